This design comes from an exercise in tuning for small area on the open sky130 flow, not from production work. Function was checked by simulation only, so behaviour that the tests miss may differ from the original. Runs are listed by start time; runs that overlapped did not see each other's results, and the first one shown may already differ from the original design. Some runs may be left out. An edit can pass the tests and still lose a function that they never use. Power is estimated from default activity; no workload was simulated.

===== flow/design.v =====
`timescale 1ns/1ps
`default_nettype none
module user_logic (
    input  wire  tck,
    input  wire  rst_n_i,
    input  wire  test_logic_reset_i,
    input  wire  ir_is_user_i,
    input  wire  capture_dr_i,
    input  wire  shift_dr_i,
    input  wire  update_dr_i,
    input  wire  tdi_i,
    output logic tdo_o
);
    localparam int NE = 128;
    localparam int NN = 64;
    typedef enum logic [2:0] {
        CS_LOAD, CS_CLEAR, CS_BPASS, CS_SCAN, CS_PULL, CS_WAIT, CS_DONE
    } cstate_e;
    typedef enum logic [2:0] {
        PS_OP, PS_SRC, PS_DST, PS_START, PS_END
    } pstate_e;
    logic [7:0] in_q;
    always_ff @(posedge tck) begin
        if (!rst_n_i || test_logic_reset_i) begin
            in_q <= '0;
        end else if (shift_dr_i && ir_is_user_i) begin
            in_q <= {tdi_i, in_q[7:1]};
        end
    end
    logic upd;
    assign upd = update_dr_i && ir_is_user_i;
    cstate_e    cs_q;
    pstate_e    ps_q;
    logic [5:0] src_q;
    logic [5:0] start_q;
    logic [5:0] end_q;
    logic       ins;
    always_ff @(posedge tck) begin
        if (!rst_n_i) begin
            ps_q    <= PS_OP;
            start_q <= '0;
            end_q   <= '0;
        end else if (upd && cs_q == CS_LOAD) begin
            case (ps_q)
                PS_OP: begin
                    case (in_q)
                        8'h01:   ps_q <= PS_SRC;
                        8'h02:   ps_q <= PS_START;
                        8'h03:   ps_q <= PS_END;
                        default: ps_q <= PS_OP;
                    endcase
                end
                PS_SRC: begin
                    src_q <= in_q[5:0];
                    ps_q  <= PS_DST;
                end
                PS_START: begin
                    start_q <= in_q[5:0];
                    ps_q    <= PS_OP;
                end
                PS_END: begin
                    end_q <= in_q[5:0];
                    ps_q  <= PS_OP;
                end
                default: begin
                    ps_q <= PS_OP;
                end
            endcase
        end
    end
    assign ins = upd && cs_q == CS_LOAD && ps_q == PS_DST;
    logic [11:0] er_q [NE];
    logic [11:0] dl_q [3];
    logic [6:0]  kk_q;
    logic        any_q;
    logic [11:0] coarse;
    logic [11:0] tap;
    assign coarse = er_q[{kk_q[6:2], 2'b00}];
    always_comb begin
        case (kk_q[1:0])
            2'd0:    tap = coarse;
            2'd1:    tap = dl_q[0];
            2'd2:    tap = dl_q[1];
            default: tap = dl_q[2];
        endcase
    end
    always_ff @(posedge tck) begin
        dl_q[0] <= coarse;
        dl_q[1] <= dl_q[0];
        dl_q[2] <= dl_q[1];
        er_q[0] <= ins ? {src_q, in_q[5:0]} : tap;
        for (int i = 1; i < NE; i++) begin
            er_q[i] <= er_q[i-1];
        end
    end
    always_ff @(posedge tck) begin
        if (!rst_n_i) begin
            kk_q  <= '0;
            any_q <= 1'b0;
        end else if (ins) begin
            any_q <= 1'b1;
            if (any_q) begin
                kk_q <= kk_q + 1'b1;
            end
        end
    end
    logic [5:0] e_src;
    logic [5:0] e_dst;
    assign e_src = er_q[0][11:6];
    assign e_dst = er_q[0][5:0];
    logic [16:0] nr_q [NN];
    logic [63:0] br_q;
    logic [5:0]  p_q;
    logic [5:0]  rd_node;
    logic [5:0]  rd_pos;
    logic [16:0] rd;
    assign rd_node = (cs_q == CS_DONE) ? end_q : e_src;
    assign rd_pos  = p_q + ~rd_node;
    assign rd      = nr_q[rd_pos];
    logic [15:0] acc_q;
    logic [5:0]  tgt_q;
    logic [6:0]  pc_q;
    logic [6:0]  sc_q;
    logic        pulled_q;
    logic        wr;
    logic        clr_d;
    logic        bclr;
    logic        bset;
    logic [5:0]  bpos;
    logic        ready_tail;
    logic        pass_end;
    assign wr       = cs_q == CS_WAIT && p_q == tgt_q;
    assign clr_d    = cs_q == CS_LOAD || cs_q == CS_CLEAR;
    assign bclr     = cs_q == CS_BPASS && pc_q == '0;
    assign bset     = cs_q == CS_BPASS && any_q && !rd[16];
    assign bpos     = p_q + ~e_dst;
    assign pass_end = pc_q == kk_q;
    assign ready_tail = !nr_q[NN-1][16] && !br_q[NN-1];
    always_ff @(posedge tck) begin
        if (wr) begin
            nr_q[0] <= {1'b1, acc_q};
        end else begin
            nr_q[0] <= {nr_q[NN-1][16] && !clr_d, nr_q[NN-1][15:0]};
        end
        for (int i = 1; i < NN; i++) begin
            nr_q[i] <= nr_q[i-1];
        end
    end
    always_ff @(posedge tck) begin
        br_q[0] <= (br_q[NN-1] && !bclr) || (bset && bpos == 6'(NN-1));
        for (int i = 1; i < NN; i++) begin
            br_q[i] <= (br_q[i-1] && !bclr) || (bset && bpos == 6'(i-1));
        end
    end
    always_ff @(posedge tck) begin
        if (!rst_n_i) begin
            cs_q <= CS_LOAD;
            p_q  <= '0;
        end else begin
            p_q <= p_q + 1'b1;
            case (cs_q)
                CS_LOAD: begin
                    if (upd && ps_q == PS_OP && in_q == 8'h04) begin
                        cs_q <= CS_CLEAR;
                    end
                end
                CS_CLEAR: begin
                    if (sc_q == 7'd63) begin
                        cs_q <= CS_BPASS;
                    end
                end
                CS_BPASS: begin
                    if (pass_end) begin
                        cs_q <= CS_SCAN;
                    end
                end
                CS_SCAN: begin
                    if (sc_q[6]) begin
                        cs_q <= pulled_q ? CS_BPASS : CS_DONE;
                    end else if (ready_tail) begin
                        cs_q <= CS_PULL;
                    end
                end
                CS_PULL: begin
                    if (pass_end) begin
                        cs_q <= CS_WAIT;
                    end
                end
                CS_WAIT: begin
                    if (wr) begin
                        cs_q <= CS_SCAN;
                    end
                end
                default: begin
                    cs_q <= CS_DONE;
                end
            endcase
        end
    end
    always_ff @(posedge tck) begin
        case (cs_q)
            CS_LOAD: begin
                sc_q <= '0;
            end
            CS_CLEAR: begin
                sc_q <= sc_q + 1'b1;
                pc_q <= '0;
            end
            CS_BPASS: begin
                pc_q     <= pc_q + 1'b1;
                sc_q     <= '0;
                pulled_q <= 1'b0;
            end
            CS_SCAN: begin
                pc_q <= '0;
                if (!sc_q[6]) begin
                    sc_q <= sc_q + 1'b1;
                    if (ready_tail) begin
                        tgt_q    <= p_q;
                        acc_q    <= 16'(p_q == start_q);
                        pulled_q <= 1'b1;
                    end
                end
            end
            CS_PULL: begin
                pc_q <= pc_q + 1'b1;
                if (any_q && e_dst == tgt_q) begin
                    acc_q <= acc_q + rd[15:0];
                end
            end
            default: ;
        endcase
    end
    logic [4:0] pos_q;
    logic       cap_q;
    always_ff @(posedge tck) begin
        if (!rst_n_i || test_logic_reset_i) begin
            pos_q <= 5'd17;
            cap_q <= 1'b0;
        end else if (ir_is_user_i && capture_dr_i) begin
            pos_q <= '0;
            cap_q <= cs_q == CS_DONE;
        end else if (ir_is_user_i && shift_dr_i && pos_q != 5'd17) begin
            pos_q <= pos_q + 1'b1;
        end
    end
    logic [4:0] bit_idx;
    assign bit_idx = pos_q - 1'b1;
    always_comb begin
        if (pos_q == '0) begin
            tdo_o = cap_q;
        end else if (cap_q && pos_q <= 5'd16) begin
            tdo_o = rd[bit_idx[3:0]];
        end else begin
            tdo_o = 1'b0;
        end
    end
endmodule
`default_nettype wire

===== flow/run.sh =====
#!/bin/bash
# synth_recipe.tcl (not shown) runs the flow's synth.tcl, then flattens the netlist and writes it again
# the make line also repeats each setting of config.mk as NAME=value (left out here)
make -C /OpenROAD-flow-scripts/flow DESIGN_CONFIG=/design/flow/config.mk WORK_HOME=/design/flow/orfs CLKGATE_MAP_FILE= SYNTH_SCRIPT=/design/flow/synth_recipe.tcl finish

===== flow/config.mk =====
export PLATFORM = sky130hd
export DESIGN_NAME = user_logic
export DESIGN_NICKNAME = user_logic
export VERILOG_FILES = /design/flow/design.v
export SDC_FILE = /design/flow/constraint.sdc
export NUM_CORES = 4
export LEC_CHECK = 0
export CAP_MARGIN = 30
export CORE_MARGIN = 2
export CORE_UTILIZATION = 40
export SLEW_MARGIN = 20

===== flow/constraint.sdc =====
create_clock -name core_clock -period 10.0 [get_ports {tck}]
set_input_delay 2.0000 -clock core_clock [delete_from_list [all_inputs] [get_ports {tck}]]
set_output_delay 2.0000 -clock core_clock [all_outputs]
set_load 0.01 [all_outputs]

==> results of run 1 <==
[area by class of cell]
type	count	area share (%)
Clock inverter	76	1.13
Inverter	41	0.180
Tap cell	2370	3.46
Multi-Input combinational cell	2184	18.5
Antenna cell	2	0.00585
Timing Repair Buffer	188	1.85
Clock buffer	386	9.37
Sequential cell	2777	65.5
[registers in the layout, summed over array words and instances (netlist names), 6 cells and up]
register,count
p_q,6
kk_q,7
tgt_q,6
in_q,8
acc_q,16
br_q,64
nr_q,1088
src_q,6
start_q,6
sc_q,7
end_q,6
pc_q,7
dl_q,36
er_q,1500
[power by group]
group          switching, mW  internal [mW]
registers              0.259           11.8
clock network           4.14           6.08
logic                   2.30          0.774
[worst max-delay path, cell delays in order (launching register included)]
cell and delay, ns:
dfxtp_1 0.31, buf_4 0.19, nand3b_1 0.36, mux2i_1 0.26, ha_4 0.21, fa_4 1.10, nor2b_2 0.28, buf_4 0.30
o211ai_1 0.24, a211oi_2 0.98, nand2_1 0.20, o31a_1 0.19, a41oi_1 0.26, nor3_1 0.13, o41ai_1 0.41, o32ai_1 0.23
a211oi_2 0.47, buf_4 0.18, clkdlybuf4s50_1 0.53
[cells by family (layout without fill, tap and decap cells)]
kind of cell / Yosys count / count (layout)
compound gates: 1138 / 1138
fa+ha+maj: 40 / 40
buf+inv: 312 / 691
xor+xnor: 79 / 79
flops: 2777 / 2777
mux: 115 / 115
other cells: 0 / 2
simple gates: 810 / 812
[metal layers]
metal	vias to the layer above	global-route usage (%)
met1	21740	30.1
met2	2142	32.8
met4	2	11.1
met5	-	0
met3	596	4.76
li1	19387	-
[final timing paths]
path,from,endpoint,slack (ns),cells after the start
max,cs_q[2],tdo_o,0.19,18
min,er_q[49][10],er_q[50][10],0.29,0
max reg2reg,cs_q[2],acc_q[14],1.58,27
min reg2reg,er_q[49][10],er_q[50][10],0.29,0
[synthesized netlist by cell type (13+ instances only)]
library cell and instances:
edfxtp_1 43, o22ai_1 23, inv_1 41, nor2_1 177, dfxtp_1 2734, nand3_1 141, mux2i_1 79, nand4_1 78
nand2b_1 18, nor3_1 42, mux2_2 34, o22a_1 20, a221o_1 18, a22o_1 198, a221oi_1 139, a222oi_1 39
buf_1 29, a32oi_1 34, xnor2_1 49, nor4_1 17, clkbuf_1 137, buf_2 94, xor2_1 26, nor2b_1 21
nand2_1 201, a21oi_1 135, o211ai_1 42, a32o_1 19, a311oi_1 13, o2111ai_1 14, and2_1 18, ha_1 37
a22oi_1 142, a31oi_1 43, a211oi_1 30, and3_1 32, o21ai_0 86
[per-stage QoR]
stage | std cells | power, mW | setup WS (ns) | hold WS [ns]
after floorplan | 5271 | 13.6 | 3.61 | 0.310
after global placement | 7543 | 15.1 | 0.620 | 0.310
after detailed placement | 7551 | 15.2 | 0.634 | 0.312
after CTS | 8013 | 25.3 | 0.0514 | 0.294
after global routing | 8022 | 26.0 | 0.0518 | 0.300
final | 8024 | 25.3 | 0.189 | 0.287
[cell usage in the layout, fill, tap and decap left out, types with 51 or more instances in the layout]
cell type  count
nor2_1       142
buf_4        166
nand2_1      200
a221oi_1     135
clkbuf_16    286
a22oi_1      142
mux2i_1       79
dfxtp_1     2734
nand3_1      140
clkbuf_1      51
a21oi_1      133
nand4_1       78
o21ai_0       85
a22o_1       198
[repair_timing]
item                                    CTS  global route
resized for setup                         7             3
endpoints found under the setup margin    1             1
endpoints found under the hold margin     0             0
setup buffers                             0             6
pin swaps                                 0             5
gates cloned                              0             2
hold buffers                              0             0
==> qor.yml, run 1 <==
outcome:
  status: "timing/DRC/antenna clean"
timing:
  min_period_ns: 9.81
  max_slew.worst_pin.slew_ns: 1.18
  relSlewSlack_pct: 21.0
  final.setup_skew_ns: 0.0731
  fin_setup_tns_ns: 0
  setup_violations: 0
  rsz0062_at_grt: "no"
  max_freq_ghz: 0.102
  min_period_over_period_pct: 98.1
  drv_slew: 0
  hold_viol_final: 0
setup_path:
  critical_path_required_ns: 8.00
  start_kind: "register"
  arrival_ns: 7.81
  endpoint_kind: "output port"
  criticalPathCategory: "register to output port"
  worstPathMaxFanout: 26
logic_synthesis:
  synth_top_cell_by_area: "dfxtp_1"
  ys_async_sr_fraction_pct: 0
  ys_seq_area_share_pct: 77.1
  synth_comb_area_leader: "compound AO/OA/AOI/OAI gates"
  synthAdderAreaFrac_pct: 0.719
  ys_ff_latch: 2777
  syn_avg_cell_area_sq_um: 13.8
  synth_edf_count: 43
  synth-xor-area-share_pct: 0.993
  synth_flop_cell: "dfxtp_1"
  synth.top_cell.area_share_pct: 75.3
  synth_area_leaders: "dfxtp_1, a22o_1, edfxtp_1, a221oi_1, a22oi_1"
  synthSimpleGateAreaFrac_pct: 5.50
  syn-instance-count: 5271
  synth_cell_types: 90
  synth_compound_area_share_pct: 12.2
  synth_fp_nets: 5319
  muxShareOfSynthArea_pct: 1.68
  yosysWarnings: 4
  syn_area_sq_um: 72700
global_routing:
  grt_pass1_vias: 43118
  grt_pass1_wl_um: 301000
  antenna_found_initial: 7
  overflow: 0
  grt_max_degree: 74
  grtUsageTotal_pct: 22.0
floorplan:
  fp.dieW_um: 430
  die_area_sq_um: 185000
  core_sq_um: 181000
  initial_core_util_pct: 40.2
  die_h_um: 430
  ios: 9
  num_rows: 156
detailed_routing:
  via_count: 43867
  dr.first_iter.drc_count: 4698
  drcViolationCount: 0
  wl_met3_um: 18000
  routed.top_layer: "met5"
  drtPass1Iterations: 8
  m1WireLength_um: 90200
  routed_wl_um: 209000
  antenna_left: 0
  avgViaCountPerCell: 5.47
  wl_met2_um: 89400
  wl_per_cell_um: 26.0
final_layout:
  fin_area_sq_um: 85600
  fin_util_pct: 47.4
  final_nets: 5518
  regArea_sq_um: 56000
  drive_gt1_share_pct: 13.4
  syn_to_final_growth_pct: 17.7
  multi_input_area_sq_um: 15900
  nFillCells: 15781
placed_design:
  place_area_sq_um: 76500
  gp_congestion: 0.943
  io_buffer_count: 8
  dp_hpwl_um: 132000
power:
  p_per_area_nw_per_um2: 296
  p_leak_nw: 32.4
  ir_drop_mv: 0.173
clock_network:
  root_buffer: "clkbuf_16"
  cts_tree: "done"
  cts_buffers: 278
  clkLatencyLatePin_ns: 0.93
  clk_pin_slew_ns: 0.06
  clkSinkCount: 2777
  htree_levels: 5
  clock_path_buffers: 4
hold_path:
  hold_class: "register to register"
job:
  max_cap_violations: 0
==> run 2, diff against run 1 <==
--- a/flow/design.v
+++ b/flow/design.v
@@ -109,7 +109,6 @@
     assign e_src = er_q[0][11:6];
     assign e_dst = er_q[0][5:0];
     logic [16:0] nr_q [NN];
-    logic [63:0] br_q;
     logic [5:0]  p_q;
     logic [5:0]  rd_node;
     logic [5:0]  rd_pos;
@@ -124,32 +123,29 @@
     logic        pulled_q;
     logic        wr;
     logic        clr_d;
-    logic        bclr;
+    logic        clr_b;
+    logic [63:0] hit;
     logic        bset;
     logic [5:0]  bpos;
     logic        ready_tail;
     logic        pass_end;
     assign wr       = cs_q == CS_WAIT && p_q == tgt_q;
     assign clr_d    = cs_q == CS_LOAD || cs_q == CS_CLEAR;
-    assign bclr     = cs_q == CS_BPASS && pc_q == '0;
+    assign clr_b    = clr_d || (cs_q == CS_SCAN && !sc_q[6] && !nr_q[NN-1][16]);
     assign bset     = cs_q == CS_BPASS && any_q && !rd[16];
     assign bpos     = p_q + ~e_dst;
     assign pass_end = pc_q == kk_q;
-    assign ready_tail = !nr_q[NN-1][16] && !br_q[NN-1];
+    assign ready_tail = !nr_q[NN-1][16] && !nr_q[NN-1][0];
+    assign hit        = bset ? (64'd1 << bpos) : 64'd0;
     always_ff @(posedge tck) begin
         if (wr) begin
             nr_q[0] <= {1'b1, acc_q};
         end else begin
-            nr_q[0] <= {nr_q[NN-1][16] && !clr_d, nr_q[NN-1][15:0]};
+            nr_q[0] <= {nr_q[NN-1][16] && !clr_d, nr_q[NN-1][15:1],
+                        (nr_q[NN-1][0] && !clr_b) || hit[NN-1]};
         end
         for (int i = 1; i < NN; i++) begin
-            nr_q[i] <= nr_q[i-1];
-        end
-    end
-    always_ff @(posedge tck) begin
-        br_q[0] <= (br_q[NN-1] && !bclr) || (bset && bpos == 6'(NN-1));
-        for (int i = 1; i < NN; i++) begin
-            br_q[i] <= (br_q[i-1] && !bclr) || (bset && bpos == 6'(i-1));
+            nr_q[i] <= {nr_q[i-1][16:1], nr_q[i-1][0] || hit[i-1]};
         end
     end
     always_ff @(posedge tck) begin
@@ -237,22 +233,14 @@
         if (!rst_n_i || test_logic_reset_i) begin
             pos_q <= 5'd17;
             cap_q <= 1'b0;
+            tdo_o <= 1'b0;
         end else if (ir_is_user_i && capture_dr_i) begin
             pos_q <= '0;
             cap_q <= cs_q == CS_DONE;
+            tdo_o <= cs_q == CS_DONE;
         end else if (ir_is_user_i && shift_dr_i && pos_q != 5'd17) begin
             pos_q <= pos_q + 1'b1;
-        end
-    end
-    logic [4:0] bit_idx;
-    assign bit_idx = pos_q - 1'b1;
-    always_comb begin
-        if (pos_q == '0) begin
-            tdo_o = cap_q;
-        end else if (cap_q && pos_q <= 5'd16) begin
-            tdo_o = rd[bit_idx[3:0]];
-        end else begin
-            tdo_o = 1'b0;
+            tdo_o <= cap_q && !pos_q[4] && rd[pos_q[3:0]];
         end
     end
 endmodule
--- a/flow/config.mk
+++ b/flow/config.mk
@@ -7,5 +7,9 @@
 export LEC_CHECK = 0
 export CAP_MARGIN = 30
 export CORE_MARGIN = 2
-export CORE_UTILIZATION = 40
+export CORE_UTILIZATION = 70
+export CTS_BUF_LIST = sky130_fd_sc_hd__clkbuf_8
+export CTS_CLUSTER_DIAMETER = 50
+export CTS_CLUSTER_SIZE = 16
+export PLACE_DENSITY = 0.8
 export SLEW_MARGIN = 20
==> run 2 against run 1 <==
Compared with the run above:
- power fell by 24%
- hold slack improved by 0.022 ns
- flip-flop and latch count down 63
- critical path type is now register to register
- critical endpoint is now acc_q[14]
- clock power is 49% lower
- sequential power decreased by 3%
- maximum frequency rose by 13%
- sequential share of layout area grew 6.2 points
- setup slack improved by 1.1 ns
- critical path depth rose by 13
==> qor.yml, run 2 <==
power:
  power.switching_mw: 5.37
  p_seq_share_pct: 60.4
  clkPwrFrac_pct: 27.2
  intPower_mw: 13.8
  combPwrFrac_pct: 12.5
  p_sw_share_pct: 28.0
  p_per_area_nw_per_um2: 251
  ir_drop_mv: 0.200
  p_leak_nw: 29.2
hold_path:
  worstHoldStart: "er_q[109][4]"
  hold_class: "register to register"
  holdPathStages: 0
setup_path:
  arrival_ns: 9.40
  start_kind: "register"
  endpoint_kind: "register"
  slowest_delay_ns: 0.78
  reg2regPathDepth: 31
  startpoint: "cs_q[0]"
  r2r-start: "cs_q[0]"
  critical_path_required_ns: 10.69
  crit_path_top_delay_cell: "fa_4"
  worstPathMaxFanout: 30
  criticalPathCategory: "register to register"
placed_design:
  dp_slack_ns: 1.33
  dp_hpwl_um: 135000
  gp_congestion: 1.05
  place_area_sq_um: 73200
  io_buffer_count: 8
global_routing:
  grt_pass1_vias: 42797
  grt_max_degree: 90
  use_met1_pct: 48.3
  grtUsageTotal_pct: 39.0
  grt_pass1_wl_um: 291000
  grtUsageMet2_pct: 60.2
  globalRouteMet3Util_pct: 10.0
  grt.busiest_layer: "met2"
  antenna_found_initial: 8
  overflow: 0
floorplan:
  num_rows: 116
  initial_core_util_pct: 70.8
  ios: 9
  die_h_um: 323
  die_area_sq_um: 104000
  fp.dieW_um: 323
  core_sq_um: 100000
timing:
  setup_violations: 0
  rsz0062_at_grt: "no"
  min_period_ns: 8.71
  fin_setup_tns_ns: 0
  min_period_over_period_pct: 87.1
  final.setup_skew_ns: 0.0395
  fin_ws_ns: 1.29
  max_freq_ghz: 0.115
  hold_ws_ns: 0.309
  hold_viol_final: 0
  relSlewSlack_pct: 20.7
  drv_slew: 0
  max_slew.worst_pin.slew_ns: 1.18
logic_synthesis:
  yosysWarnings: 4
  ys_async_sr_fraction_pct: 0
  syn_avg_cell_area_sq_um: 13.7
  synth_top_cell_by_area: "dfxtp_1"
  synth_area_leaders: "dfxtp_1, edfxtp_1, a22oi_1, a221oi_1, mux2i_1"
  synth_cell_types: 103
  syn_area_sq_um: 71100
  ys_ff_latch: 2714
  synth_fp_nets: 5251
  synth.top_cell.area_share_pct: 75.2
  syn-instance-count: 5205
  synth_most_common_cell: "dfxtp_1"
  ys_seq_area_share_pct: 77.0
  synth_edf_count: 43
  synth_flop_cell: "dfxtp_1"
  synthTopCellsByCount: "dfxtp_1, nand2_1, nor2_1"
clock_network:
  cts_resized: 0
  clock_path_buffers: 3
  cts_hold_buf: 0
  clkSinkCount: 2714
  clkLatencyLatePin_ns: 0.97
  htree_levels: 4
  cts_tree: "done"
  cts_buffers: 197
  root_buffer: "clkbuf_8"
  clk_pin_slew_ns: 0.10
  cts_setup_buffers: 0
final_layout:
  final_cell_mix: "dfxtp_1, nand2_1, clkbuf_8, nor2_1, a22oi_1"
  final_nets: 5340
  top_regs: "er_q x1500, nr_q x1088, dl_q x36"
  fin_util_pct: 76.1
  final_common_cell: "dfxtp_1"
  drive_gt1_share_pct: 9.81
  largest_reg_flops: 1500
  fin_area_sq_um: 76400
  syn_to_final_growth_pct: 7.40
  largest-register: "er_q"
detailed_routing:
  drtPass1Iterations: 6
  wl_per_cell_um: 30.3
  dr.first_iter.drc_count: 5272
  avgViaCountPerCell: 6.48
  antenna_left: 0
  routed_wl_um: 203000
  via_count: 43438
  drcViolationCount: 0
job:
  max_cap_violations: 0
outcome:
  status: "timing/DRC/antenna clean"
-- run 2: changes by cell type after synthesis, sizes merged, moves of 19 or more --
cell | before | now
a21o | 9 | 33
a22o | 198 | 107
a22oi | 143 | 165
dfxtp | 2734 | 2671
mux2i | 79 | 99
nand2 | 203 | 251
nor2 | 183 | 216
o211ai | 42 | 21
o21ai | 91 | 123
o21bai | 6 | 36
o22a | 20 | 1
-- run 2: metrics by stage --
step / power, mW / instances
floorplan: 13.0 / 5205
CTS: 19.1 / 6694
finish: 19.2 / 6705
detailed placement: 14.1 / 6448
global placement: 14.0 / 6438
global route: 19.6 / 6700
-- run 2: kinds of logic (layout without fill, tap and decap cells) --
logic type | count (synthesis) | after routing | synth area share (%)
AOI/OAI and AO/OA | 1086 | 1086 | 11.6
xor gates and xnor gates | 74 | 74 | 0.969
buffers and inverters | 297 | 433 | 1.78
and+or+nand+nor | 848 | 848 | 5.69
adders and majority gates | 38 | 38 | 0.700
muxes | 148 | 148 | 2.27
other | 0 | 7 | 0
DFF | 2714 | 2714 | 77.0
-- run 2: path summary, 6_finish.rpt --
check,slack [ns],end
min reg2reg,0.31,er_q[110][4]
max reg2reg,1.29,acc_q[14]
min,0.31,er_q[110][4]
max,1.29,acc_q[14]
-- run 2: critical path: cells and delay by family, from the launching register on --
family | cells | cell delay [ns]
AOI/OAI and AO/OA | 14 | 3.48
adders and majority gates | 4 | 1.63
and+or+nand+nor | 6 | 1.00
buffers and inverters | 4 | 0.95
muxes | 2 | 0.59
DFF | 1 | 0.58
xor gates and xnor gates | 1 | 0.16
-- run 2: power by group through the flow --
stage / logic (mW) / clock network [mW] / registers, mW
after detailed placement: 2.23 / 0 / 11.8
after CTS: 2.24 / 5.23 / 11.6
final: 2.39 / 5.22 / 11.6
after global routing: 2.39 / 5.62 / 11.6
after global placement: 2.20 / 0 / 11.8
after floorplan: 1.29 / 0 / 11.7
-- run 2: cell type report --
class                      count  area, sq um
clock buffer                 201         2770
fill                        6080        24000
sequential                  2714        54800
inverter                      44          165
antenna                        7         17.5
tap                         1357         1700
timing repair buffer         143         1150
clock inverter                45          423
multi-input combinational   2194        15400
-- run 2: metal layers --
metal / vias up / wire length, um
met2: 2892 / 89800
met5: - / 36
li1: 18642 / -
met4: 6 / 16800
met1: 20982 / 76400
met3: 916 / 20400
==> run 3, diff against run 2 <==
==> flow/flow/run.sh (new file) <==
#!/bin/bash
# The standard layout, with one change: the clock tree is built without
# dummy loads (same buffer list and sink clustering as config.mk asks for).
set -euo pipefail
CTS="-sink_clustering_enable -repair_clock_nets -dont_use_dummy_load"
CTS="$CTS -sink_clustering_size 16 -sink_clustering_max_diameter 50"
CTS="$CTS -buf_list sky130_fd_sc_hd__clkbuf_8"
bash standard.sh "CTS_ARGS=$CTS" finish > standard_flow.log 2>&1
==> flow/standard.sh (new file) <==
#!/bin/bash
# synth_recipe.tcl (not shown) runs the flow's synth.tcl, then flattens the netlist and writes it again
# the make line also repeats each setting of config.mk as NAME=value (left out here)
make -C /OpenROAD-flow-scripts/flow DESIGN_CONFIG=/design/flow/config.mk WORK_HOME=/design/flow/orfs CLKGATE_MAP_FILE= SYNTH_SCRIPT=/design/flow/synth_recipe.tcl "${@:-finish}"
--- a/flow/config.mk
+++ b/flow/config.mk
@@ -11,5 +11,6 @@
 export CTS_BUF_LIST = sky130_fd_sc_hd__clkbuf_8
 export CTS_CLUSTER_DIAMETER = 50
 export CTS_CLUSTER_SIZE = 16
+export GPL_TIMING_DRIVEN = 0
 export PLACE_DENSITY = 0.8
 export SLEW_MARGIN = 20
removed: flow/run.sh
==> run 3 against run 2 <==
Compared with the run above:
- still clean
- sequential share of layout area decreased by 0.23 points
- clock skew increased by 0.049 ns
- largest cell class unchanged
- largest power group unchanged
- clock power decreased by 4%
==> qor.yml, run 3 <==
timing:
  drv_slew: 0
  min_period_ns: 9.87
  fin_ws_ns: 0.133
  final.setup_skew_ns: 0.0883
  min_period_over_period_pct: 98.7
  rsz0062_at_grt: "no"
  setup_violations: 0
  fin_setup_tns_ns: 0
  max_slew.worst_pin.slew_ns: 1.21
  max_freq_ghz: 0.101
  relSlewSlack_pct: 19.4
  hold_ws_ns: 0.258
  hold_viol_final: 0
logic_synthesis:
  synth.top_cell.area_share_pct: 75.2
  ys_seq_area_share_pct: 77.0
  syn_avg_cell_area_sq_um: 13.7
  synthTopCellsByCount: "dfxtp_1, nand2_1, nor2_1"
  synth_most_common_cell: "dfxtp_1"
  ys_ff_latch: 2714
  synth_flop_cell: "dfxtp_1"
  synth_edf_count: 43
  syn-instance-count: 5205
  synth_top_cell_by_area: "dfxtp_1"
  yosysWarnings: 4
  synth_area_leaders: "dfxtp_1, edfxtp_1, a22oi_1, a221oi_1, mux2i_1"
  synth_fp_nets: 5251
  ys_async_sr_fraction_pct: 0
  syn_area_sq_um: 71100
  synth_cell_types: 103
floorplan:
  die_area_sq_um: 104000
  initial_core_util_pct: 70.8
  num_rows: 116
  fp.dieW_um: 323
  core_sq_um: 100000
  ios: 9
  die_h_um: 323
power:
  ir_drop_mv: 0.163
  p_per_area_nw_per_um2: 258
  p_leak_nw: 29.3
setup_path:
  worstPathMaxFanout: 10
  r2r-start: "cs_q[1]"
  r2r_end: "acc_q[15]"
  endpoint_kind: "register"
  critical_path_required_ns: 10.64
  worstSetupEndpoint: "acc_q[15]"
  criticalPathCategory: "register to register"
  start_kind: "register"
  arrival_ns: 10.50
  r2r_slack_ns: 0.13
  reg2regPathDepth: 33
  crit_path_top_delay_cell: "o211ai_1"
  slowest_delay_ns: 0.85
  startpoint: "cs_q[1]"
  cpMostUsedCell: "a21o_1"
clock_network:
  clkSinkCount: 2714
  clock_path_buffers: 3
  clk_pin_slew_ns: 0.10
  cts_tree: "done"
  cts_setup_buffers: 0
  cts_buffers: 197
  clkLatencyLatePin_ns: 0.96
  root_buffer: "clkbuf_8"
  cts_hold_buf: 0
  htree_levels: 4
hold_path:
  hold_class: "register to register"
final_layout:
  largest_reg_flops: 1500
  final_cell_mix: "dfxtp_1, nand2_1, nor2_1, clkbuf_8, a22oi_1"
  drive_gt1_share_pct: 9.69
  largest-register: "er_q"
  fin_util_pct: 76.3
  top_regs: "er_q x1500, nr_q x1088, dl_q x36"
  final_cells: 6853
  syn_to_final_growth_pct: 7.75
  final_common_cell: "dfxtp_1"
  final_nets: 5529
detailed_routing:
  drcViolationCount: 0
  drtPass1Iterations: 7
  antenna_left: 0
  dr.first_iter.drc_count: 7116
  via_count: 46193
  avgViaCountPerCell: 6.74
  routed_wl_um: 243000
  wl_per_cell_um: 35.4
job:
  max_cap_violations: 0
global_routing:
  grt_pass1_vias: 44851
  antenna_found_initial: 21
  grt_max_degree: 17
  grtUsageTotal_pct: 46.5
  grt_pass1_wl_um: 335000
  overflow: 0
placed_design:
  placed_cells: 6634
  io_buffer_count: 8
  dp_hpwl_um: 164000
  gp_congestion: 1.05
  dp_slack_ns: 0.338
outcome:
  status: "timing/DRC/antenna clean"
-- run 3: cell counts after synthesis --
Identical to the previous run, type by type.
-- run 3: worst min-delay path by stage --
stage	start	to	slack, ns	cells past startpoint
5_1_grt	nr_q[10][8]	nr_q[11][8]	0.26	0
4_1_cts	nr_q[10][3]	nr_q[11][3]	0.24	0
2_1_floorplan	er_q[99][0]	er_q[100][0]	0.31	0
3_3_place_gp	er_q[62][3]	er_q[63][3]	0.31	0
3_5_place_dp	er_q[75][11]	er_q[76][11]	0.31	0
6_report	nr_q[10][3]	nr_q[11][3]	0.26	0
-- run 3: per-stage QoR --
stage | total power, mW | instance area (sq um)
floorplan | 13.0 | 71100
global placement | 14.5 | 72900
detailed placement | 14.7 | 73800
CTS | 19.5 | 76500
global route | 20.0 | 76600
finish | 19.8 | 76700
-- run 3: what timing repair did --
action	CTS	global route
endpoints found under the setup margin	0	1
resized for setup	0	14
hold endpoints to repair	0	0
-- run 3: per-layer routing --
layer	track usage (%)	share of wire (%)	wire length, um	vias up
met5	0.648	0.082	200	-
met1	56.2	35	86000	22337
met2	67.9	42	102000	3679
li1	-	-	-	18946
met3	14.7	12	29400	1211
met4	39.2	10	25000	20
-- run 3: cell families (layout without fill, tap and decap cells) --
| group | after synthesis | in the layout | share of synthesized area [%] |
|---|---|---|---|
| xor gates and xnor gates | 74 | 74 | 0.969 |
| AOI/OAI and AO/OA | 1086 | 1086 | 11.6 |
| other | 0 | 15 | 0 |
| and+or+nand+nor | 848 | 848 | 5.69 |
| adders and majority gates | 38 | 38 | 0.700 |
| buffers and inverters | 297 | 573 | 1.78 |
| DFF | 2714 | 2714 | 77.0 |
| muxes | 148 | 148 | 2.27 |
-- run 3: cell type report --
type | instances | area, sq um
fill | 6010 | 23800
tap | 1357 | 1700
multi-input combinational | 2194 | 15300
buffer | 253 | 1170
sequential | 2714 | 54800
timing repair buffer | 79 | 863
antenna | 15 | 37.5
clock buffer | 197 | 2710
inverter | 44 | 165
-- run 3: critical path, delay by kind of cell (launching register included) --
kind                     cells  cell delay (ns)
AO/OA/AOI/OAI               12             3.38
XOR/XNOR                     1             0.15
adder cells (fa/ha/maj)      3             1.03
buffers and inverters        9             3.03
flip-flops                   1             0.31
multiplexers                 2             0.57
AND/OR/NAND/NOR              6             1.06
-- run 3: where the power goes --
group,internal (mW),switching (mW)
clock network,1.76,3.26
registers,11.4,0.294
logic,0.676,2.43
==> run 4, diff against run 3 <==
--- a/flow/design.v
+++ b/flow/design.v
@@ -13,8 +13,9 @@
 );
     localparam int NE = 128;
     localparam int NN = 64;
-    typedef enum logic [2:0] {
-        CS_LOAD, CS_CLEAR, CS_BPASS, CS_SCAN, CS_PULL, CS_WAIT, CS_DONE
+    typedef enum logic [3:0] {
+        CS_LOAD, CS_CLEAR, CS_BPASS, CS_SRC, CS_SCAN, CS_PULL, CS_WAIT,
+        CS_FIN, CS_DONE
     } cstate_e;
     typedef enum logic [2:0] {
         PS_OP, PS_SRC, PS_DST, PS_START, PS_END
@@ -75,7 +76,16 @@
     logic        any_q;
     logic [11:0] coarse;
     logic [11:0] tap;
-    assign coarse = er_q[{kk_q[6:2], 2'b00}];
+    logic        kill;
+    logic [11:0] e0_out;
+    logic [11:0] er_tap [NE/4];
+    always_comb begin
+        er_tap[0] = e0_out;
+        for (int i = 1; i < NE / 4; i++) begin
+            er_tap[i] = er_q[4*i];
+        end
+    end
+    assign coarse = er_tap[kk_q[6:2]];
     always_comb begin
         case (kk_q[1:0])
             2'd0:    tap = coarse;
@@ -84,12 +94,20 @@
             default: tap = dl_q[2];
         endcase
     end
+    logic [5:0] e_src;
+    logic [5:0] e_dst;
+    logic       e_vld;
+    assign e_src = er_q[0][11:6];
+    assign e_dst = er_q[0][5:0];
+    assign e_vld = any_q && e_src != e_dst;
+    assign e0_out = kill ? {e_dst, e_dst} : er_q[0];
     always_ff @(posedge tck) begin
         dl_q[0] <= coarse;
         dl_q[1] <= dl_q[0];
         dl_q[2] <= dl_q[1];
         er_q[0] <= ins ? {src_q, in_q[5:0]} : tap;
-        for (int i = 1; i < NE; i++) begin
+        er_q[1] <= e0_out;
+        for (int i = 2; i < NE; i++) begin
             er_q[i] <= er_q[i-1];
         end
     end
@@ -104,50 +122,71 @@
             end
         end
     end
-    logic [5:0] e_src;
-    logic [5:0] e_dst;
-    assign e_src = er_q[0][11:6];
-    assign e_dst = er_q[0][5:0];
     logic [16:0] nr_q [NN];
     logic [5:0]  p_q;
-    logic [5:0]  rd_node;
-    logic [5:0]  rd_pos;
-    logic [16:0] rd;
-    assign rd_node = (cs_q == CS_DONE) ? end_q : e_src;
-    assign rd_pos  = p_q + ~rd_node;
-    assign rd      = nr_q[rd_pos];
+    logic [5:0]  d_pos;
+    logic        d_src;
+    logic [5:0]  t_node;
+    logic [5:0]  t_pos;
+    logic        t_hit;
+    logic [15:0] t_val;
+    assign d_pos = p_q + ~e_src;
+    assign d_src = nr_q[d_pos][16];
+    logic [5:0]  src_r_q;
+    assign t_node = (cs_q == CS_FIN) ? end_q : src_r_q;
+    assign t_pos  = p_q + ~t_node;
+    assign t_hit  = &t_pos[3:0];
+    assign t_val  = nr_q[{t_pos[5:4], 4'hF}][15:0];
     logic [15:0] acc_q;
     logic [5:0]  tgt_q;
-    logic [6:0]  pc_q;
+    logic [6:0]  cw_q;
     logic [6:0]  sc_q;
-    logic        pulled_q;
+    logic        busy_q;
     logic        wr;
-    logic        clr_d;
-    logic        clr_b;
+    logic        wr_src;
+    logic        clr;
+    logic        bclr;
     logic [63:0] hit;
     logic        bset;
     logic [5:0]  bpos;
     logic        ready_tail;
     logic        pass_end;
+    logic        in_edge;
+    logic        grab;
+    logic        skip;
+    logic        take;
+    assign ready_tail = !nr_q[NN-1][16] && !nr_q[NN-1][0];
     assign wr       = cs_q == CS_WAIT && p_q == tgt_q;
-    assign clr_d    = cs_q == CS_LOAD || cs_q == CS_CLEAR;
-    assign clr_b    = clr_d || (cs_q == CS_SCAN && !sc_q[6] && !nr_q[NN-1][16]);
-    assign bset     = cs_q == CS_BPASS && any_q && !rd[16];
-    assign bpos     = p_q + ~e_dst;
-    assign pass_end = pc_q == kk_q;
-    assign ready_tail = !nr_q[NN-1][16] && !nr_q[NN-1][0];
-    assign hit        = bset ? (64'd1 << bpos) : 64'd0;
+    assign wr_src   = cs_q == CS_SRC && ready_tail;
+    assign clr      = cs_q == CS_CLEAR;
+    assign pass_end = cw_q == kk_q;
+    assign bclr = (cs_q == CS_BPASS && cw_q == '0) ||
+                  (cs_q == CS_SCAN && ready_tail);
+    assign bset = (cs_q == CS_BPASS || cs_q == CS_PULL) && e_vld &&
+                  !d_src && !(cs_q == CS_PULL && e_src == tgt_q);
+    assign bpos = p_q + ~e_dst;
+    assign hit  = bset ? (64'd1 << bpos) : 64'd0;
+    assign in_edge = cs_q == CS_PULL && e_vld && e_dst == tgt_q;
+    assign grab    = in_edge && !busy_q;
+    assign skip    = in_edge && busy_q;
+    assign kill    = grab;
+    assign take    = busy_q && t_hit;
     always_ff @(posedge tck) begin
         if (wr) begin
             nr_q[0] <= {1'b1, acc_q};
+        end else if (wr_src) begin
+            nr_q[0] <= {1'b1, 15'd0, p_q == start_q};
         end else begin
-            nr_q[0] <= {nr_q[NN-1][16] && !clr_d, nr_q[NN-1][15:1],
-                        (nr_q[NN-1][0] && !clr_b) || hit[NN-1]};
+            nr_q[0] <= {nr_q[NN-1][16] && !clr, nr_q[NN-1][15:1],
+                        (nr_q[NN-1][0] && !clr && (nr_q[NN-1][16] || !bclr)) ||
+                        hit[NN-1]};
         end
         for (int i = 1; i < NN; i++) begin
-            nr_q[i] <= {nr_q[i-1][16:1], nr_q[i-1][0] || hit[i-1]};
-        end
-    end
+            nr_q[i] <= {nr_q[i-1][16:1],
+                        (nr_q[i-1][0] && (nr_q[i-1][16] || !bclr)) || hit[i-1]};
+        end
+    end
+    logic srcd_q;
     always_ff @(posedge tck) begin
         if (!rst_n_i) begin
             cs_q <= CS_LOAD;
@@ -161,24 +200,29 @@
                     end
                 end
                 CS_CLEAR: begin
-                    if (sc_q == 7'd63) begin
+                    if (sc_q[5:0] == 6'd63) begin
                         cs_q <= CS_BPASS;
                     end
                 end
                 CS_BPASS: begin
                     if (pass_end) begin
-                        cs_q <= CS_SCAN;
+                        cs_q <= srcd_q ? CS_SCAN : CS_SRC;
+                    end
+                end
+                CS_SRC: begin
+                    if (sc_q[5:0] == 6'd63) begin
+                        cs_q <= CS_BPASS;
                     end
                 end
                 CS_SCAN: begin
-                    if (sc_q[6]) begin
-                        cs_q <= pulled_q ? CS_BPASS : CS_DONE;
-                    end else if (ready_tail) begin
+                    if (ready_tail) begin
                         cs_q <= CS_PULL;
+                    end else if (sc_q[5:0] == 6'd63) begin
+                        cs_q <= CS_FIN;
                     end
                 end
                 CS_PULL: begin
-                    if (pass_end) begin
+                    if (pass_end && !in_edge && (!busy_q || take)) begin
                         cs_q <= CS_WAIT;
                     end
                 end
@@ -187,6 +231,11 @@
                         cs_q <= CS_SCAN;
                     end
                 end
+                CS_FIN: begin
+                    if (t_hit) begin
+                        cs_q <= CS_DONE;
+                    end
+                end
                 default: begin
                     cs_q <= CS_DONE;
                 end
@@ -196,33 +245,46 @@
     always_ff @(posedge tck) begin
         case (cs_q)
             CS_LOAD: begin
+                sc_q   <= '0;
+                srcd_q <= 1'b0;
+            end
+            CS_CLEAR, CS_SRC: begin
+                sc_q <= sc_q + 1'b1;
+                cw_q <= '0;
+                if (cs_q == CS_SRC && sc_q[5:0] == 6'd63) begin
+                    srcd_q <= 1'b1;
+                end
+            end
+            CS_BPASS: begin
+                cw_q <= cw_q + 1'b1;
                 sc_q <= '0;
             end
-            CS_CLEAR: begin
-                sc_q <= sc_q + 1'b1;
-                pc_q <= '0;
-            end
-            CS_BPASS: begin
-                pc_q     <= pc_q + 1'b1;
-                sc_q     <= '0;
-                pulled_q <= 1'b0;
-            end
             CS_SCAN: begin
-                pc_q <= '0;
-                if (!sc_q[6]) begin
-                    sc_q <= sc_q + 1'b1;
-                    if (ready_tail) begin
-                        tgt_q    <= p_q;
-                        acc_q    <= 16'(p_q == start_q);
-                        pulled_q <= 1'b1;
-                    end
+                cw_q   <= '0;
+                busy_q <= 1'b0;
+                sc_q   <= sc_q + 1'b1;
+                if (ready_tail) begin
+                    tgt_q <= p_q;
+                    acc_q <= 16'(p_q == start_q);
                 end
             end
             CS_PULL: begin
-                pc_q <= pc_q + 1'b1;
-                if (any_q && e_dst == tgt_q) begin
-                    acc_q <= acc_q + rd[15:0];
-                end
+                if (skip) begin
+                    cw_q <= '0;
+                end else if (!pass_end) begin
+                    cw_q <= cw_q + 1'b1;
+                end
+                if (grab) begin
+                    src_r_q <= e_src;
+                end
+                if (take) begin
+                    acc_q <= acc_q + t_val;
+                end
+                busy_q <= grab || (busy_q && !take);
+                sc_q   <= '0;
+            end
+            CS_FIN: begin
+                acc_q <= t_val;
             end
             default: ;
         endcase
@@ -240,7 +302,7 @@
             tdo_o <= cs_q == CS_DONE;
         end else if (ir_is_user_i && shift_dr_i && pos_q != 5'd17) begin
             pos_q <= pos_q + 1'b1;
-            tdo_o <= cap_q && !pos_q[4] && rd[pos_q[3:0]];
+            tdo_o <= cap_q && !pos_q[4] && acc_q[pos_q[3:0]];
         end
     end
 endmodule
==> flow/run.sh (new file) <==
#!/bin/bash
# synth_recipe.tcl (not shown) runs the flow's synth.tcl, then flattens the netlist and writes it again
# the make line also repeats each setting of config.mk as NAME=value (left out here)
make -C /OpenROAD-flow-scripts/flow DESIGN_CONFIG=/design/flow/config.mk WORK_HOME=/design/flow/orfs CLKGATE_MAP_FILE= SYNTH_SCRIPT=/design/flow/synth_recipe.tcl finish
--- a/flow/config.mk
+++ b/flow/config.mk
@@ -11,6 +11,5 @@
 export CTS_BUF_LIST = sky130_fd_sc_hd__clkbuf_8
 export CTS_CLUSTER_DIAMETER = 50
 export CTS_CLUSTER_SIZE = 16
-export GPL_TIMING_DRIVEN = 0
 export PLACE_DENSITY = 0.8
 export SLEW_MARGIN = 20
removed: flow/flow/run.sh
removed: flow/standard.sh
==> run 4 against run 3 <==
Compared with the run above:
- clock power hardly changed
- maximum frequency is 50% higher
- highest routed layer is now met4
- critical path depth is 10 lower
- cell count is 20% lower
- cell area is 10% lower
- setup slack better by 3.3 ns
- register-to-register slack better by 3.3 ns
- first-iteration DRC count is 68% lower
- area after synthesis is 9.9% lower
- non-clock buffer count is 270 lower
- still clean on timing, DRC and antenna
==> qor.yml, run 4 <==
outcome:
  status: "timing/DRC/antenna clean"
setup_path:
  slowest_delay_ns: 0.66
  worstPathMaxFanout: 22
  endpoint_kind: "register"
  crit_buf_inv: 2
  r2r_slack_ns: 3.41
  cp_top_family: "compound AO/OA/AOI/OAI gates"
  arrival_ns: 7.18
  start_kind: "register"
  cp_cell_sequence: "and2b_1, and3_1, buf_4, mux2i_1, ha_1, fa_1, a21oi_1, nor2_1, nor2_1, xor2_4, mux4_2, ha_1, inv_1, fa_1, nor2b_1, o21ai_0, a21boi_0, o21a_1, o41ai_1, o21bai_1, o41ai_1, xor2_1, o21ai_0"
  critical_path_required_ns: 10.60
  criticalPathCategory: "register to register"
  crit_path_top_delay_cell: "dfxtp_1"
final_layout:
  syn_to_final_growth_pct: 7.34
  largest-register: "er_q"
  final_cell_mix: "dfxtp_1, clkbuf_8, a22oi_1, nand2_1, o21ai_0"
  drive_gt1_share_pct: 8.14
  top_regs: "er_q x1500, nr_q x1088, dl_q x36"
  largest_reg_flops: 1500
  final_common_cell: "dfxtp_1"
  fin_util_pct: 76.1
  final_nets: 4293
clock_network:
  cts_hold_buf: 0
  cts_resized: 0
  root_buffer: "clkbuf_8"
  cts_tree: "done"
  clk_pin_slew_ns: 0.10
  cts_setup_buffers: 0
  clock_path_buffers: 3
  clkSinkCount: 2721
  clkLatencyLatePin_ns: 0.91
  cts_buffers: 193
  htree_levels: 4
logic_synthesis:
  synth_flop_cell: "dfxtp_1"
  synth_area_leaders: "dfxtp_1, edfxtp_1, a22oi_1, o21ai_0, mux4_2"
  syn_area_sq_um: 64100
  synth.top_cell.area_share_pct: 83.5
  ys_ff_latch: 2721
  synth_edf_count: 49
  synthTopCellsByCount: "dfxtp_1, a22oi_1, nand2_1"
  syn_avg_cell_area_sq_um: 15.7
  synth_fp_nets: 4146
  ys_async_sr_fraction_pct: 0
  yosysWarnings: 5
  syn-instance-count: 4091
  synth_cell_types: 77
  synth_top_cell_by_area: "dfxtp_1"
  ys_seq_area_share_pct: 85.8
  synth_most_common_cell: "dfxtp_1"
floorplan:
  die_area_sq_um: 94000
  num_rows: 110
  ios: 9
  fp.dieW_um: 307
  die_h_um: 307
  core_sq_um: 90400
  initial_core_util_pct: 70.9
detailed_routing:
  dr.first_iter.drc_count: 2302
  drtPass1Iterations: 6
  wl_per_cell_um: 21.9
  antenna_left: 0
  routed_wl_um: 120000
  avgViaCountPerCell: 5.45
  drcViolationCount: 0
  via_count: 29783
timing:
  drv_slew: 0
  min_period_ns: 6.59
  relSlewSlack_pct: 25.4
  max_slew.worst_pin.slew_ns: 1.11
  min_period_over_period_pct: 65.9
  hold_viol_final: 0
  max_freq_ghz: 0.152
  fin_setup_tns_ns: 0
  rsz0062_at_grt: "no"
  setup_violations: 0
  final.setup_skew_ns: 0.0487
global_routing:
  grtUsageTotal_pct: 25.6
  overflow: 0
  grt_pass1_wl_um: 179000
  grt_max_degree: 65
  antenna_found_initial: 11
  grt_pass1_vias: 30227
placed_design:
  dp_hpwl_um: 76100
  gp_congestion: 0.853
  io_buffer_count: 8
power:
  ir_drop_mv: 0.251
  p_per_area_nw_per_um2: 246
  p_leak_nw: 27.3
  power.total_mw: 16.9
job:
  max_cap_violations: 0
hold_path:
  hold_class: "register to register"
run 4: metrics by stage:
stage | worst slack [ns] | instance area [sq um] | hold slack, ns | cells
6_report | 3.41 | 68800 | 0.299 | 5461
5_1_grt | 2.95 | 68800 | 0.310 | 5457
4_1_cts | 3.12 | 68800 | 0.305 | 5450
3_5_place_dp | 3.18 | 65700 | 0.312 | 5217
3_3_place_gp | 3.34 | 65600 | 0.310 | 5211
2_1_floorplan | 3.84 | 64100 | 0.310 | 4091
run 4: cell families (layout without fill, tap and decap cells):
| logic type | count (synthesis) | after routing | share of synthesized area [%] |
|---|---|---|---|
| AO/OA/AOI/OAI | 531 | 531 | 5.77 |
| buffers and inverters | 146 | 331 | 0.937 |
| other | 0 | 9 | 0 |
| adder cells (fa/ha/maj) | 47 | 47 | 0.964 |
| multiplexers | 68 | 68 | 1.61 |
| XOR/XNOR | 95 | 95 | 1.30 |
| flip-flops | 2721 | 2721 | 85.8 |
| AND/OR/NAND/NOR | 483 | 483 | 3.66 |
run 4: worst paths after layout:
kind                                    end  cells past startpoint   startpoint
worst min-delay path            er_q[92][1]                      0  er_q[91][1]
worst min register to register  er_q[92][1]                      0  er_q[91][1]
worst max register to register    acc_q[12]                     23      cs_q[2]
worst max-delay path              acc_q[12]                     23      cs_q[2]
run 4: metal layers:
| layer | GRT usage [%] | vias up | part of all wire (%) |
|---|---|---|---|
| met1 | 36.4 | 14555 | 45 |
| met3 | 5.31 | 282 | 7.0 |
| li1 | - | 13911 | - |
| met2 | 39.3 | 1035 | 45 |
| met5 | 0 | - | 0 |
| met4 | 9.60 | 0 | 3.2 |
run 4: layout make-up:
type,count,area (sq um)
Clock inverter,37,388
Clock buffer,196,2700
Antenna cell,9,22.5
Tap cell,1176,1470
Sequential cell,2721,55000
Multi-Input combinational cell,1224,8610
Timing Repair Buffer,62,513
Fill cell,4830,21600
Inverter,36,135
run 4: where the power goes:
part | internal (mW) | switching [mW]
clock | 1.87 | 3.17
sequential | 11.3 | 0.181
combinational | 0.154 | 0.291
==> run 5, diff against run 4 <==
==> flow/flow/run.sh (new file) <==
#!/bin/bash
# The standard layout, with one change: the clock tree is built without
# dummy loads (same buffer list and sink clustering as config.mk asks for).
set -euo pipefail
CTS="-sink_clustering_enable -repair_clock_nets -dont_use_dummy_load"
CTS="$CTS -sink_clustering_size 16 -sink_clustering_max_diameter 50"
CTS="$CTS -buf_list sky130_fd_sc_hd__clkbuf_8"
bash standard.sh "CTS_ARGS=$CTS" finish > standard_flow.log 2>&1
==> flow/standard.sh (new file) <==
#!/bin/bash
# synth_recipe.tcl (not shown) runs the flow's synth.tcl, then flattens the netlist and writes it again
# the make line also repeats each setting of config.mk as NAME=value (left out here)
make -C /OpenROAD-flow-scripts/flow DESIGN_CONFIG=/design/flow/config.mk WORK_HOME=/design/flow/orfs CLKGATE_MAP_FILE= SYNTH_SCRIPT=/design/flow/synth_recipe.tcl "${@:-finish}"
removed: flow/run.sh
==> run 5 against run 4 <==
Compared with the run above:
- still clean
- power fell by 1.9%
- clock-buffer cell count down 3
- first-iteration DRC count grew 0.30%
- via count down 0.55%
- register-to-register slack improved by 0.03 ns
==> qor.yml, run 5 <==
final_layout:
  largest-register: "er_q"
  fin_util_pct: 75.6
  largest_reg_flops: 1500
  final_cell_mix: "dfxtp_1, clkbuf_8, a22oi_1, nand2_1, o21ai_0"
  top_regs: "er_q x1500, nr_q x1088, dl_q x36"
  final_nets: 4293
  syn_to_final_growth_pct: 6.69
  drive_gt1_share_pct: 7.51
  final_common_cell: "dfxtp_1"
logic_synthesis:
  ys_ff_latch: 2721
  yosysWarnings: 5
  synth_edf_count: 49
  synth_comb_area_leader: "compound AO/OA/AOI/OAI gates"
  synth_fp_nets: 4146
  syn-instance-count: 4091
  synth_top_cell_by_area: "dfxtp_1"
  synthTopCellsByCount: "dfxtp_1, a22oi_1, nand2_1"
  synth_most_common_cell: "dfxtp_1"
  ys_async_sr_fraction_pct: 0
  synth-xor-area-share_pct: 1.30
  syn_avg_cell_area_sq_um: 15.7
  synth_area_leaders: "dfxtp_1, edfxtp_1, a22oi_1, o21ai_0, mux4_2"
  synth_compound_area_share_pct: 5.77
  ys_seq_area_share_pct: 85.8
  muxShareOfSynthArea_pct: 1.61
  synthAdderAreaFrac_pct: 0.964
  synth_cell_types: 77
  synth.top_cell.area_share_pct: 83.5
  syn_area_sq_um: 64100
  synthSimpleGateAreaFrac_pct: 3.66
  synth_flop_cell: "dfxtp_1"
timing:
  max_freq_ghz: 0.152
  min_period_over_period_pct: 65.6
  relSlewSlack_pct: 25.9
  drv_slew: 0
  setup_violations: 0
  fin_setup_tns_ns: 0
  final.setup_skew_ns: 0.114
  hold_viol_final: 0
  max_slew.worst_pin.slew_ns: 1.11
  min_period_ns: 6.56
  rsz0062_at_grt: "no"
  hold_ws_ns: 0.272
detailed_routing:
  via_count: 29618
  routed.top_layer: "met5"
  drtPass1Iterations: 5
  dr.first_iter.drc_count: 2309
  routed_wl_um: 119000
  avgViaCountPerCell: 5.46
  wl_met3_um: 8370
  m1WireLength_um: 53500
  wl_per_cell_um: 21.9
  wl_met2_um: 52400
  drcViolationCount: 0
  antenna_left: 0
global_routing:
  grt_max_degree: 65
  grt_pass1_wl_um: 178000
  antenna_found_initial: 13
  overflow: 0
  grt_pass1_vias: 29907
  grtUsageTotal_pct: 25.4
hold_path:
  min_to: "er_q[31][3]"
  worstHoldStart: "er_q[30][3]"
  holdPathStages: 0
  hold_class: "register to register"
setup_path:
  r2r_slack_ns: 3.44
  crit_path_top_delay_cell: "dfxtp_1"
  slowest_delay_ns: 0.64
  reg2regPathDepth: 23
  endpoint_kind: "register"
  arrival_ns: 7.09
  r2r_end: "acc_q[12]"
  cp_cell_sequence: "and2b_1, and3_1, buf_4, mux2i_1, ha_1, fa_1, a21oi_1, nor2_1, nor2_1, xor2_4, mux4_2, ha_1, inv_1, fa_1, nor2b_1, o21ai_0, a21boi_0, o21a_1, o41ai_1, o21bai_1, o41ai_1, xor2_1, o21ai_0"
  r2r-start: "cs_q[2]"
  critical_path_required_ns: 10.53
  start_kind: "register"
  criticalPathCategory: "register to register"
  worstPathMaxFanout: 22
placed_design:
  io_buffer_count: 8
  dp_hpwl_um: 76100
  gp_congestion: 0.853
floorplan:
  num_rows: 110
  fp.dieW_um: 307
  core_sq_um: 90400
  die_area_sq_um: 94000
  ios: 9
  die_h_um: 307
  initial_core_util_pct: 70.9
clock_network:
  clock_path_buffers: 3
  cts_hold_buf: 0
  cts_tree: "done"
  cts_setup_buffers: 0
  cts_resized: 0
  clkSinkCount: 2721
  cts_buffers: 193
  htree_levels: 4
  clkLatencyLatePin_ns: 0.92
  root_buffer: "clkbuf_8"
  clk_pin_slew_ns: 0.10
power:
  p_leak_nw: 27.0
  ir_drop_mv: 0.230
  p_per_area_nw_per_um2: 243
job:
  max_cap_violations: 0
outcome:
  status: "timing/DRC/antenna clean"
-- run 5: how the worst max path moves through the flow --
stage               startpoint         to  slack, ns  cells past startpoint
floorplan              cs_q[2]  acc_q[12]       3.84                     24
global placement       cs_q[2]  acc_q[12]       3.34                     23
detailed placement     cs_q[2]  acc_q[12]       3.18                     23
CTS                    cs_q[2]  acc_q[12]       3.14                     23
global route           cs_q[2]  acc_q[12]       2.97                     23
finish                 cs_q[2]  acc_q[12]       3.44                     23
-- run 5: per-layer routing --
layer / GRT usage (%) / vias to the layer above
met4: 10.2 / 4
met1: 36.0 / 14449
met5: 0 / -
met3: 5.78 / 295
met2: 38.6 / 1001
li1: - / 13869
-- run 5: kinds of logic after synthesis --
logic type               count (synthesis)
multiplexers                            68
XOR/XNOR                                95
AND/OR/NAND/NOR                        483
buffers and inverters                  146
AO/OA/AOI/OAI                          531
adder cells (fa/ha/maj)                 47
flip-flops                            2721
-- run 5: power by group --
group / internal [mW] / switching [mW] / total (mW)
Sequential: 11.3 / 0.183 / 11.4
Clock: 1.73 / 3.01 / 4.74
Combinational: 0.154 / 0.286 / 0.440
Total: 13.1 / 3.48 / 16.6
-- run 5: layout make-up --
| class | instances | area (sq um) |
|---|---|---|
| diodes | 9 | 22.5 |
| clock buffers | 193 | 2660 |
| fillers | 4932 | 22000 |
| inverters | 36 | 135 |
| multi-input cells | 1224 | 8610 |
| flip-flops and latches | 2721 | 55000 |
| well taps | 1176 | 1470 |
| repair buffers | 62 | 526 |
-- run 5: per-stage QoR --
| stage | cells | setup WS, ns | power [mW] | area [sq um] |
|---|---|---|---|---|
| finish | 5421 | 3.44 | 16.6 | 68400 |
| global route | 5417 | 2.97 | 17.1 | 68400 |
| CTS | 5410 | 3.14 | 16.7 | 68300 |
| detailed placement | 5217 | 3.18 | 12.1 | 65700 |
| global placement | 5211 | 3.34 | 12.1 | 65600 |
| floorplan | 4091 | 3.84 | 11.9 | 64100 |
-- run 5: worst max-delay path: cells and delay by family, from the launching register on --
kind,cells,cell delay [ns]
AO/OA/AOI/OAI,8,1.95
XOR/XNOR,2,0.66
adder cells (fa/ha/maj),4,1.09
buffers and inverters,2,0.39
flip-flops,1,0.64
multiplexers,2,0.72
AND/OR/NAND/NOR,5,0.82
==> run 6, diff against run 5 <==
--- a/flow/design.v
+++ b/flow/design.v
@@ -70,29 +70,28 @@
         end
     end
     assign ins = upd && cs_q == CS_LOAD && ps_q == PS_DST;
-    logic [11:0] er_q [NE];
-    logic [11:0] dl_q [3];
+    logic [11:0] er_q [NE-7];
+    logic [11:0] dl_q [7];
     logic [6:0]  kk_q;
     logic        any_q;
     logic [11:0] coarse;
     logic [11:0] tap;
     logic        kill;
     logic [11:0] e0_out;
-    logic [11:0] er_tap [NE/4];
+    logic [11:0] er_tap [NE/8];
     always_comb begin
         er_tap[0] = e0_out;
-        for (int i = 1; i < NE / 4; i++) begin
-            er_tap[i] = er_q[4*i];
+        for (int i = 1; i < NE / 8; i++) begin
+            er_tap[i] = er_q[8*i];
         end
     end
-    assign coarse = er_tap[kk_q[6:2]];
+    assign coarse = er_tap[kk_q[6:3]];
     always_comb begin
-        case (kk_q[1:0])
-            2'd0:    tap = coarse;
-            2'd1:    tap = dl_q[0];
-            2'd2:    tap = dl_q[1];
-            default: tap = dl_q[2];
-        endcase
+        if (kk_q[2:0] == 3'd0) begin
+            tap = coarse;
+        end else begin
+            tap = dl_q[kk_q[2:0] - 3'd1];
+        end
     end
     logic [5:0] e_src;
     logic [5:0] e_dst;
@@ -103,11 +102,12 @@
     assign e0_out = kill ? {e_dst, e_dst} : er_q[0];
     always_ff @(posedge tck) begin
         dl_q[0] <= coarse;
-        dl_q[1] <= dl_q[0];
-        dl_q[2] <= dl_q[1];
+        for (int i = 1; i < 7; i++) begin
+            dl_q[i] <= dl_q[i-1];
+        end
         er_q[0] <= ins ? {src_q, in_q[5:0]} : tap;
         er_q[1] <= e0_out;
-        for (int i = 2; i < NE; i++) begin
+        for (int i = 2; i < NE - 7; i++) begin
             er_q[i] <= er_q[i-1];
         end
     end
==> run 6 against run 5 <==
Compared with the run above:
- largest cell class unchanged
- highest routed layer unchanged
- sequential power about the same
- global-route usage decreased by 2.1 points
- clock power barely moved
- sequential share of layout area is 1.1 points higher
- first-iteration DRC count down 14%
- die area shrank 1.3%
- non-clock buffer count fell by 21
- clock-buffer cell count increased by 2
- power rose by 2.3%
- critical path type unchanged
==> qor.yml, run 6 <==
timing:
  relSlewSlack_pct: 24.8
  setup_violations: 0
  max_slew.worst_pin.slew_ns: 1.12
  hold_viol_final: 0
  min_period_over_period_pct: 64.8
  max_freq_ghz: 0.154
  final.setup_skew_ns: 0.101
  fin_setup_tns_ns: 0
  drv_slew: 0
  rsz0062_at_grt: "no"
  min_period_ns: 6.48
setup_path:
  r2r_end: "acc_q[12]"
  cp_top_family: "compound AO/OA/AOI/OAI gates"
  r2r_slack_ns: 3.52
  endpoint_kind: "register"
  crit_buf_inv: 2
  crit_path_top_delay_cell: "dfxtp_1"
  slowest_delay_ns: 0.69
  startpoint: "cs_q[1]"
  worstPathMaxFanout: 23
  r2r-start: "cs_q[1]"
  cp_cell_sequence: "nand2_1, nor2_2, buf_4, mux2i_1, ha_1, a21o_1, a211oi_1, nor2_1, nor2_1, xnor2_4, buf_8, mux4_2, ha_1, fa_1, a21o_1, a21oi_1, o211ai_1, a41oi_1, nand2b_1, nand2b_1, a21oi_1, xnor2_1, a22o_1"
  criticalPathCategory: "register to register"
  reg2regPathDepth: 23
  start_kind: "register"
  arrival_ns: 7.04
  critical_path_required_ns: 10.56
detailed_routing:
  wl_per_cell_um: 20.4
  routed_wl_um: 107000
  avgViaCountPerCell: 5.27
  drcViolationCount: 0
  drtPass1Iterations: 6
  antenna_left: 0
  via_count: 27689
  dr.first_iter.drc_count: 1997
logic_synthesis:
  synth-xor-area-share_pct: 1.27
  synth_most_common_cell: "dfxtp_1"
  muxShareOfSynthArea_pct: 1.90
  synthAdderAreaFrac_pct: 0.997
  synthSimpleGateAreaFrac_pct: 3.12
  ys_async_sr_fraction_pct: 0
  synth_area_leaders: "dfxtp_1, edfxtp_1, o21ai_0, a22oi_1, ha_1"
  synth_fp_nets: 3990
  synth.top_cell.area_share_pct: 84.6
  synth_edf_count: 49
  synthTopCellsByCount: "dfxtp_1, o21ai_0, nand2_1"
  synth_cell_types: 80
  syn_avg_cell_area_sq_um: 16.1
  yosysWarnings: 5
  syn-instance-count: 3934
  ys_seq_area_share_pct: 86.9
  synth_comb_area_leader: "compound AO/OA/AOI/OAI gates"
  syn_area_sq_um: 63200
  synth_top_cell_by_area: "dfxtp_1"
  ys_ff_latch: 2721
  synth_flop_cell: "dfxtp_1"
  synth_compound_area_share_pct: 5.02
floorplan:
  initial_core_util_pct: 70.5
  ios: 9
  num_rows: 110
  fp.dieW_um: 305
  die_h_um: 305
  die_area_sq_um: 92800
  core_sq_um: 89700
job:
  max_cap_violations: 0
clock_network:
  cts_tree: "done"
  cts_setup_buffers: 0
  clock_path_buffers: 3
  clkLatencyLatePin_ns: 0.90
  clk_pin_slew_ns: 0.10
  cts_buffers: 195
  clkSinkCount: 2721
  cts_hold_buf: 0
  root_buffer: "clkbuf_8"
  htree_levels: 4
  cts_resized: 0
final_layout:
  drive_gt1_share_pct: 7.77
  largest-register: "er_q"
  final_nets: 4136
  largest_reg_flops: 1452
  final_cell_mix: "dfxtp_1, clkbuf_8, o21ai_0, nand2_1, a22oi_1"
  fin_util_pct: 75.2
  top_regs: "er_q x1452, nr_q x1088, dl_q x84"
  final_common_cell: "dfxtp_1"
  syn_to_final_growth_pct: 6.72
power:
  combPwrFrac_pct: 3.0
  clkPwrFrac_pct: 28.0
  p_per_area_nw_per_um2: 252
  ir_drop_mv: 0.215
  p_seq_share_pct: 69.0
  power.switching_mw: 3.62
  intPower_mw: 13.4
  p_sw_share_pct: 21.3
  p_leak_nw: 26.5
global_routing:
  antenna_found_initial: 8
  grtUsageTotal_pct: 23.4
  grt_pass1_wl_um: 164000
  grt_pass1_vias: 28501
  overflow: 0
  grt_max_degree: 65
outcome:
  status: "timing/DRC/antenna clean"
hold_path:
  holdPathStages: 0
  hold_class: "register to register"
  min_to: "er_q[94][5]"
  worstHoldStart: "er_q[93][5]"
placed_design:
  gp_congestion: 0.884
  io_buffer_count: 8
  dp_hpwl_um: 66400
[run 6: cell types whose count changed after synthesis, sizes merged, moves of 9 or more]
cell    previous run  this run
mux2i             32        44
mux2               9        21
o21ai            125       161
a22o              22        38
xnor2             46        58
nor4              16         5
nand2            159       121
xor2              49        31
nor2             110        75
a22oi            165        74
clkbuf            86        71
a221oi             7        22
nand2b             6        15
o41ai             35         0
[run 6: layout make-up]
class	instances	area, sq um
Multi-Input combinational cell	1091	7890
Timing Repair Buffer	41	354
Tap cell	1176	1470
Sequential cell	2721	55000
Clock buffer	195	2680
Inverter	30	113
Fill cell	4959	22300
Antenna cell	4	10.0
[run 6: stage by stage]
step	area (sq um)	power (mW)	worst slack [ns]	hold slack [ns]	instances
4_1_cts	67500	17.1	3.56	0.253	5253
5_1_grt	67500	17.6	3.02	0.268	5255
3_3_place_gp	64700	12.4	3.75	0.310	5054
3_5_place_dp	64800	12.5	3.59	0.312	5058
6_report	67500	17.0	3.52	0.265	5258
2_1_floorplan	63200	12.2	4.53	0.310	3934
[run 6: worst reg2reg max path, stage by stage, from the launching register on]
cell and delay, ns:
dfxtp_1 0.69, nand2_1 0.24, nor2_2 0.12, buf_4 0.33, mux2i_1 0.33, ha_1 0.30
a21o_1 0.18, a211oi_1 0.30, nor2_1 0.09, nor2_1 0.28, xnor2_4 0.29, buf_8 0.24
mux4_2 0.53, ha_1 0.24, fa_1 0.43, a21o_1 0.19, a21oi_1 0.27, o211ai_1 0.18
a41oi_1 0.28, nand2b_1 0.19, nand2b_1 0.07, a21oi_1 0.19, xnor2_1 0.09, a22o_1 0.17
[run 6: cell families after synthesis]
group / after synthesis
DFF: 2721
AOI/OAI and AO/OA: 471
and+or+nand+nor: 395
buffers and inverters: 122
xor gates and xnor gates: 89
muxes: 88
adders and majority gates: 48
[run 6: worst max path at each step]
stage	depth (start not counted)	slack, ns	to
after floorplan	23	4.53	acc_q[15]
after global placement	22	3.75	acc_q[14]
after detailed placement	22	3.59	acc_q[12]
after CTS	22	3.56	acc_q[12]
after global routing	23	3.02	acc_q[12]
final	23	3.52	acc_q[12]
[run 6: layer usage]
metal  global-route usage [%]  up-vias  share of wire (%)
met1                     33.1    13542                 46
met3                     4.19      233                4.8
li1                         -    13211                  -
met2                     36.7      701                 46
met5                        0        -             0.0075
met4                     8.54        2                2.9
[run 6: power by group through the flow]
| stage | Combinational (mW) | Clock (mW) | Sequential (mW) |
|---|---|---|---|
| final | 0.511 | 4.76 | 11.7 |
| after detailed placement | 0.496 | 0 | 12.0 |
| after global placement | 0.475 | 0 | 11.9 |
| after global routing | 0.546 | 5.23 | 11.8 |
| after floorplan | 0.348 | 0 | 11.8 |
| after CTS | 0.501 | 4.87 | 11.7 |
==> run 7, diff against run 6 <==
--- a/flow/config.mk
+++ b/flow/config.mk
@@ -7,9 +7,9 @@
 export LEC_CHECK = 0
 export CAP_MARGIN = 30
 export CORE_MARGIN = 2
-export CORE_UTILIZATION = 70
+export CORE_UTILIZATION = 80
 export CTS_BUF_LIST = sky130_fd_sc_hd__clkbuf_8
 export CTS_CLUSTER_DIAMETER = 50
 export CTS_CLUSTER_SIZE = 16
-export PLACE_DENSITY = 0.8
+export PLACE_DENSITY = 0.88
 export SLEW_MARGIN = 20
==> run 7 against run 6 <==
Compared with the run above:
- register-to-register slack worse by 0.41 ns
- sequential power hardly changed
- cell area is 0.26% lower
- first-iteration DRC count is 41% higher
- setup slack worse by 0.41 ns
- core utilization is 10 points higher
- hold slack better by 0.016 ns
- critical path depth is 1 lower
- area after synthesis stayed put
- flip-flop and latch count stayed put
- clock power is 1% higher
==> qor.yml, run 7 <==
detailed_routing:
  drtPass1Iterations: 6
  routed_wl_um: 131000
  wl_per_cell_um: 25.6
  via_count: 29580
  avgViaCountPerCell: 5.77
  antenna_left: 0
  dr.first_iter.drc_count: 2806
  drcViolationCount: 0
final_layout:
  final_common_cell: "dfxtp_1"
  syn_to_final_growth_pct: 6.44
  nFillCells: 2907
  drive_gt1_share_pct: 7.73
  final_cell_mix: "dfxtp_1, clkbuf_8, o21ai_0, nand2_1, a22oi_1"
  largest_reg_flops: 1452
  top_regs: "er_q x1452, nr_q x1088, dl_q x84"
  fin_area_sq_um: 67300
  final_cells: 5129
  final_nets: 4133
  multi_input_area_sq_um: 7900
  regArea_sq_um: 55000
  largest-register: "er_q"
clock_network:
  cts_buffers: 190
  htree_levels: 4
  clkSinkCount: 2721
  clock_path_buffers: 3
  cts_setup_buffers: 0
  cts_resized: 0
  cts_tree: "done"
  clk_pin_slew_ns: 0.10
  clkLatencyLatePin_ns: 0.87
  cts_hold_buf: 0
  root_buffer: "clkbuf_8"
logic_synthesis:
  synthTopCellsByCount: "dfxtp_1, o21ai_0, nand2_1"
  synth_flop_cell: "dfxtp_1"
  ys_ff_latch: 2721
  synth_area_leaders: "dfxtp_1, edfxtp_1, o21ai_0, a22oi_1, ha_1"
  synth_top_cell_by_area: "dfxtp_1"
  yosysWarnings: 5
  syn-instance-count: 3934
  synth_most_common_cell: "dfxtp_1"
  synth_fp_nets: 3990
  synth.top_cell.area_share_pct: 84.6
  synth_edf_count: 49
  ys_async_sr_fraction_pct: 0
  syn_area_sq_um: 63200
  synth_cell_types: 80
  ys_seq_area_share_pct: 86.9
  syn_avg_cell_area_sq_um: 16.1
setup_path:
  worstPathMaxFanout: 23
  critical_path_required_ns: 10.61
  start_kind: "register"
  arrival_ns: 7.50
  criticalPathCategory: "register to register"
  endpoint_kind: "register"
timing:
  hold_viol_final: 0
  min_period_over_period_pct: 68.9
  fin_setup_tns_ns: 0
  setup_violations: 0
  drv_slew: 0
  hold_ws_ns: 0.280
  final.setup_skew_ns: 0.0734
  rsz0062_at_grt: "no"
  min_period_ns: 6.89
  max_slew.worst_pin.slew_ns: 1.09
  relSlewSlack_pct: 26.5
  max_freq_ghz: 0.145
hold_path:
  hold_class: "register to register"
floorplan:
  num_rows: 103
  ios: 9
  fp.dieW_um: 285
  initial_core_util_pct: 80.4
  die_h_um: 285
  core_sq_um: 78600
  die_area_sq_um: 81300
placed_design:
  io_buffer_count: 8
  gp_congestion: 0.927
  place_area_sq_um: 64600
  placed_cells: 4932
  dp_hpwl_um: 79300
global_routing:
  grt_pass1_wl_um: 196000
  grt_pass1_vias: 31473
  grtUsageTotal_pct: 32.7
  grt_max_degree: 65
  overflow: 0
  antenna_found_initial: 9
power:
  ir_drop_mv: 0.218
  p_leak_nw: 26.5
  p_per_area_nw_per_um2: 255
job:
  max_cap_violations: 0
outcome:
  status: "timing/DRC/antenna clean"
-- run 7: cell counts after synthesis --
No cell type changed its count.
-- run 7: kinds of logic (layout without fill, tap and decap cells) --
| logic type | count (synthesis) | after routing | synth area share (%) |
|---|---|---|---|
| flops | 2721 | 2721 | 86.9 |
| compound gates | 471 | 471 | 5.02 |
| simple gates | 395 | 395 | 3.12 |
| buf+inv | 122 | 263 | 0.780 |
| xor+xnor | 89 | 89 | 1.27 |
| mux | 88 | 88 | 1.90 |
| fa+ha+maj | 48 | 48 | 0.997 |
| other cells | 0 | 4 | 0 |
-- run 7: worst paths after layout --
check / end / startpoint / depth (start not counted) / slack, ns
setup / recovery: acc_q[15] / cs_q[2] / 22 / 3.11
hold / removal: er_q[16][0] / er_q[15][0] / 0 / 0.28
setup reg to reg: acc_q[15] / cs_q[2] / 22 / 3.11
hold reg to reg: er_q[16][0] / er_q[15][0] / 0 / 0.28
-- run 7: final cells by class --
type | instances | area share [%]
antenna | 4 | 0.0149
tap | 1050 | 1.95
multi-input combinational | 1091 | 11.7
clock buffer | 190 | 3.88
inverter | 30 | 0.167
timing repair buffer | 43 | 0.597
sequential | 2721 | 81.7
-- run 7: through the flow --
| step | total power, mW | utilization [%] | setup WS, ns |
|---|---|---|---|
| after global routing | 17.6 | 85.6 | 2.89 |
| after floorplan | 12.2 | - | 4.53 |
| after detailed placement | 12.5 | 82.2 | 3.48 |
| final | 17.2 | 85.6 | 3.11 |
| after CTS | 17.1 | 85.5 | 3.33 |
| after global placement | 12.4 | 82.1 | 3.77 |
-- run 7: critical path: stages, from the launching register on --
cell and delay [ns]:
dfxtp_1 0.66, nand2_1 0.24, nor2_2 0.13, buf_4 0.34
mux2i_1 0.35, ha_1 0.30, a21o_1 0.18, a211oi_1 0.26
nor2_1 0.08, nor2_1 0.29, xnor2_4 0.24, buf_16 0.21
mux4_2 0.58, ha_1 0.27, nor3_1 0.27, o211ai_1 0.16
a31oi_1 0.36, nor3b_1 0.57, o31ai_1 0.25, a31oi_1 0.32
o21ai_0 0.18, xnor2_1 0.19, a22o_1 0.23
-- run 7: power breakdown --
group	internal, mW	switching (mW)	leakage, nW
Clock	1.70	3.11	1.37
Combinational	0.171	0.388	2.94
Sequential	11.5	0.313	22.2
-- run 7: per-layer routing --
layer	up-vias	part of all wire, %	global-route usage, %
li1	13169	-	-
met1	14410	39	41.6
met2	1508	49	55.2
met3	489	6.8	6.20
met4	4	4.8	14.9
met5	-	0.020	0
==> run 8, diff against run 7 <==
==> flow/design.v (replaced) <==
`timescale 1ns/1ps
`default_nettype none
module user_logic (
    input  wire  tck,
    input  wire  rst_n_i,
    input  wire  test_logic_reset_i,
    input  wire  ir_is_user_i,
    input  wire  capture_dr_i,
    input  wire  shift_dr_i,
    input  wire  update_dr_i,
    input  wire  tdi_i,
    output logic tdo_o
);
    localparam int NE = 128;
    localparam int NN = 64;
    typedef enum logic [3:0] {
        CS_OP, CS_ESRC, CS_EDST, CS_START, CS_END,
        CS_CLEAR, CS_BPASS, CS_SRC, CS_SCAN, CS_PULL, CS_WAIT, CS_FIN, CS_DONE
    } cstate_e;
    cstate_e     cs_q;
    logic        loading;
    logic        upd;
    logic [15:0] acc_q;
    logic [7:0]  in_q;
    logic [5:0]  src_q;
    logic [5:0]  start_q;
    logic [5:0]  end_q;
    logic        ins;
    logic        grab;
    logic [5:0]  e_src;
    assign loading = cs_q == CS_OP || cs_q == CS_ESRC || cs_q == CS_EDST ||
                     cs_q == CS_START || cs_q == CS_END;
    assign upd     = update_dr_i && ir_is_user_i;
    assign in_q = acc_q[7:0];
    always_ff @(posedge tck) begin
        if (!rst_n_i) begin
            start_q <= '0;
            end_q   <= '0;
        end else if (upd && cs_q == CS_START) begin
            start_q <= in_q[5:0];
        end else if (upd && cs_q == CS_END) begin
            end_q <= in_q[5:0];
        end
    end
    always_ff @(posedge tck) begin
        if (upd && cs_q == CS_ESRC) begin
            src_q <= in_q[5:0];
        end else if (grab) begin
            src_q <= e_src;
        end
    end
    assign ins = upd && cs_q == CS_EDST;
    logic [11:0] er_q [NE-7];
    logic [11:0] dl_q [7];
    logic [6:0]  kk_q;
    logic        any_q;
    logic [11:0] coarse;
    logic [11:0] tap;
    logic        kill;
    logic [11:0] e0_out;
    logic [11:0] er_tap [NE/8];
    always_comb begin
        er_tap[0] = e0_out;
        for (int i = 1; i < NE / 8; i++) begin
            er_tap[i] = er_q[8*i];
        end
    end
    assign coarse = er_tap[kk_q[6:3]];
    always_comb begin
        if (kk_q[2:0] == 3'd0) begin
            tap = coarse;
        end else begin
            tap = dl_q[kk_q[2:0] - 3'd1];
        end
    end
    logic [5:0] e_dst;
    logic       e_vld;
    assign e_src = er_q[0][11:6];
    assign e_dst = er_q[0][5:0];
    assign e_vld = any_q && e_src != e_dst;
    assign e0_out = kill ? {e_dst, e_dst} : er_q[0];
    always_ff @(posedge tck) begin
        dl_q[0] <= coarse;
        for (int i = 1; i < 7; i++) begin
            dl_q[i] <= dl_q[i-1];
        end
        er_q[0] <= ins ? {src_q, in_q[5:0]} : tap;
        er_q[1] <= e0_out;
        for (int i = 2; i < NE - 7; i++) begin
            er_q[i] <= er_q[i-1];
        end
    end
    always_ff @(posedge tck) begin
        if (!rst_n_i) begin
            kk_q  <= '0;
            any_q <= 1'b0;
        end else if (ins) begin
            any_q <= 1'b1;
            if (any_q) begin
                kk_q <= kk_q + 1'b1;
            end
        end
    end
    logic [16:0] nr_q [NN];
    logic [5:0]  p_q;
    logic [5:0]  d_pos;
    logic        d_src;
    logic [5:0]  t_node;
    logic [5:0]  t_pos;
    logic        t_hit;
    logic [15:0] t_val;
    assign d_pos = p_q + ~e_src;
    assign d_src = nr_q[d_pos][16];
    assign t_node = (cs_q == CS_FIN) ? end_q : src_q;
    assign t_pos  = p_q + ~t_node;
    assign t_hit  = &t_pos[3:0];
    assign t_val  = nr_q[{t_pos[5:4], 4'hF}][15:0];
    logic [5:0]  tgt_q;
    logic [6:0]  c_q;
    logic        busy_q;
    logic        wr;
    logic        wr_src;
    logic        clr;
    logic        bclr;
    logic [63:0] hit;
    logic        bset;
    logic [5:0]  bpos;
    logic        ready_tail;
    logic        pass_end;
    logic        in_edge;
    logic        skip;
    logic        take;
    assign ready_tail = !nr_q[NN-1][16] && !nr_q[NN-1][0];
    assign wr       = cs_q == CS_WAIT && p_q == tgt_q;
    assign wr_src   = cs_q == CS_SRC && ready_tail;
    assign clr      = cs_q == CS_CLEAR;
    assign pass_end = c_q == kk_q;
    assign bclr = (cs_q == CS_BPASS && c_q == '0) ||
                  (cs_q == CS_SCAN && ready_tail);
    assign bset = (cs_q == CS_BPASS || cs_q == CS_PULL) && e_vld &&
                  !d_src && !(cs_q == CS_PULL && e_src == tgt_q);
    assign bpos = p_q + ~e_dst;
    assign hit  = bset ? (64'd1 << bpos) : 64'd0;
    assign in_edge = cs_q == CS_PULL && e_vld && e_dst == tgt_q;
    assign grab    = in_edge && !busy_q;
    assign skip    = in_edge && busy_q;
    assign kill    = grab;
    assign take    = busy_q && t_hit;
    always_ff @(posedge tck) begin
        if (wr) begin
            nr_q[0] <= {1'b1, acc_q};
        end else if (wr_src) begin
            nr_q[0] <= {1'b1, 15'd0, p_q == start_q};
        end else begin
            nr_q[0] <= {nr_q[NN-1][16] && !clr, nr_q[NN-1][15:1],
                        (nr_q[NN-1][0] && !clr && (nr_q[NN-1][16] || !bclr)) ||
                        hit[NN-1]};
        end
        for (int i = 1; i < NN; i++) begin
            nr_q[i] <= {nr_q[i-1][16:1],
                        (nr_q[i-1][0] && (nr_q[i-1][16] || !bclr)) || hit[i-1]};
        end
    end
    logic srcd_q;
    always_ff @(posedge tck) begin
        if (!rst_n_i) begin
            cs_q <= CS_OP;
            p_q  <= '0;
        end else begin
            p_q <= p_q + 1'b1;
            case (cs_q)
                CS_OP: begin
                    if (upd) begin
                        case (in_q)
                            8'h01:   cs_q <= CS_ESRC;
                            8'h02:   cs_q <= CS_START;
                            8'h03:   cs_q <= CS_END;
                            8'h04:   cs_q <= CS_CLEAR;
                            default: cs_q <= CS_OP;
                        endcase
                    end
                end
                CS_ESRC: begin
                    if (upd) begin
                        cs_q <= CS_EDST;
                    end
                end
                CS_EDST, CS_START, CS_END: begin
                    if (upd) begin
                        cs_q <= CS_OP;
                    end
                end
                CS_CLEAR: begin
                    if (c_q[5:0] == 6'd63) begin
                        cs_q <= CS_BPASS;
                    end
                end
                CS_BPASS: begin
                    if (pass_end) begin
                        cs_q <= srcd_q ? CS_SCAN : CS_SRC;
                    end
                end
                CS_SRC: begin
                    if (c_q[5:0] == 6'd63) begin
                        cs_q <= CS_BPASS;
                    end
                end
                CS_SCAN: begin
                    if (ready_tail) begin
                        cs_q <= CS_PULL;
                    end else if (c_q[5:0] == 6'd63) begin
                        cs_q <= CS_FIN;
                    end
                end
                CS_PULL: begin
                    if (pass_end && !in_edge && (!busy_q || take)) begin
                        cs_q <= CS_WAIT;
                    end
                end
                CS_WAIT: begin
                    if (wr) begin
                        cs_q <= CS_SCAN;
                    end
                end
                CS_FIN: begin
                    if (t_hit) begin
                        cs_q <= CS_DONE;
                    end
                end
                default: begin
                    cs_q <= CS_DONE;
                end
            endcase
        end
    end
    always_ff @(posedge tck) begin
        if (!rst_n_i) begin
            acc_q[7:0] <= '0;
        end else if (loading) begin
            c_q    <= '0;
            srcd_q <= 1'b0;
            if (test_logic_reset_i) begin
                acc_q[7:0] <= '0;
            end else if (shift_dr_i && ir_is_user_i) begin
                acc_q[7:0] <= {tdi_i, acc_q[7:1]};
            end
        end else begin
            case (cs_q)
                CS_CLEAR, CS_SRC: begin
                    c_q <= (c_q[5:0] == 6'd63) ? 7'd0 : c_q + 1'b1;
                    if (cs_q == CS_SRC && c_q[5:0] == 6'd63) begin
                        srcd_q <= 1'b1;
                    end
                end
                CS_BPASS: begin
                    c_q <= pass_end ? 7'd0 : c_q + 1'b1;
                end
                CS_SCAN: begin
                    busy_q <= 1'b0;
                    c_q    <= ready_tail ? 7'd0 : c_q + 1'b1;
                    if (ready_tail) begin
                        tgt_q <= p_q;
                        acc_q <= 16'(p_q == start_q);
                    end
                end
                CS_PULL: begin
                    if (skip) begin
                        c_q <= '0;
                    end else if (!pass_end) begin
                        c_q <= c_q + 1'b1;
                    end
                    if (take) begin
                        acc_q <= acc_q + t_val;
                    end
                    busy_q <= grab || (busy_q && !take);
                end
                CS_WAIT: begin
                    c_q <= '0;
                end
                CS_FIN: begin
                    acc_q <= t_val;
                end
                default: ;
            endcase
        end
    end
    logic [4:0] pos_q;
    logic       cap_q;
    logic [3:0] bit_idx;
    always_ff @(posedge tck) begin
        if (!rst_n_i || test_logic_reset_i) begin
            pos_q <= 5'd17;
            cap_q <= 1'b0;
        end else if (ir_is_user_i && capture_dr_i) begin
            pos_q <= '0;
            cap_q <= cs_q == CS_DONE;
        end else if (ir_is_user_i && shift_dr_i && pos_q != 5'd17) begin
            pos_q <= pos_q + 1'b1;
        end
    end
    assign bit_idx = 4'(pos_q - 1'b1);
    always_comb begin
        if (pos_q == '0) begin
            tdo_o = cap_q;
        end else if (cap_q && pos_q <= 5'd16) begin
            tdo_o = acc_q[bit_idx];
        end else begin
            tdo_o = 1'b0;
        end
    end
endmodule
`default_nettype wire
--- a/flow/config.mk
+++ b/flow/config.mk
@@ -7,9 +7,9 @@
 export LEC_CHECK = 0
 export CAP_MARGIN = 30
 export CORE_MARGIN = 2
-export CORE_UTILIZATION = 80
+export CORE_UTILIZATION = 70
 export CTS_BUF_LIST = sky130_fd_sc_hd__clkbuf_8
 export CTS_CLUSTER_DIAMETER = 50
 export CTS_CLUSTER_SIZE = 16
-export PLACE_DENSITY = 0.88
+export PLACE_DENSITY = 0.8
 export SLEW_MARGIN = 20
==> run 8 against run 7 <==
Compared with the run above:
- sequential share of layout area decreased by 0.17 points
- via count decreased by 8.2%
- sequential power about the same
- global-route usage decreased by 9.9 points
- register-to-register slack improved by 0.23 ns
==> qor.yml, run 8 <==
clock_network:
  cts_setup_buffers: 0
  clock_path_buffers: 3
  clkSinkCount: 2697
  cts_hold_buf: 0
  clk_pin_slew_ns: 0.10
  cts_tree: "done"
  clkLatencyLatePin_ns: 0.88
  htree_levels: 4
  cts_resized: 0
  cts_buffers: 193
  root_buffer: "clkbuf_8"
detailed_routing:
  m1WireLength_um: 47000
  wl_per_cell_um: 19.7
  via_count: 27162
  avgViaCountPerCell: 5.22
  routed.top_layer: "met5"
  dr.first_iter.drc_count: 2108
  drtPass1Iterations: 6
  wl_met3_um: 4540
  drcViolationCount: 0
  antenna_left: 0
  routed_wl_um: 103000
  wl_met2_um: 47900
logic_synthesis:
  synth.top_cell.area_share_pct: 85.6
  synth_area_leaders: "dfxtp_1, edfxtp_1, o21ai_0, a22oi_1, ha_1"
  synth_cell_types: 76
  syn_area_sq_um: 62400
  synthTopCellsByCount: "dfxtp_1, o21ai_0, nand2_1"
  syn_avg_cell_area_sq_um: 16.1
  synth_flop_cell: "dfxtp_1"
  ys_async_sr_fraction_pct: 0
  synth_top_cell_by_area: "dfxtp_1"
  yosysWarnings: 5
  ys_seq_area_share_pct: 87.0
  ys_ff_latch: 2697
  synth_edf_count: 29
  synth_most_common_cell: "dfxtp_1"
  synth_fp_nets: 3943
  syn-instance-count: 3886
floorplan:
  die_area_sq_um: 91500
  num_rows: 109
  initial_core_util_pct: 70.6
  core_sq_um: 88400
  die_h_um: 303
  fp.dieW_um: 303
  ios: 9
timing:
  min_period_ns: 6.67
  fin_setup_tns_ns: 0
  max_freq_ghz: 0.150
  min_period_over_period_pct: 66.7
  drv_slew: 0
  max_slew.worst_pin.slew_ns: 1.09
  rsz0062_at_grt: "no"
  final.setup_skew_ns: 0.0975
  relSlewSlack_pct: 27.0
  setup_violations: 0
  hold_viol_final: 0
setup_path:
  worstPathMaxFanout: 19
  arrival_ns: 7.31
  start_kind: "register"
  r2r-start: "cs_q[1]"
  r2r_end: "acc_q[15]"
  critical_path_required_ns: 10.64
  criticalPathCategory: "register to register"
  endpoint_kind: "register"
  reg2regPathDepth: 17
  r2r_slack_ns: 3.33
power:
  ir_drop_mv: 0.202
  p_per_area_nw_per_um2: 251
  power.total_mw: 16.7
  p_leak_nw: 26.4
final_layout:
  drive_gt1_share_pct: 6.80
  syn_to_final_growth_pct: 6.76
  largest_reg_flops: 1452
  largest-register: "er_q"
  final_common_cell: "dfxtp_1"
  nFillCells: 4959
  final_cell_mix: "dfxtp_1, clkbuf_8, o21ai_0, nand2_1, a22oi_1"
  final_nets: 4089
  top_regs: "er_q x1452, nr_q x1088, dl_q x84"
global_routing:
  grtUsageTotal_pct: 22.9
  antenna_found_initial: 5
  grt_max_degree: 65
  grt_pass1_vias: 27686
  overflow: 0
  grt_pass1_wl_um: 158000
placed_design:
  io_buffer_count: 8
  gp_congestion: 0.836
  dp_hpwl_um: 63100
hold_path:
  hold_class: "register to register"
  worstHoldStart: "er_q[23][11]"
  holdPathStages: 0
  min_to: "er_q[24][11]"
outcome:
  status: "timing/DRC/antenna clean"
job:
  max_cap_violations: 0
-- run 8: worst max path at each step --
stage            start   endpoint  slack (ns)  depth (start not counted)
4_1_cts        cs_q[1]  acc_q[15]        3.37                         17
3_3_place_gp   cs_q[1]  acc_q[15]        3.02                         17
3_5_place_dp   cs_q[1]  acc_q[15]        3.30                         17
6_report       cs_q[1]  acc_q[15]        3.33                         17
5_1_grt        cs_q[1]  acc_q[15]        2.96                         17
2_1_floorplan  cs_q[1]  acc_q[15]        4.40                         21
-- run 8: layout make-up --
cell class,instances,area [sq um],area share (%)
repair buffers,44,365,0.548
multi-input cells,1063,7720,11.6
well taps,1165,1460,2.19
flip-flops and latches,2697,54300,81.5
diodes,4,10.0,0.0150
inverters,33,124,0.186
clock buffers,193,2660,3.99
-- run 8: power by group --
group | total, mW | switching (mW) | internal [mW]
logic | 0.444 | 0.285 | 0.159
clock network | 4.68 | 2.96 | 1.73
registers | 11.6 | 0.244 | 11.4
total | 16.7 | 3.49 | 13.3
-- run 8: routing by layer --
metal	global-route usage (%)	up-vias
li1	-	13057
met3	4.12	217
met4	8.46	4
met1	31.5	13193
met2	36.9	691
met5	0	-
-- run 8: metrics by stage --
stage	util [%]	instances	setup WS [ns]	hold slack, ns	cell area, sq um
floorplan	-	3886	4.40	0.310	62400
global placement	72.3	4998	3.02	0.310	63900
detailed placement	72.4	5002	3.30	0.312	64000
CTS	75.4	5195	3.37	0.276	66600
global route	75.4	5198	2.96	0.268	66600
finish	75.4	5199	3.33	0.278	66600
-- run 8: worst max-delay path, stage by stage (launching register included) --
cell and delay [ns]:
dfxtp_1 0.75, and4b_1 0.65, mux2i_1 0.34, ha_1 0.29, a21o_1 0.17, a211oi_1 0.25, o21bai_1 0.19, xnor2_4 0.73
mux4_1 0.71, ha_1 0.32, a211oi_1 0.25, o21bai_1 0.15, a21oi_1 0.37, o31ai_1 0.17, o41ai_1 0.53, o21ai_0 0.26
xnor2_1 0.18, a22o_1 0.18
-- run 8: cells by family (layout without fill, tap and decap cells) --
family,Yosys count,after routing,share of synthesized area [%]
DFF,2697,2697,87.0
AOI/OAI and AO/OA,480,480,5.22
xor gates and xnor gates,86,86,1.22
adders and majority gates,50,50,1.05
buffers and inverters,126,270,0.838
muxes,74,74,1.72
other,0,4,0
and+or+nand+nor,373,373,2.96
==> run 9, diff against run 8 <==
==> flow/flow/run.sh (replaced) <==
#!/bin/bash
# The standard layout, with one change: the clock tree is built without
# dummy loads (same buffer list and sink clustering as config.mk asks for).
set -euo pipefail
CTS="-sink_clustering_enable -repair_clock_nets -dont_use_dummy_load"
CTS="$CTS -sink_clustering_size 18 -sink_clustering_max_diameter 50"
CTS="$CTS -buf_list sky130_fd_sc_hd__clkbuf_8"
bash standard.sh "CTS_ARGS=$CTS" finish > standard_flow.log 2>&1
--- a/flow/config.mk
+++ b/flow/config.mk
@@ -10,6 +10,6 @@
 export CORE_UTILIZATION = 70
 export CTS_BUF_LIST = sky130_fd_sc_hd__clkbuf_8
 export CTS_CLUSTER_DIAMETER = 50
-export CTS_CLUSTER_SIZE = 16
+export CTS_CLUSTER_SIZE = 18
 export PLACE_DENSITY = 0.8
 export SLEW_MARGIN = 20
==> run 9 against run 8 <==
Compared with the run above:
- still clean on timing, DRC and antenna
- area after synthesis did not move
- combinational power rose by 1%
- clock-buffer cell count fell by 17
- maximum frequency barely moved
- cell count fell by 0.38%
- clock skew fell by 0.012 ns
- wire length fell by 1.5%
- cell area fell by 0.36%
- sequential share of layout area rose by 0.30 points
==> qor.yml, run 9 <==
detailed_routing:
  routed_wl_um: 101000
  wl_per_cell_um: 19.5
  drcViolationCount: 0
  drtPass1Iterations: 14
  dr.first_iter.drc_count: 1930
  via_count: 27004
  antenna_left: 0
  avgViaCountPerCell: 5.21
timing:
  min_period_ns: 6.66
  fin_setup_tns_ns: 0
  setup_violations: 0
  max_slew.worst_pin.slew_ns: 1.05
  min_period_over_period_pct: 66.6
  drv_slew: 0
  fin_ws_ns: 3.34
  relSlewSlack_pct: 29.3
  final.setup_skew_ns: 0.0853
  hold_viol_final: 0
  max_freq_ghz: 0.150
  rsz0062_at_grt: "no"
final_layout:
  final_cell_mix: "dfxtp_1, clkbuf_8, o21ai_0, nand2_1, a22oi_1"
  largest_reg_flops: 1452
  final_common_cell: "dfxtp_1"
  top_regs: "er_q x1452, nr_q x1088, dl_q x84"
  syn_to_final_growth_pct: 6.38
  final_cells: 5179
  fin_area_sq_um: 66400
  drive_gt1_share_pct: 6.40
  largest-register: "er_q"
  final_nets: 4072
placed_design:
  dp_slack_ns: 3.30
  placed_cells: 5002
  dp_hpwl_um: 63100
  gp_congestion: 0.836
  place_area_sq_um: 64000
  io_buffer_count: 8
power:
  clkPwrFrac_pct: 27.1
  power.total_mw: 16.5
  ir_drop_mv: 0.163
  p_seq_share_pct: 70.2
  combPwrFrac_pct: 2.7
  p_per_area_nw_per_um2: 249
  p_leak_nw: 26.3
  power.switching_mw: 3.43
  intPower_mw: 13.1
  p_sw_share_pct: 20.7
logic_synthesis:
  synth_flop_cell: "dfxtp_1"
  syn_area_sq_um: 62400
  syn_avg_cell_area_sq_um: 16.1
  synth_fp_nets: 3943
  synthTopCellsByCount: "dfxtp_1, o21ai_0, nand2_1"
  synth_most_common_cell: "dfxtp_1"
  synth_area_leaders: "dfxtp_1, edfxtp_1, o21ai_0, a22oi_1, ha_1"
  syn-instance-count: 3886
  synth_top_cell_by_area: "dfxtp_1"
  synth_cell_types: 76
  synth.top_cell.area_share_pct: 85.6
  synth_edf_count: 29
  ys_seq_area_share_pct: 87.0
  yosysWarnings: 5
  ys_ff_latch: 2697
  ys_async_sr_fraction_pct: 0
outcome:
  status: "timing/DRC/antenna clean"
setup_path:
  criticalPathCategory: "register to register"
  worstPathMaxFanout: 19
  endpoint_kind: "register"
  r2r_end: "acc_q[15]"
  start_kind: "register"
  cp_top_family: "compound AO/OA/AOI/OAI gates"
  arrival_ns: 7.28
  r2r-start: "cs_q[1]"
  crit_buf_inv: 0
  critical_path_required_ns: 10.62
  slowest_delay_ns: 0.75
  cp_cell_sequence: "and4b_1, mux2i_1, ha_1, a21o_1, a211oi_1, o21bai_1, xnor2_4, mux4_1, ha_1, a211oi_1, o21bai_1, a21oi_1, o31ai_1, o41ai_1, o21ai_0, xnor2_1, a22o_1"
  reg2regPathDepth: 17
  r2r_slack_ns: 3.34
  crit_path_top_delay_cell: "dfxtp_1"
global_routing:
  grt_pass1_wl_um: 155000
  antenna_found_initial: 5
  grtUsageTotal_pct: 22.6
  grt_max_degree: 65
  grt_pass1_vias: 27251
  overflow: 0
hold_path:
  min_to: "er_q[92][9]"
  worstHoldStart: "er_q[91][9]"
  hold_class: "register to register"
  holdPathStages: 0
job:
  max_cap_violations: 0
clock_network:
  clkLatencyLatePin_ns: 0.86
  cts_setup_buffers: 0
  cts_hold_buf: 0
  htree_levels: 4
  root_buffer: "clkbuf_8"
  cts_tree: "done"
  clock_path_buffers: 3
  cts_buffers: 176
  cts_resized: 0
  clkSinkCount: 2697
  clk_pin_slew_ns: 0.09
floorplan:
  core_sq_um: 88400
  die_area_sq_um: 91500
  die_h_um: 303
  ios: 9
  initial_core_util_pct: 70.6
  num_rows: 109
  fp.dieW_um: 303
==> run 9: cell counts after synthesis <==
No cell type changed its count.
==> run 9: per-stage QoR <==
step                utilization (%)  hold WS [ns]
global route                   75.1         0.262
CTS                            75.1         0.275
finish                         75.1         0.282
detailed placement             72.4         0.312
floorplan                         -         0.310
global placement               72.3         0.310
==> run 9: worst max path at each step <==
| stage | from | endpoint | slack (ns) | depth (start not counted) |
|---|---|---|---|---|
| floorplan | cs_q[1] | acc_q[15] | 4.40 | 21 |
| global placement | cs_q[1] | acc_q[15] | 3.02 | 17 |
| detailed placement | cs_q[1] | acc_q[15] | 3.30 | 17 |
| CTS | cs_q[1] | acc_q[15] | 3.35 | 17 |
| global route | cs_q[1] | acc_q[15] | 2.95 | 17 |
| finish | cs_q[1] | acc_q[15] | 3.34 | 17 |
==> run 9: layer usage <==
layer	part of all wire, %	up-vias	global-route usage (%)	wire (um)
met3	4.8	233	4.05	4880
li1	-	13028	-	-
met2	46	679	35.8	46300
met4	3.2	6	8.53	3220
met1	46	13058	31.5	46500
met5	0.036	-	0	36
==> run 9: worst register-to-register path: stages, from the launching register on <==
cell and delay, ns:
dfxtp_1 0.75, and4b_1 0.66, mux2i_1 0.34, ha_1 0.29, a21o_1 0.18, a211oi_1 0.25, o21bai_1 0.19, xnor2_4 0.73
mux4_1 0.71, ha_1 0.32, a211oi_1 0.25, o21bai_1 0.14, a21oi_1 0.38, o31ai_1 0.17, o41ai_1 0.52, o21ai_0 0.26
xnor2_1 0.18, a22o_1 0.18
==> run 9: layout make-up <==
cell class	count	area [sq um]
antenna	1	2.50
inverter	33	124
clock buffer	176	2420
fill	5028	22000
timing repair buffer	44	365
multi-input combinational	1063	7720
tap	1165	1460
sequential	2697	54300
==> run 9: power by group through the flow <==
stage | combinational [mW] | clock, mW | sequential, mW
after detailed placement | 0.436 | 0 | 11.9
after global placement | 0.429 | 0 | 11.8
after CTS | 0.441 | 4.59 | 11.6
after global routing | 0.483 | 4.97 | 11.7
final | 0.449 | 4.48 | 11.6
after floorplan | 0.312 | 0 | 11.7
==> run 9: cell families (layout without fill, tap and decap cells) <==
kind of cell               after synthesis  after routing  share of synthesized area, %
adders and majority gates               50             50                          1.05
xor gates and xnor gates                86             86                          1.22
DFF                                   2697           2697                          87.0
muxes                                   74             74                          1.72
and+or+nand+nor                        373            373                          2.96
buffers and inverters                  126            253                         0.838
AOI/OAI and AO/OA                      480            480                          5.22
other                                    0              1                             0

## re-timing with driven ports
How much do the figures lean on ideal ports? The routed layouts below were timed once more, with nothing changed but the port constraints.
Step 1 (the two cells are an assumption about what drives the block):
set clk [get_ports {tck}]
set_driving_cell -lib_cell sky130_fd_sc_hd__clkbuf_16 $clk
set_driving_cell -lib_cell sky130_fd_sc_hd__buf_2 [delete_from_list [all_inputs] $clk]
Step 2 also shifts input and output timing later by t, the mid clock arrival at the registers, as if the neighbouring blocks saw the same clock.
Three values: ideal, step 1, step 2; two values: the first two.
| run | t, ns | slack for setup (ns) | hold slack, ns | worst setup path after step 2 | pins driven straight from the clock port |
|---|---|---|---|---|---|
| run 1 | 0.975 | 0.189 / 0.100 / 1.075 | 0.287 / 0.287 / 0.287 | register to output | 1 |
| run 2 | 1.026 | 1.289 / 1.289 / 1.289 | 0.309 / 0.309 / 0.309 | register to register | 1 |
| run 3 | 1.004 | 0.133 / 0.133 / 0.133 | 0.258 / 0.258 / 0.258 | register to register | 1 |
| run 4 | 0.959 | 3.413 / 3.413 / 3.413 | 0.299 / 0.299 / 0.299 | register to register | 1 |
| run 5 | 0.929 | 3.439 / 3.439 / 3.439 | 0.272 / 0.272 / 0.272 | register to register | 1 |
| run 6 | 0.901 | 3.519 / 3.519 / 3.519 | 0.265 / 0.265 / 0.265 | register to register | 1 |
| run 7 | 0.907 | 3.107 / 3.107 / 3.107 | 0.280 / 0.280 / 0.280 | register to register | 1 |
| run 8 | 0.899 | 3.333 / 3.333 / 3.333 | 0.278 / 0.278 / 0.278 | register to register | 1 |
| run 9 | 0.887 | 3.338 / 3.338 / 3.338 | 0.282 / 0.282 / 0.282 | register to register | 1 |
After both steps every run listed still meets setup and hold.
